From an optimization exercise on the open Yosys and OpenROAD flow, aimed at small area; shortcuts taken in it are not production practice. RTL that was checked went through simulation tests only; none was proved equivalent to the original. Runs are listed by start time; runs that overlapped did not see each other's results, and the first one shown may already differ from the original design. Some runs may be left out. An edit can pass the tests and still lose a function that they never use. The RTL of runs 1 to 6 and 8 was laid out without a check of its function. Power and IR drop assume default switching activity.

<file path="run.sh">
#!/bin/bash
# synth_recipe.tcl (not shown) runs the flow's synth.tcl, then flattens the netlist and writes it again
# the make line also repeats each setting of config.mk as NAME=value (left out here)
make -C /OpenROAD-flow-scripts/flow DESIGN_CONFIG=/design/flow/config.mk WORK_HOME=/design/flow/orfs CLKGATE_MAP_FILE= SYNTH_SCRIPT=/design/flow/synth_recipe.tcl finish
</file>
<file path="config.mk">
export PLATFORM = sky130hd
export DESIGN_NAME = rob_top
export DESIGN_NICKNAME = rob_top
export VERILOG_FILES = /design/flow/design.v
export SDC_FILE = /design/flow/constraint.sdc
export NUM_CORES = 8
export LEC_CHECK = 0
export CAP_MARGIN = 20
export CORE_MARGIN = 2
export CORE_UTILIZATION = 40
export PLACE_DENSITY = 0.6
export SLEW_MARGIN = 20
</file>
<file path="constraint.sdc">
create_clock -name core_clock -period 7.0 [get_ports {clk}]
set_input_delay 1.4000 -clock core_clock [delete_from_list [all_inputs] [get_ports {clk}]]
set_output_delay 1.4000 -clock core_clock [all_outputs]
set_load 0.01 [all_outputs]
</file>
<file path="design.v">
`timescale 1ns/100ps
package rob_pkg;
    localparam int ROB_DEPTH  = 16;
    localparam int ROB_IDX_W  = 4;
    localparam int ROB_PTR_W  = 5;
    localparam int ARCH_REG_W = 5;
    localparam int PHYS_REG_W = 6;
    localparam int XLEN       = 32;
    localparam int ORDER_W    = 64;
    typedef enum logic [6:0] {
        op_lui   = 7'b0110111,
        op_auipc = 7'b0010111,
        op_jal   = 7'b1101111,
        op_jalr  = 7'b1100111,
        op_br    = 7'b1100011,
        op_load  = 7'b0000011,
        op_store = 7'b0100011,
        op_imm   = 7'b0010011,
        op_reg   = 7'b0110011
    } rv_opcode_e;
    typedef struct packed {
        logic                  valid;
        logic                  done;
        logic [XLEN-1:0]       inst;
        logic [XLEN-1:0]       pc_rdata;
        logic [XLEN-1:0]       pc_wdata;
        logic [ARCH_REG_W-1:0] rd_addr;
        logic [ARCH_REG_W-1:0] rs1_addr;
        logic [ARCH_REG_W-1:0] rs2_addr;
        logic [PHYS_REG_W-1:0] pd;
        logic                  regf_we;
        logic [XLEN-1:0]       rd_wdata;
        logic                  redirect;
        logic [XLEN-1:0]       redirect_addr;
    } rob_entry_t;
endpackage
`timescale 1ns/100ps
import rob_pkg::*;
module rob_dispatch_decode (
    input  logic [rob_pkg::XLEN-1:0]       inst,
    input  logic [rob_pkg::XLEN-1:0]       pc_rdata,
    input  logic [rob_pkg::XLEN-1:0]       pc_wdata,
    input  logic [rob_pkg::ARCH_REG_W-1:0] rd_addr,
    input  logic [rob_pkg::ARCH_REG_W-1:0] rs1_addr,
    input  logic [rob_pkg::ARCH_REG_W-1:0] rs2_addr,
    input  logic [rob_pkg::PHYS_REG_W-1:0] pd,
    input  logic                           regf_we,
    output rob_pkg::rob_entry_t            entry
);
    logic [6:0] opcode;
    logic       no_rd;
    logic       no_rs1;
    logic       no_rs2;
    assign opcode = inst[6:0];
    always_comb begin
        no_rd  = 1'b0;
        no_rs1 = 1'b0;
        no_rs2 = 1'b0;
        case (opcode)
            op_store, op_br: no_rd = 1'b1;
            op_lui, op_auipc, op_jal: begin
                no_rs1 = 1'b1;
                no_rs2 = 1'b1;
            end
            op_imm, op_load, op_jalr: no_rs2 = 1'b1;
            default: ;
        endcase
    end
    always_comb begin
        entry               = '0;
        entry.valid         = 1'b1;
        entry.done          = 1'b0;
        entry.inst          = inst;
        entry.pc_rdata      = pc_rdata;
        entry.pc_wdata      = pc_wdata;
        entry.rd_addr       = no_rd  ? '0 : rd_addr;
        entry.rs1_addr      = no_rs1 ? '0 : rs1_addr;
        entry.rs2_addr      = no_rs2 ? '0 : rs2_addr;
        entry.pd            = pd;
        entry.regf_we       = regf_we;
        entry.rd_wdata      = '0;
        entry.redirect      = 1'b0;
        entry.redirect_addr = '0;
    end
endmodule
`timescale 1ns/100ps
import rob_pkg::*;
module rob_ptr_ctrl (
    input  logic    clk,
    input  logic    rst,
    input  logic    dispatch_valid,
    output logic    dispatch_ready,
    input  logic    retire,
    input  logic    flush,
    output logic    alloc,
    output logic [rob_pkg::ROB_IDX_W-1:0] alloc_idx,
    output logic [rob_pkg::ROB_IDX_W-1:0] head_idx
);
    logic [ROB_PTR_W-1:0] head;
    logic [ROB_PTR_W-1:0] tail;
    logic [ROB_PTR_W-1:0] head_next;
    logic [ROB_PTR_W-1:0] occupancy;
    logic                 full;
    assign full = (head[ROB_IDX_W-1:0] == tail[ROB_IDX_W-1:0])
               && (head[ROB_IDX_W] != tail[ROB_IDX_W]);
    assign dispatch_ready = !full && !flush;
    assign alloc     = dispatch_valid && dispatch_ready;
    assign alloc_idx = tail[ROB_IDX_W-1:0];
    assign head_idx  = head[ROB_IDX_W-1:0];
    assign head_next = head + ROB_PTR_W'(retire);
    assign occupancy = tail - head;
    always_ff @(posedge clk) begin
        if (rst) begin
            head <= '0;
            tail <= '0;
        end else begin
            head <= head_next;
            if (flush) begin
                tail <= head_next;
            end else if (alloc) begin
                tail <= tail + 1'b1;
            end
        end
    end
endmodule
`timescale 1ns/100ps
import rob_pkg::*;
module rob_entry_store (
    input  logic                clk,
    input  logic                rst,
    input  rob_pkg::rob_entry_t new_entry,
    input  logic                alu_valid,
    input  logic [rob_pkg::ROB_IDX_W-1:0] alu_idx,
    input  logic [rob_pkg::XLEN-1:0]      alu_rd_wdata,
    input  logic                alu_br_taken,
    input  logic [rob_pkg::XLEN-1:0]      alu_br_target,
    input  logic                mem_valid,
    input  logic [rob_pkg::ROB_IDX_W-1:0] mem_idx,
    input  logic [rob_pkg::XLEN-1:0]      mem_rd_wdata,
    input  logic                mem_br_taken,
    input  logic [rob_pkg::XLEN-1:0]      mem_br_target,
    input  logic                br_valid,
    input  logic [rob_pkg::ROB_IDX_W-1:0] br_idx,
    input  logic [rob_pkg::XLEN-1:0]      br_rd_wdata,
    input  logic                br_br_taken,
    input  logic [rob_pkg::XLEN-1:0]      br_br_target,
    input  logic                alloc,
    input  logic [rob_pkg::ROB_IDX_W-1:0] alloc_idx,
    input  logic [rob_pkg::ROB_IDX_W-1:0] head_idx,
    input  logic                retire,
    input  logic                flush,
    output rob_pkg::rob_entry_t head_entry
);
    localparam int ENTRY_W = 4 + 5*XLEN + 3*ARCH_REG_W + PHYS_REG_W;
    logic [ROB_DEPTH-1:0][ENTRY_W-1:0] entries;
    function automatic rob_pkg::rob_entry_t complete(
        input rob_pkg::rob_entry_t      e,
        input logic [XLEN-1:0] wdata,
        input logic            taken,
        input logic [XLEN-1:0] target
    );
        rob_pkg::rob_entry_t r;
        r               = e;
        r.done          = 1'b1;
        r.rd_wdata      = wdata;
        r.redirect      = taken;
        r.redirect_addr = target;
        if (taken) begin
            r.pc_wdata = target;
        end
        complete = r;
    endfunction
    always_ff @(posedge clk) begin
        if (rst) begin
            for (int i = 0; i < ROB_DEPTH; i++) begin
                entries[i][ENTRY_W-1] <= 1'b0;
            end
        end else begin
            for (int i = 0; i < ROB_DEPTH; i++) begin
                if (alloc && alloc_idx == ROB_IDX_W'(i)) begin
                    entries[i] <= new_entry;
                end
                if (alu_valid && alu_idx == ROB_IDX_W'(i)) begin
                    entries[i] <= complete(entries[i], alu_rd_wdata,
                                           alu_br_taken, alu_br_target);
                end
                if (mem_valid && mem_idx == ROB_IDX_W'(i)) begin
                    entries[i] <= complete(entries[i], mem_rd_wdata,
                                           mem_br_taken, mem_br_target);
                end
                if (br_valid && br_idx == ROB_IDX_W'(i)) begin
                    entries[i] <= complete(entries[i], br_rd_wdata,
                                           br_br_taken, br_br_target);
                end
                if (flush) begin
                    entries[i][ENTRY_W-1] <= 1'b0;
                end else if (retire && head_idx == ROB_IDX_W'(i)) begin
                    entries[i][ENTRY_W-1] <= 1'b0;
                end
            end
        end
    end
    assign head_entry = entries[head_idx];
endmodule
`timescale 1ns/100ps
import rob_pkg::*;
module rob_commit (
    input  logic                           clk,
    input  logic                           rst,
    input  rob_pkg::rob_entry_t            head_entry,
    output logic                           retire,
    output logic                           flush,
    output logic                           commit_valid,
    output logic [rob_pkg::ORDER_W-1:0]    commit_order,
    output logic [rob_pkg::XLEN-1:0]       commit_inst,
    output logic [rob_pkg::XLEN-1:0]       commit_pc_rdata,
    output logic [rob_pkg::XLEN-1:0]       commit_pc_wdata,
    output logic [rob_pkg::ARCH_REG_W-1:0] commit_rd_addr,
    output logic [rob_pkg::ARCH_REG_W-1:0] commit_rs1_addr,
    output logic [rob_pkg::ARCH_REG_W-1:0] commit_rs2_addr,
    output logic [rob_pkg::PHYS_REG_W-1:0] commit_pd,
    output logic                           commit_regf_we,
    output logic [rob_pkg::XLEN-1:0]       commit_rd_wdata,
    output logic                           redirect_valid,
    output logic [rob_pkg::XLEN-1:0]       redirect_addr
);
    logic [ORDER_W-1:0] order_q;
    assign retire = head_entry.valid && head_entry.done;
    assign flush  = retire && head_entry.redirect;
    assign commit_valid    = retire;
    assign commit_order    = order_q;
    assign commit_inst     = head_entry.inst;
    assign commit_pc_rdata = head_entry.pc_rdata;
    assign commit_pc_wdata = head_entry.pc_wdata;
    assign commit_rd_addr  = head_entry.rd_addr;
    assign commit_rs1_addr = head_entry.rs1_addr;
    assign commit_rs2_addr = head_entry.rs2_addr;
    assign commit_pd       = head_entry.pd;
    assign commit_regf_we  = head_entry.regf_we;
    assign commit_rd_wdata = head_entry.rd_wdata;
    assign redirect_valid = flush;
    assign redirect_addr  = head_entry.redirect_addr;
    always_ff @(posedge clk) begin
        if (rst) begin
            order_q <= '0;
        end else if (retire) begin
            order_q <= order_q + 1'b1;
        end
    end
endmodule
`timescale 1ns/100ps
import rob_pkg::*;
module rob_top (
    input  logic                           clk,
    input  logic                           rst,
    input  logic                           dispatch_valid,
    input  logic [rob_pkg::XLEN-1:0]       dispatch_inst,
    input  logic [rob_pkg::XLEN-1:0]       dispatch_pc_rdata,
    input  logic [rob_pkg::XLEN-1:0]       dispatch_pc_wdata,
    input  logic [rob_pkg::ARCH_REG_W-1:0] dispatch_rd_addr,
    input  logic [rob_pkg::ARCH_REG_W-1:0] dispatch_rs1_addr,
    input  logic [rob_pkg::ARCH_REG_W-1:0] dispatch_rs2_addr,
    input  logic [rob_pkg::PHYS_REG_W-1:0] dispatch_pd,
    input  logic                           dispatch_regf_we,
    output logic                           dispatch_ready,
    output logic [rob_pkg::ROB_IDX_W-1:0]  dispatch_idx,
    input  logic                           alu_valid,
    input  logic [rob_pkg::ROB_IDX_W-1:0]  alu_idx,
    input  logic [rob_pkg::XLEN-1:0]       alu_rd_wdata,
    input  logic                           mem_valid,
    input  logic [rob_pkg::ROB_IDX_W-1:0]  mem_idx,
    input  logic [rob_pkg::XLEN-1:0]       mem_rd_wdata,
    input  logic                           br_valid,
    input  logic [rob_pkg::ROB_IDX_W-1:0]  br_idx,
    input  logic [rob_pkg::XLEN-1:0]       br_rd_wdata,
    input  logic                           br_taken,
    input  logic [rob_pkg::XLEN-1:0]       br_target,
    output logic                           commit_valid,
    output logic [rob_pkg::ORDER_W-1:0]    commit_order,
    output logic [rob_pkg::XLEN-1:0]       commit_inst,
    output logic [rob_pkg::XLEN-1:0]       commit_pc_rdata,
    output logic [rob_pkg::XLEN-1:0]       commit_pc_wdata,
    output logic [rob_pkg::ARCH_REG_W-1:0] commit_rd_addr,
    output logic [rob_pkg::ARCH_REG_W-1:0] commit_rs1_addr,
    output logic [rob_pkg::ARCH_REG_W-1:0] commit_rs2_addr,
    output logic [rob_pkg::PHYS_REG_W-1:0] commit_pd,
    output logic                           commit_regf_we,
    output logic [rob_pkg::XLEN-1:0]       commit_rd_wdata,
    output logic                           redirect_valid,
    output logic [rob_pkg::XLEN-1:0]       redirect_addr
);
    rob_pkg::rob_entry_t new_entry;
    rob_pkg::rob_entry_t head_entry;
    logic                 alloc;
    logic [ROB_IDX_W-1:0] alloc_idx;
    logic [ROB_IDX_W-1:0] head_idx;
    logic                 retire;
    logic                 flush;
    assign dispatch_idx = alloc_idx;
    rob_dispatch_decode u_decode (
        .inst     (dispatch_inst),
        .pc_rdata (dispatch_pc_rdata),
        .pc_wdata (dispatch_pc_wdata),
        .rd_addr  (dispatch_rd_addr),
        .rs1_addr (dispatch_rs1_addr),
        .rs2_addr (dispatch_rs2_addr),
        .pd       (dispatch_pd),
        .regf_we  (dispatch_regf_we),
        .entry    (new_entry)
    );
    rob_ptr_ctrl u_ptr_ctrl (
        .clk            (clk),
        .rst            (rst),
        .dispatch_valid (dispatch_valid),
        .dispatch_ready (dispatch_ready),
        .retire         (retire),
        .flush          (flush),
        .alloc          (alloc),
        .alloc_idx      (alloc_idx),
        .head_idx       (head_idx)
    );
    rob_entry_store u_entry_store (
        .clk        (clk),
        .rst        (rst),
        .new_entry  (new_entry),
        .alu_valid     (alu_valid),
        .alu_idx       (alu_idx),
        .alu_rd_wdata  (alu_rd_wdata),
        .alu_br_taken  (1'b0),
        .alu_br_target ('0),
        .mem_valid     (mem_valid),
        .mem_idx       (mem_idx),
        .mem_rd_wdata  (mem_rd_wdata),
        .mem_br_taken  (1'b0),
        .mem_br_target ('0),
        .br_valid      (br_valid),
        .br_idx        (br_idx),
        .br_rd_wdata   (br_rd_wdata),
        .br_br_taken   (br_taken),
        .br_br_target  (br_target),
        .alloc         (alloc),
        .alloc_idx     (alloc_idx),
        .head_idx      (head_idx),
        .retire        (retire),
        .flush         (flush),
        .head_entry (head_entry)
    );
    rob_commit u_commit (
        .clk             (clk),
        .rst             (rst),
        .head_entry      (head_entry),
        .retire          (retire),
        .flush           (flush),
        .commit_valid    (commit_valid),
        .commit_order    (commit_order),
        .commit_inst     (commit_inst),
        .commit_pc_rdata (commit_pc_rdata),
        .commit_pc_wdata (commit_pc_wdata),
        .commit_rd_addr  (commit_rd_addr),
        .commit_rs1_addr (commit_rs1_addr),
        .commit_rs2_addr (commit_rs2_addr),
        .commit_pd       (commit_pd),
        .commit_regf_we  (commit_regf_we),
        .commit_rd_wdata (commit_rd_wdata),
        .redirect_valid  (redirect_valid),
        .redirect_addr   (redirect_addr)
    );
endmodule
</file>
==> flow_metrics.tcl, run 1 <==
set metrics [dict create \
    cts_resized 0 \
    area_delta_synth_final_pct 16.5 \
    start_kind "flop" \
    path_cells "buf_4 -> mux4_2 -> mux2i_1 -> a21o_1 -> buf_4 -> nor2_4 -> a21oi_1 -> clkdlybuf4s50_1" \
    hp-class "reg -> reg" \
    routedWlPerCell_um 36.9 \
    cts_buffers 331 \
    synth_ff_type "edfxtp_1" \
    synth_xor_area_share_pct 0.0856 \
    synth-async-reset-ratio_pct 0 \
    synthSimpleGateAreaFrac_pct 4.74 \
    layout-drive-gt1-share_pct 21.9 \
    worst_pin_slew_ns 1.34 \
    post-cts-setup-buffer-count 0 \
    slowest_delay_ns 0.73 \
    track_usage_pct 27.0 \
    crit_fanout 28 \
    cap_viol_max_count 0 \
    status "finished clean" \
    place_congestion 0.869 \
    dieArea_um2 337000 \
    synth_cell_type_count 80 \
    critical_path_class "reg -> out" \
    worstPathRequired_ns 5.60 \
    hold-worst-slack_ns 0.489 \
    synth_comb_area_leader "multiplexers" \
    yosysTopAreaCellShare_pct 66.5 \
    ys_top_cells_by_area "edfxtp_1 (66%), mux4_2 (16%), a222oi_1 (3.6%)" \
    cts.clk_slew.worst_paths_ns 0.06 \
    post_dp_cell_area_um2 144000 \
    cp.arrival_ns 4.89 \
    drt_iter0_drc 16000 \
    synth_warnings 4 \
    drcViolationCount 0 \
    die_x_um 581 \
    p_per_area_nw_per_um2 304 \
    clockBufferDepth 4 \
    ctsHtreeMaxLevel 5 \
    regArea_um2 90200 \
    port_buffers 517 \
    grt_max_degree 146 \
    fp-row-count 211 \
    cts_sinks 3034 \
    vdd_ir_drop_max_mv 0.271 \
    crit_path_frequent_cell "buf_4" \
    core_um2 331000 \
    start_util_pct 40.2 \
    cts_root_buf "clkbuf_16" \
    setup_violations 0 \
    cpMaxStageDelayCell "clkdlybuf4s50_1" \
    die_y_um 581 \
    fillers 27700 \
    timing.fmax_ghz 0.159 \
    drtPass1Iterations 17 \
    fin_worst_skew_ns 0.0859 \
    cp_num_buf_inv 3 \
    multiInputGateArea_um2 39000 \
    cts_tree "built" \
    hold_buffers 0 \
    finalCritPeriodShare_pct 89.9 \
    reg2reg_slack_ns 1.69 \
    synth_area_per_cell_um2 17.5 \
    antenna_found_initial 90 \
    grt_pass1_wl_um 643000 \
    grt_pass1_vias 82400 \
    syn_area_um2 133000 \
    io_pins 518 \
    rsz0062_at_grt "false" \
    routed_wl_um 465000 \
    nNetsFinal 8236 \
    ys_seq_elements 3034 \
    synthMuxAreaShare_pct 15.6 \
    finalMaxSlewViolations 0 \
    synth_edf_count 2944 \
    finalCriticalPeriod_ns 6.29 \
    fin_area_um2 155000 \
    p_leak_nw 50.9 \
    synth_fa_ha_area_share_pct 0.0659 \
    overflow 0 \
    via_count 82300 \
    relSlewSlack_pct 10.4 \
    synth_cells 7600 \
    hold_violations 0 \
    viasPerCell 6.51 \
    end_kind "output pin" \
    hpwl_um 256000 \
    yosysTopAreaCell "edfxtp_1" \
    synth_sequential_area_ratio_pct 67.8 \
    power_w 0.0471 \
    path_delay_family "buffers and inverters" \
    antenna_left 0 \
    clock_latency_ns 0.97 \
    synth-compound-area-share_pct 7.98 \
    synth_fp_nets 7872 \
]
==> routing by layer <==
metal | share of wire (%) | up-vias | GRT usage, %
li1 | - | 32100 | -
met1 | 37 | 42800 | 36.3
met2 | 45 | 6058 | 41.3
met3 | 13 | 1181 | 7.59
met4 | 4.5 | 74 | 11.0
met5 | 0.11 | - | 0
==> cells by family (layout without fill, tap and decap cells) <==
logic type / count (synthesis) / after routing
other cells: 0 / 36
compound gates: 1276 / 1276
buf+inv: 1234 / 1857
mux: 932 / 932
fa+ha+maj: 7 / 7
xor+xnor: 13 / 13
simple gates: 1104 / 1104
flops: 3034 / 3034
==> synthesized netlist by cell type (all sizes together) (9+ instances only) <==
cell / count
and2: 344
xnor2: 9
a21o: 129
inv: 507
nand3: 46
edfxtp: 2944
or4: 57
a222oi: 480
nand2b: 9
a22oi: 33
nand2: 210
o21bai: 384
or3: 16
o21ai: 45
nor2: 78
and3: 222
nor2b: 26
nor3b: 9
o32ai: 12
mux4: 917
o22ai: 13
nor4: 11
o211ai: 13
nor3: 29
buf: 193
clkbuf: 531
nand4: 23
dfxtp: 90
o31ai: 52
a21oi: 73
==> through the flow <==
step,setup slack [ns],TNS [ns],cells,util [%]
finish,0.706,0,12600,46.9
global route,0.565,0,12600,46.9
floorplan,-0.594,-229.13,7600,-
global placement,1.72,0,12000,43.6
CTS,0.758,0,12600,46.9
detailed placement,1.53,0,12000,43.6
==> state kept, by name (all words and copies together), names as in the netlist <==
signal	flops
u_entry_store.entries	2960
u_ptr_ctrl.tail	5
u_commit.order_q	64
u_ptr_ctrl.head	5
==> final timing paths <==
check | startpoint | to | depth (start not counted)
setup reg to reg | u_ptr_ctrl.head[1] | u_entry_store.entries[2138] | 11
hold / removal | u_commit.order_q[63] | u_commit.order_q[63] | 2
setup / recovery | u_ptr_ctrl.head[1] | dispatch_ready | 8
hold reg to reg | u_commit.order_q[63] | u_commit.order_q[63] | 2
==> where the power goes <==
group	internal, W	switching (W)
Clock	0.0103	0.00745
Combinational	0.00408	0.00478
Sequential	0.0203	0.000148
==> worst reg2reg max path: stages, from the launching register on <==
cell and delay, ns:
dfxtp_4 0.69, buf_4 0.58, mux2i_1 0.26, a22oi_1 0.14, and4b_1 0.26, a21oi_4 0.19, buf_4 0.60, inv_2 0.40
a21boi_4 0.25, buf_4 0.61, o21a_2 0.56, buf_4 0.38
==> cells in the final DEF, fill, tap and decap left out, types with 39 or more instances in the layout <==
master           instances
a21o_1                 129
a21oi_1                 67
a222oi_1               480
and2_1                 340
and3_1                 220
buf_4                  204
bufinv_16               39
clkbuf_1                57
clkbuf_16              338
clkdlybuf4s50_1        516
clkinv_1                68
clkinv_2                54
dfxtp_1                 86
edfxtp_1              2944
inv_1                  506
mux4_2                 917
nand2_1                210
nand3_1                 46
nor2_1                  39
nor2_4                  39
o21ai_0                 43
o21bai_1               384
o31ai_1                 52
or4_1                   53
==> cell type report <==
cell class | count | area share, %
diodes | 36 | 0.0581
clock inverters | 193 | 1.37
inverters | 507 | 1.23
well taps | 4366 | 3.52
repair buffers | 758 | 4.81
flip-flops and latches | 3034 | 58.2
clock buffers | 399 | 5.63
multi-input cells | 3332 | 25.2
==> run 2: changes to the inputs <==
--- a/design.v
+++ b/design.v
@@ -8,4 +8,5 @@
     localparam int XLEN       = 32;
     localparam int ORDER_W    = 64;
+    localparam int DISP_W     = 3*XLEN + 3*ARCH_REG_W + PHYS_REG_W + 1;
     typedef enum logic [6:0] {
         op_lui   = 7'b0110111,
@@ -19,19 +20,4 @@
         op_reg   = 7'b0110011
     } rv_opcode_e;
-    typedef struct packed {
-        logic                  valid;
-        logic                  done;
-        logic [XLEN-1:0]       inst;
-        logic [XLEN-1:0]       pc_rdata;
-        logic [XLEN-1:0]       pc_wdata;
-        logic [ARCH_REG_W-1:0] rd_addr;
-        logic [ARCH_REG_W-1:0] rs1_addr;
-        logic [ARCH_REG_W-1:0] rs2_addr;
-        logic [PHYS_REG_W-1:0] pd;
-        logic                  regf_we;
-        logic [XLEN-1:0]       rd_wdata;
-        logic                  redirect;
-        logic [XLEN-1:0]       redirect_addr;
-    } rob_entry_t;
 endpackage
 `timescale 1ns/100ps
@@ -46,5 +32,5 @@
     input  logic [rob_pkg::PHYS_REG_W-1:0] pd,
     input  logic                           regf_we,
-    output rob_pkg::rob_entry_t            entry
+    output logic [rob_pkg::DISP_W-1:0]     fields
 );
     logic [6:0] opcode;
@@ -67,20 +53,9 @@
         endcase
     end
-    always_comb begin
-        entry               = '0;
-        entry.valid         = 1'b1;
-        entry.done          = 1'b0;
-        entry.inst          = inst;
-        entry.pc_rdata      = pc_rdata;
-        entry.pc_wdata      = pc_wdata;
-        entry.rd_addr       = no_rd  ? '0 : rd_addr;
-        entry.rs1_addr      = no_rs1 ? '0 : rs1_addr;
-        entry.rs2_addr      = no_rs2 ? '0 : rs2_addr;
-        entry.pd            = pd;
-        entry.regf_we       = regf_we;
-        entry.rd_wdata      = '0;
-        entry.redirect      = 1'b0;
-        entry.redirect_addr = '0;
-    end
+    assign fields = {inst, pc_rdata, pc_wdata,
+                     no_rd  ? 5'd0 : rd_addr,
+                     no_rs1 ? 5'd0 : rs1_addr,
+                     no_rs2 ? 5'd0 : rs2_addr,
+                     pd, regf_we};
 endmodule
 `timescale 1ns/100ps
@@ -94,4 +69,5 @@
     input  logic    flush,
     output logic    alloc,
+    output logic    empty,
     output logic [rob_pkg::ROB_IDX_W-1:0] alloc_idx,
     output logic [rob_pkg::ROB_IDX_W-1:0] head_idx
@@ -100,8 +76,8 @@
     logic [ROB_PTR_W-1:0] tail;
     logic [ROB_PTR_W-1:0] head_next;
-    logic [ROB_PTR_W-1:0] occupancy;
     logic                 full;
-    assign full = (head[ROB_IDX_W-1:0] == tail[ROB_IDX_W-1:0])
-               && (head[ROB_IDX_W] != tail[ROB_IDX_W]);
+    assign full  = (head[ROB_IDX_W-1:0] == tail[ROB_IDX_W-1:0])
+                && (head[ROB_IDX_W] != tail[ROB_IDX_W]);
+    assign empty = (head == tail);
     assign dispatch_ready = !full && !flush;
     assign alloc     = dispatch_valid && dispatch_ready;
@@ -109,5 +85,4 @@
     assign head_idx  = head[ROB_IDX_W-1:0];
     assign head_next = head + ROB_PTR_W'(retire);
-    assign occupancy = tail - head;
     always_ff @(posedge clk) begin
         if (rst) begin
@@ -129,77 +104,69 @@
     input  logic                clk,
     input  logic                rst,
-    input  rob_pkg::rob_entry_t new_entry,
+    input  logic [rob_pkg::DISP_W-1:0]    new_fields,
     input  logic                alu_valid,
     input  logic [rob_pkg::ROB_IDX_W-1:0] alu_idx,
     input  logic [rob_pkg::XLEN-1:0]      alu_rd_wdata,
-    input  logic                alu_br_taken,
-    input  logic [rob_pkg::XLEN-1:0]      alu_br_target,
     input  logic                mem_valid,
     input  logic [rob_pkg::ROB_IDX_W-1:0] mem_idx,
     input  logic [rob_pkg::XLEN-1:0]      mem_rd_wdata,
-    input  logic                mem_br_taken,
-    input  logic [rob_pkg::XLEN-1:0]      mem_br_target,
     input  logic                br_valid,
     input  logic [rob_pkg::ROB_IDX_W-1:0] br_idx,
     input  logic [rob_pkg::XLEN-1:0]      br_rd_wdata,
-    input  logic                br_br_taken,
-    input  logic [rob_pkg::XLEN-1:0]      br_br_target,
     input  logic                alloc,
     input  logic [rob_pkg::ROB_IDX_W-1:0] alloc_idx,
     input  logic [rob_pkg::ROB_IDX_W-1:0] head_idx,
-    input  logic                retire,
-    input  logic                flush,
-    output rob_pkg::rob_entry_t head_entry
+    output logic [rob_pkg::DISP_W-1:0]    head_fields,
+    output logic [rob_pkg::XLEN-1:0]      head_result,
+    output logic                          head_done
 );
-    localparam int ENTRY_W = 4 + 5*XLEN + 3*ARCH_REG_W + PHYS_REG_W;
-    logic [ROB_DEPTH-1:0][ENTRY_W-1:0] entries;
-    function automatic rob_pkg::rob_entry_t complete(
-        input rob_pkg::rob_entry_t      e,
-        input logic [XLEN-1:0] wdata,
-        input logic            taken,
-        input logic [XLEN-1:0] target
-    );
-        rob_pkg::rob_entry_t r;
-        r               = e;
-        r.done          = 1'b1;
-        r.rd_wdata      = wdata;
-        r.redirect      = taken;
-        r.redirect_addr = target;
-        if (taken) begin
-            r.pc_wdata = target;
+    logic [ROB_DEPTH-1:0][DISP_W-1:0] fields;
+    logic [ROB_DEPTH-1:0][XLEN-1:0]   result_n;
+    logic [ROB_DEPTH-1:0]             done;
+    logic [ROB_DEPTH-1:0]             head_sel;
+    logic [ROB_DEPTH-1:0]             alloc_sel;
+    logic [ROB_DEPTH-1:0]             alu_sel;
+    logic [ROB_DEPTH-1:0]             mem_sel;
+    logic [ROB_DEPTH-1:0]             br_sel;
+    logic [ROB_DEPTH-1:0]             comp_sel;
+    always_comb begin
+        for (int i = 0; i < ROB_DEPTH; i++) begin
+            alloc_sel[i] = alloc && alloc_idx == ROB_IDX_W'(i);
+            alu_sel[i]   = alu_valid && alu_idx == ROB_IDX_W'(i);
+            mem_sel[i]   = mem_valid && mem_idx == ROB_IDX_W'(i);
+            br_sel[i]    = br_valid && br_idx == ROB_IDX_W'(i);
+            head_sel[i]  = head_idx == ROB_IDX_W'(i);
         end
-        complete = r;
-    endfunction
+    end
+    assign comp_sel = alu_sel | mem_sel | br_sel;
     always_ff @(posedge clk) begin
-        if (rst) begin
-            for (int i = 0; i < ROB_DEPTH; i++) begin
-                entries[i][ENTRY_W-1] <= 1'b0;
+        for (int i = 0; i < ROB_DEPTH; i++) begin
+            if (alloc_sel[i]) begin
+                fields[i] <= new_fields;
             end
-        end else begin
-            for (int i = 0; i < ROB_DEPTH; i++) begin
-                if (alloc && alloc_idx == ROB_IDX_W'(i)) begin
-                    entries[i] <= new_entry;
-                end
-                if (alu_valid && alu_idx == ROB_IDX_W'(i)) begin
-                    entries[i] <= complete(entries[i], alu_rd_wdata,
-                                           alu_br_taken, alu_br_target);
-                end
-                if (mem_valid && mem_idx == ROB_IDX_W'(i)) begin
-                    entries[i] <= complete(entries[i], mem_rd_wdata,
-                                           mem_br_taken, mem_br_target);
-                end
-                if (br_valid && br_idx == ROB_IDX_W'(i)) begin
-                    entries[i] <= complete(entries[i], br_rd_wdata,
-                                           br_br_taken, br_br_target);
-                end
-                if (flush) begin
-                    entries[i][ENTRY_W-1] <= 1'b0;
-                end else if (retire && head_idx == ROB_IDX_W'(i)) begin
-                    entries[i][ENTRY_W-1] <= 1'b0;
-                end
+            if (comp_sel[i]) begin
+                result_n[i] <= ~(({XLEN{alu_sel[i]}} & alu_rd_wdata)
+                               | ({XLEN{mem_sel[i]}} & mem_rd_wdata)
+                               | ({XLEN{br_sel[i]}}  & br_rd_wdata));
             end
         end
     end
-    assign head_entry = entries[head_idx];
+    always_ff @(posedge clk) begin
+        if (rst) begin
+            done <= '0;
+        end else begin
+            done <= comp_sel | (done & ~alloc_sel);
+        end
+    end
+    always_comb begin
+        head_fields = '0;
+        head_result = '0;
+        head_done   = 1'b0;
+        for (int i = 0; i < ROB_DEPTH; i++) begin
+            head_fields = head_fields | ({DISP_W{head_sel[i]}} & fields[i]);
+            head_result = head_result | ({XLEN{head_sel[i]}} & ~result_n[i]);
+            head_done   = head_done   | (head_sel[i] & done[i]);
+        end
+    end
 endmodule
 `timescale 1ns/100ps
@@ -208,5 +175,13 @@
     input  logic                           clk,
     input  logic                           rst,
-    input  rob_pkg::rob_entry_t            head_entry,
+    input  logic                           empty,
+    input  logic [rob_pkg::ROB_IDX_W-1:0]  head_idx,
+    input  logic [rob_pkg::DISP_W-1:0]     head_fields,
+    input  logic [rob_pkg::XLEN-1:0]       head_result,
+    input  logic                           head_done,
+    input  logic                           br_valid,
+    input  logic [rob_pkg::ROB_IDX_W-1:0]  br_idx,
+    input  logic                           br_taken,
+    input  logic [rob_pkg::XLEN-1:0]       br_target,
     output logic                           retire,
     output logic                           flush,
@@ -226,19 +201,36 @@
 );
     logic [ORDER_W-1:0] order_q;
-    assign retire = head_entry.valid && head_entry.done;
-    assign flush  = retire && head_entry.redirect;
+    logic                 tk_valid;
+    logic [ROB_IDX_W-1:0] tk_idx;
+    logic [XLEN-1:0]      tk_addr;
+    logic                 tk_older;
+    logic [XLEN-1:0]      pc_wdata;
+    assign retire = !empty && head_done;
+    assign flush  = retire && tk_valid && (tk_idx == head_idx);
+    assign tk_older = ROB_IDX_W'(br_idx - head_idx) < ROB_IDX_W'(tk_idx - head_idx);
+    always_ff @(posedge clk) begin
+        if (rst) begin
+            tk_valid <= 1'b0;
+        end else if (flush) begin
+            tk_valid <= 1'b0;
+        end else if (br_valid && br_taken && (!tk_valid || tk_older)) begin
+            tk_valid <= 1'b1;
+        end
+    end
+    always_ff @(posedge clk) begin
+        if (!flush && br_valid && br_taken && (!tk_valid || tk_older)) begin
+            tk_idx  <= br_idx;
+            tk_addr <= br_target;
+        end
+    end
+    assign {commit_inst, commit_pc_rdata, pc_wdata,
+            commit_rd_addr, commit_rs1_addr, commit_rs2_addr,
+            commit_pd, commit_regf_we} = head_fields;
     assign commit_valid    = retire;
     assign commit_order    = order_q;
-    assign commit_inst     = head_entry.inst;
-    assign commit_pc_rdata = head_entry.pc_rdata;
-    assign commit_pc_wdata = head_entry.pc_wdata;
-    assign commit_rd_addr  = head_entry.rd_addr;
-    assign commit_rs1_addr = head_entry.rs1_addr;
-    assign commit_rs2_addr = head_entry.rs2_addr;
-    assign commit_pd       = head_entry.pd;
-    assign commit_regf_we  = head_entry.regf_we;
-    assign commit_rd_wdata = head_entry.rd_wdata;
+    assign commit_pc_wdata = flush ? tk_addr : pc_wdata;
+    assign commit_rd_wdata = head_result;
     assign redirect_valid = flush;
-    assign redirect_addr  = head_entry.redirect_addr;
+    assign redirect_addr  = tk_addr;
     always_ff @(posedge clk) begin
         if (rst) begin
@@ -290,7 +282,10 @@
     output logic [rob_pkg::XLEN-1:0]       redirect_addr
 );
-    rob_pkg::rob_entry_t new_entry;
-    rob_pkg::rob_entry_t head_entry;
+    logic [DISP_W-1:0]    new_fields;
+    logic [DISP_W-1:0]    head_fields;
+    logic [XLEN-1:0]      head_result;
+    logic                 head_done;
     logic                 alloc;
+    logic                 empty;
     logic [ROB_IDX_W-1:0] alloc_idx;
     logic [ROB_IDX_W-1:0] head_idx;
@@ -307,5 +302,5 @@
         .pd       (dispatch_pd),
         .regf_we  (dispatch_regf_we),
-        .entry    (new_entry)
+        .fields   (new_fields)
     );
     rob_ptr_ctrl u_ptr_ctrl (
@@ -317,37 +312,40 @@
         .flush          (flush),
         .alloc          (alloc),
+        .empty          (empty),
         .alloc_idx      (alloc_idx),
         .head_idx       (head_idx)
     );
     rob_entry_store u_entry_store (
-        .clk        (clk),
-        .rst        (rst),
-        .new_entry  (new_entry),
+        .clk           (clk),
+        .rst           (rst),
+        .new_fields    (new_fields),
         .alu_valid     (alu_valid),
         .alu_idx       (alu_idx),
         .alu_rd_wdata  (alu_rd_wdata),
-        .alu_br_taken  (1'b0),
-        .alu_br_target ('0),
         .mem_valid     (mem_valid),
         .mem_idx       (mem_idx),
         .mem_rd_wdata  (mem_rd_wdata),
-        .mem_br_taken  (1'b0),
-        .mem_br_target ('0),
         .br_valid      (br_valid),
         .br_idx        (br_idx),
         .br_rd_wdata   (br_rd_wdata),
-        .br_br_taken   (br_taken),
-        .br_br_target  (br_target),
         .alloc         (alloc),
         .alloc_idx     (alloc_idx),
         .head_idx      (head_idx),
-        .retire        (retire),
-        .flush         (flush),
-        .head_entry (head_entry)
+        .head_fields   (head_fields),
+        .head_result   (head_result),
+        .head_done     (head_done)
     );
     rob_commit u_commit (
         .clk             (clk),
         .rst             (rst),
-        .head_entry      (head_entry),
+        .empty           (empty),
+        .head_idx        (head_idx),
+        .head_fields     (head_fields),
+        .head_result     (head_result),
+        .head_done       (head_done),
+        .br_valid        (br_valid),
+        .br_idx          (br_idx),
+        .br_taken        (br_taken),
+        .br_target       (br_target),
         .retire          (retire),
         .flush           (flush),
==> flow_metrics.tcl, run 2 <==
set metrics [dict create \
    status "complete, but fails checks" \
    violations "antenna violations" \
    wl_met3_um 50900 \
    rsz0062_at_grt "false" \
    fp-row-count 184 \
    start_kind "flop" \
    cts_tree "built" \
    port_buffers 517 \
    hp-class "reg -> reg" \
    p_clk_share_pct 43.0 \
    overflow 0 \
    hpwl_um 212000 \
    antenna_found_initial 84 \
    cts.clk_slew.worst_paths_ns 0.06 \
    fin_worst_skew_ns 0.0789 \
    path_delay_family "buffers and inverters" \
    synth-async-reset-ratio_pct 0 \
    worst_pin_slew_ns 1.18 \
    final_cell_mix "edfxtp_1 (2436), a22o_1 (625), a21oi_1 (623)" \
    synth_ff_type "edfxtp_1" \
    crit_fanout 48 \
    grt_pass1_vias 67300 \
    p_per_area_nw_per_um2 273 \
    viasPerCell 6.64 \
    setup_violations 0 \
    reg2reg_slack_ns 1.31 \
    top_register "u_entry_store.fields" \
    ys_seq_elements 2527 \
    power_frac_seq_pct 52.0 \
    critical_path_class "reg -> out" \
    synthSimpleGateAreaFrac_pct 4.38 \
    grt_pass1_wl_um 527000 \
    cp.arrival_ns 5.42 \
    synth_area_per_cell_um2 15.2 \
    synth_cell_type_count 77 \
    crit_path_frequent_cell "buf_4" \
    met1Wirelength_um 139000 \
    rr_endpoint "u_entry_store.fields[329]" \
    p_sw_w 0.00713 \
    r2r-start "u_ptr_ctrl.head[3]" \
    finalMaxSlewViolations 0 \
    die_x_um 508 \
    stdcell_count 10700 \
    synth_warnings 4 \
    multiInputGateArea_um2 24300 \
    nNetsFinal 7349 \
    tns_ns 0 \
    final_common_cell "edfxtp_1" \
    synth_xor_area_share_pct 0.250 \
    reg2reg_depth 12 \
    yosysTopAreaCellShare_pct 72.1 \
    synth_fp_nets 6964 \
    worstPathRequired_ns 5.60 \
    ctsHtreeMaxLevel 5 \
    drcViolationCount 0 \
    dp_cells 10100 \
    ys_top_cells_by_area "edfxtp_1 (72%), a22o_1 (5.4%), a22oi_1 (3.6%)" \
    synth_most_common_cell "edfxtp_1" \
    setup_slack_ns 0.183 \
    routed_wl_um 382000 \
    die_y_um 508 \
    slowest_delay_ns 0.76 \
    grt_max_degree 119 \
    core_um2 252000 \
    synthMuxAreaShare_pct 1.06 \
    synth-compound-area-share_pct 17.5 \
    io_pins 518 \
    syn_area_um2 101000 \
    cpMaxStageDelayCell "dfxtp_4" \
    vdd_ir_drop_max_mv 0.308 \
    cp_num_buf_inv 3 \
    timing.fmax_ghz 0.147 \
    reg_top3 "u_entry_store.fields x1888, u_entry_store.result_n x512, u_commit.order_q x64" \
    track_usage_pct 28.8 \
    p_int_w 0.0256 \
    synth_cells 6681 \
    end_kind "output pin" \
    pre_cts_slack_ns 0.760 \
    clock_latency_ns 0.96 \
    drtPass1Iterations 9 \
    synth_sequential_area_ratio_pct 73.9 \
    place_congestion 0.874 \
    p_leak_nw 38.0 \
    via_count 70700 \
    area_delta_synth_final_pct 18.0 \
    synth_fa_ha_area_share_pct 0.237 \
    netSwitchingFraction_pct 21.8 \
    finalCritPeriodShare_pct 97.4 \
    drt_iter0_drc 12500 \
    dieArea_um2 258000 \
    synth_comb_area_leader "compound AO/OA/AOI/OAI gates" \
    crit_start "u_ptr_ctrl.head[3]" \
    antenna_left 1 \
    crit_end "commit_pc_wdata[5]" \
    wl_met2_um 172000 \
    fillers 21400 \
    path_cells "and3b_1 -> a221oi_2 -> a211oi_1 -> buf_4 -> o21ai_4 -> buf_4 -> nor3_2 -> a31oi_2 -> clkdlybuf4s50_1" \
    relSlewSlack_pct 21.3 \
    p_comb_share_pct 5.0 \
    cts_root_buf "clkbuf_16" \
    yosysTopAreaCell "edfxtp_1" \
    clockBufferDepth 4 \
    post-cts-setup-buffer-count 0 \
    cts_buffers 284 \
    regArea_um2 75000 \
    layout-drive-gt1-share_pct 10.9 \
    topRoutingLayerUsed "met5" \
    finalCriticalPeriod_ns 6.82 \
    synth_edf_count 2436 \
    largest_reg_flops 1888 \
    cap_viol_max_count 0 \
    cts_sinks 2527 \
    start_util_pct 40.3 \
    hold_violations 0 \
    routedWlPerCell_um 35.9 \
    critical_path_depth 9 \
    synth_common_cells "edfxtp_1 (2436), a22o_1 (625), a21oi_1 (624), clkbuf_1 (513), a22oi_1 (482)" \
]
[run 2: worst min-delay path by stage]
stage,start,to,cells after the start
after CTS,u_commit.order_q[54],u_commit.order_q[54],2
after detailed placement,u_commit.order_q[54],u_commit.order_q[54],2
after global routing,u_commit.order_q[53],u_commit.order_q[53],2
after floorplan,u_entry_store.done[13],u_entry_store.done[13],2
final,u_commit.order_q[54],u_commit.order_q[54],2
after global placement,u_commit.order_q[53],u_commit.order_q[53],2
[run 2: worst register-to-register path, stage by stage (launching register included)]
cell and delay (ns):
dfxtp_4 0.76, and3b_1 0.51, a221oi_2 0.53, a211oi_1 0.15, buf_4 0.19, o21ai_4 0.14
inv_2 0.06, nand2_2 0.61, inv_2 0.34, buf_4 0.36, nor3_4 0.21, buf_4 0.67
buf_4 0.76
[run 2: power groups by stage]
stage	clock [W]	combinational (W)	sequential (W)
after global placement	0	0.00158	0.0173
final	0.0141	0.00165	0.0170
after global routing	0.0148	0.00170	0.0170
after CTS	0.0142	0.00161	0.0170
after detailed placement	0	0.00160	0.0173
after floorplan	0	0.000662	0.0173
[run 2: area by class of cell]
cell class | instances | share of cell area [%]
clock buffers | 347 | 6.28
repair buffers | 755 | 6.12
well taps | 3348 | 3.50
inverters | 38 | 0.119
multi-input cells | 3460 | 20.3
flip-flops and latches | 2527 | 62.7
diodes | 38 | 0.0795
clock inverters | 138 | 0.901
[run 2: routing by layer]
metal | vias up | GRT usage, %
li1 | 28400 | -
met1 | 35600 | 37.5
met2 | 5479 | 43.9
met3 | 1121 | 8.88
met4 | 88 | 13.9
met5 | - | 0.241
[run 2: what timing repair did]
item / CTS / global route
setup endpoints to repair: 1 / 0
resized for setup: 2 / 0
hold buffers: 0 / 0
[run 2: logic make-up (layout without fill, tap and decap cells)]
| kind of cell | count (synthesis) | count (layout) |
|---|---|---|
| compound gates | 2449 | 2449 |
| xor+xnor | 29 | 29 |
| fa+ha+maj | 18 | 18 |
| buf+inv | 694 | 1278 |
| flops | 2527 | 2527 |
| mux | 102 | 102 |
| other cells | 0 | 38 |
| simple gates | 862 | 862 |
[run 2: metrics by stage]
stage	utilization (%)	total power [W]	cell area [µm²]	hold WS (ns)
6_report	47.6	0.0327	120000	0.480
5_1_grt	47.5	0.0335	120000	0.511
4_1_cts	47.5	0.0328	119000	0.483
3_5_place_dp	44.1	0.0189	111000	0.472
3_3_place_gp	44.1	0.0189	111000	0.469
2_1_floorplan	-	0.0180	101000	0.463
==> run 3: changes to the inputs <==
--- a/config.mk
+++ b/config.mk
@@ -8,5 +8,6 @@
 export CAP_MARGIN = 20
 export CORE_MARGIN = 2
-export CORE_UTILIZATION = 40
-export PLACE_DENSITY = 0.6
+export CORE_UTILIZATION = 65
+export CTS_BUF_LIST = sky130_fd_sc_hd__clkbuf_8
+export PLACE_DENSITY = 0.75
 export SLEW_MARGIN = 20
==> flow_metrics.tcl, run 3 <==
set metrics [dict create \
    synth_common_cells "edfxtp_1 (2436), a22o_1 (625), a21oi_1 (624), clkbuf_1 (513), a22oi_1 (482)" \
    p_comb_share_pct 5.4 \
    fin_worst_skew_ns 0.0651 \
    finalMaxSlewViolations 0 \
    cts_sinks 2527 \
    p_leak_nw 37.7 \
    start_kind "flop" \
    power_frac_seq_pct 57.4 \
    reg_top3 "u_entry_store.fields x1888, u_entry_store.result_n x512, u_commit.order_q x64" \
    p_clk_share_pct 37.2 \
    track_usage_pct 44.5 \
    ys_seq_elements 2527 \
    via_count 74000 \
    worstPathRequired_ns 5.60 \
    tns_ns -0.143 \
    cts.clk_slew.worst_paths_ns 0.06 \
    path_cells "and2_1 -> nand2_1 -> buf_4 -> o22ai_1 -> a211oi_1 -> o211ai_1 -> clkdlybuf4s50_1" \
    hpwl_um 193000 \
    drtPass1Iterations 14 \
    yosysTopAreaCell "edfxtp_1" \
    p_per_area_nw_per_um2 255 \
    violations "negative setup slack" \
    start_util_pct 65.6 \
    regArea_um2 75000 \
    synth_area_per_cell_um2 15.2 \
    finalCritPeriodShare_pct 102 \
    drt_iter0_drc 16700 \
    top_register "u_entry_store.fields" \
    synth_cells 6681 \
    port_buffers 517 \
    viasPerCell 7.76 \
    pre_cts_slack_ns 1.09 \
    netSwitchingFraction_pct 22.9 \
    post-route-util_pct 75.1 \
    synth_sequential_area_ratio_pct 73.9 \
    ctsHtreeMaxLevel 5 \
    setup_violations 1 \
    cts_buffers 398 \
    synth_warnings 4 \
    r2r-start "u_ptr_ctrl.head[1]" \
    finalCriticalPeriod_ns 7.14 \
    cap_viol_max_count 0 \
    clock_latency_ns 1.11 \
    wl_met3_um 64400 \
    rsz0062_at_grt "false" \
    grt_pass1_vias 71000 \
    dieArea_um2 159000 \
    status "complete, but fails checks" \
    routed_wl_um 359000 \
    synth_cell_type_count 77 \
    grt_max_degree 119 \
    yosysTopAreaCellShare_pct 72.1 \
    p_int_w 0.0228 \
    worst_pin_slew_ns 1.31 \
    critical_path_class "reg -> out" \
    multiInputGateArea_um2 24300 \
    synth_fp_nets 6964 \
    relSlewSlack_pct 12.7 \
    timing.fmax_ghz 0.140 \
    area_delta_synth_final_pct 14.5 \
    cpMaxStageDelayCell "nand2_1" \
    fillers 9290 \
    synth_most_common_cell "edfxtp_1" \
    final_common_cell "edfxtp_1" \
    io_pins 518 \
    topRoutingLayerUsed "met5" \
    hp-class "reg -> reg" \
    setup_slack_ns -0.143 \
    synth_ff_type "edfxtp_1" \
    die_x_um 399 \
    largest_reg_flops 1888 \
    drcViolationCount 0 \
    end_kind "output pin" \
    clockBufferDepth 4 \
    final_cell_mix "edfxtp_1 (2436), a22o_1 (625), a21oi_1 (624)" \
    place_congestion 0.963 \
    slowest_delay_ns 0.94 \
    layout-drive-gt1-share_pct 11.5 \
    die_y_um 399 \
    hold_violations 0 \
    cts_root_buf "clkbuf_8" \
    antenna_left 0 \
    synth-async-reset-ratio_pct 0 \
    crit_start "u_ptr_ctrl.head[1]" \
    grt_pass1_wl_um 500000 \
    antenna_found_initial 65 \
    post-cts-setup-buffer-count 0 \
    crit_fanout 41 \
    fp-row-count 144 \
    met1Wirelength_um 114000 \
    core_um2 155000 \
    p_sw_w 0.00679 \
    vdd_ir_drop_max_mv 0.244 \
    routedWlPerCell_um 37.7 \
    ys_top_cells_by_area "edfxtp_1 (72%), a22o_1 (5.4%), a22oi_1 (3.6%)" \
    wl_met2_um 154000 \
    synth_edf_count 2436 \
    nNetsFinal 7461 \
    overflow 0 \
    hold-worst-slack_ns 0.488 \
    hp-start "u_commit.order_q[54]" \
    cts_tree "built" \
    cp.arrival_ns 5.74 \
    syn_area_um2 101000 \
]
[run 3: cell counts after synthesis]
No cell type changed its count.
[run 3: repair_timing]
| action | CTS | global route |
|---|---|---|
| pin swaps | 0 | 1 |
| endpoints found under the setup margin | 5 | 6 |
| gates resized for setup | 1 | 1 |
| hold buffers | 0 | 0 |
[run 3: cell type report]
class	instances	area share, %
Multi-Input combinational cell	3460	20.9
Timing Repair Buffer	753	6.33
Inverter	38	0.123
Tap cell	2044	2.20
Clock inverter	266	0.954
Clock buffer	406	4.81
Antenna cell	42	0.0905
Sequential cell	2527	64.6
[run 3: path summary, 6_finish.rpt]
check                                     to  slack (ns)  cells past startpoint
setup reg to reg  u_entry_store.fields[1100]        1.36                     12
hold / removal          u_commit.order_q[54]        0.49                      2
setup / recovery         commit_rd_wdata[11]       -0.14                      7
hold reg to reg         u_commit.order_q[54]        0.49                      2
[run 3: cell families (layout without fill, tap and decap cells)]
family,count (synthesis),in the layout,synth area share [%]
other,0,42,0
buffers and inverters,694,1463,2.66
DFF,2527,2527,73.9
AOI/OAI and AO/OA,2449,2449,17.5
adders and majority gates,18,18,0.237
xor gates and xnor gates,29,29,0.250
and+or+nand+nor,862,862,4.38
muxes,102,102,1.06
[run 3: per-stage QoR]
stage	cell area, µm²	instances	power, W
after floorplan	101000	6681	0.0180
after global placement	109000	8819	0.0188
after detailed placement	109000	8820	0.0188
after CTS	116000	9492	0.0295
after global routing	116000	9519	0.0302
final	116000	9536	0.0296
[run 3: critical path, delay by kind of cell, from the launching register on]
kind	cells	cell delay (ns)
AND/OR/NAND/NOR	2	1.81
buffers and inverters	2	1.17
flip-flops	1	0.86
AO/OA/AOI/OAI	3	0.80
[run 3: power groups by stage]
| stage | registers, W | logic [W] | clock network (W) |
|---|---|---|---|
| 2_1_floorplan | 0.0173 | 0.000662 | 0 |
| 4_1_cts | 0.0170 | 0.00154 | 0.0109 |
| 5_1_grt | 0.0170 | 0.00164 | 0.0116 |
| 6_report | 0.0170 | 0.00161 | 0.0110 |
| 3_5_place_dp | 0.0173 | 0.00153 | 0 |
| 3_3_place_gp | 0.0173 | 0.00150 | 0 |
[run 3: layer usage]
layer  global-route usage [%]  up-vias
li1                         -    28600
met4                     26.2       60
met1                     56.3    35700
met3                     19.2     1904
met5                    0.272        -
met2                     64.0     7789
==> run 4: changes to the inputs <==
--- a/design.v
+++ b/design.v
@@ -101,4 +101,115 @@
 `timescale 1ns/100ps
 import rob_pkg::*;
+module rob_o22 (
+    input  logic a_n,
+    input  logic sa_n,
+    input  logic b_n,
+    input  logic sb_n,
+    output logic y
+);
+    assign y = ~((a_n | sa_n) & (b_n | sb_n));
+endmodule
+module rob_a222 (
+    input  logic a,
+    input  logic sa,
+    input  logic b,
+    input  logic sb,
+    input  logic c,
+    input  logic sc,
+    output logic y_n
+);
+    assign y_n = ~((a & sa) | (b & sb) | (c & sc));
+endmodule
+module rob_nor2 (
+    input  logic a,
+    input  logic b,
+    output logic y
+);
+    assign y = ~(a | b);
+endmodule
+module rob_nand2 (
+    input  logic a,
+    input  logic b,
+    output logic y
+);
+    assign y = ~(a & b);
+endmodule
+module rob_nand3 (
+    input  logic a,
+    input  logic b,
+    input  logic c,
+    output logic y
+);
+    assign y = ~(a & b & c);
+endmodule
+module rob_nand4 (
+    input  logic a,
+    input  logic b,
+    input  logic c,
+    input  logic d,
+    output logic y
+);
+    assign y = ~(a & b & c & d);
+endmodule
+module rob_nand4b (
+    input  logic a,
+    input  logic b,
+    input  logic c,
+    input  logic d,
+    output logic y
+);
+    assign y = ~(~a & b & c & d);
+endmodule
+module rob_rd16 (
+    input  logic [15:0] d,
+    input  logic [15:0] s,
+    output logic        y
+);
+    logic [5:0] n;
+    logic       x;
+    for (genvar k = 0; k < 5; k++) begin : g_n
+        rob_a222 u_a222 (
+            .a (d[3*k]),   .sa(s[3*k]),
+            .b (d[3*k+1]), .sb(s[3*k+1]),
+            .c (d[3*k+2]), .sc(s[3*k+2]),
+            .y_n(n[k])
+        );
+    end
+    rob_nand2  u_n5 (.a(d[15]), .b(s[15]), .y(n[5]));
+    rob_nand3  u_x  (.a(n[0]), .b(n[1]), .c(n[2]), .y(x));
+    rob_nand4b u_y  (.a(x), .b(n[3]), .c(n[4]), .d(n[5]), .y(y));
+endmodule
+module rob_rd16n (
+    input  logic [15:0] d_n,
+    input  logic [15:0] s_n,
+    output logic        y
+);
+    logic [7:0] p;
+    logic [3:0] q;
+    for (genvar k = 0; k < 8; k++) begin : g_p
+        rob_o22 u_o22 (
+            .a_n (d_n[2*k]),
+            .sa_n(s_n[2*k]),
+            .b_n (d_n[2*k+1]),
+            .sb_n(s_n[2*k+1]),
+            .y   (p[k])
+        );
+    end
+    for (genvar k = 0; k < 4; k++) begin : g_q
+        rob_nor2 u_nor2 (.a(p[2*k]), .b(p[2*k+1]), .y(q[k]));
+    end
+    rob_nand4 u_y (.a(q[0]), .b(q[1]), .c(q[2]), .d(q[3]), .y(y));
+endmodule
+module rob_res_d (
+    input  logic a,
+    input  logic sa,
+    input  logic m,
+    input  logic sm,
+    input  logic b,
+    input  logic sb,
+    output logic y_n
+);
+    assign y_n = ~((a & sa) | (m & sm) | (b & sb));
+endmodule
 module rob_entry_store (
     input  logic                clk,
@@ -123,6 +234,8 @@
     logic [ROB_DEPTH-1:0][DISP_W-1:0] fields;
     logic [ROB_DEPTH-1:0][XLEN-1:0]   result_n;
+    logic [ROB_DEPTH-1:0][XLEN-1:0]   result_d_n;
     logic [ROB_DEPTH-1:0]             done;
     logic [ROB_DEPTH-1:0]             head_sel;
+    logic [ROB_DEPTH-1:0]             head_sel_n;
     logic [ROB_DEPTH-1:0]             alloc_sel;
     logic [ROB_DEPTH-1:0]             alu_sel;
@@ -132,12 +245,26 @@
     always_comb begin
         for (int i = 0; i < ROB_DEPTH; i++) begin
-            alloc_sel[i] = alloc && alloc_idx == ROB_IDX_W'(i);
-            alu_sel[i]   = alu_valid && alu_idx == ROB_IDX_W'(i);
-            mem_sel[i]   = mem_valid && mem_idx == ROB_IDX_W'(i);
-            br_sel[i]    = br_valid && br_idx == ROB_IDX_W'(i);
-            head_sel[i]  = head_idx == ROB_IDX_W'(i);
+            alloc_sel[i]  = alloc && alloc_idx == ROB_IDX_W'(i);
+            alu_sel[i]    = alu_valid && alu_idx == ROB_IDX_W'(i);
+            mem_sel[i]    = mem_valid && mem_idx == ROB_IDX_W'(i);
+            br_sel[i]     = br_valid && br_idx == ROB_IDX_W'(i);
+            head_sel[i]   = head_idx == ROB_IDX_W'(i);
+            head_sel_n[i] = head_idx != ROB_IDX_W'(i);
         end
     end
     assign comp_sel = alu_sel | mem_sel | br_sel;
+    for (genvar i = 0; i < ROB_DEPTH; i++) begin : g_slot
+        for (genvar b = 0; b < XLEN; b++) begin : g_res
+            rob_res_d u_res_d (
+                .a  (alu_rd_wdata[b]),
+                .sa (alu_sel[i]),
+                .m  (mem_rd_wdata[b]),
+                .sm (mem_sel[i]),
+                .b  (br_rd_wdata[b]),
+                .sb (br_sel[i]),
+                .y_n(result_d_n[i][b])
+            );
+        end
+    end
     always_ff @(posedge clk) begin
         for (int i = 0; i < ROB_DEPTH; i++) begin
@@ -146,7 +273,5 @@
             end
             if (comp_sel[i]) begin
-                result_n[i] <= ~(({XLEN{alu_sel[i]}} & alu_rd_wdata)
-                               | ({XLEN{mem_sel[i]}} & mem_rd_wdata)
-                               | ({XLEN{br_sel[i]}}  & br_rd_wdata));
+                result_n[i] <= result_d_n[i];
             end
         end
@@ -159,14 +284,19 @@
         end
     end
-    always_comb begin
-        head_fields = '0;
-        head_result = '0;
-        head_done   = 1'b0;
-        for (int i = 0; i < ROB_DEPTH; i++) begin
-            head_fields = head_fields | ({DISP_W{head_sel[i]}} & fields[i]);
-            head_result = head_result | ({XLEN{head_sel[i]}} & ~result_n[i]);
-            head_done   = head_done   | (head_sel[i] & done[i]);
+    for (genvar b = 0; b < DISP_W; b++) begin : g_rd_fields
+        logic [ROB_DEPTH-1:0] col;
+        for (genvar i = 0; i < ROB_DEPTH; i++) begin : g_col
+            assign col[i] = fields[i][b];
+        end
+        rob_rd16 u_rd (.d(col), .s(head_sel), .y(head_fields[b]));
+    end
+    for (genvar b = 0; b < XLEN; b++) begin : g_rd_result
+        logic [ROB_DEPTH-1:0] col_n;
+        for (genvar i = 0; i < ROB_DEPTH; i++) begin : g_col
+            assign col_n[i] = result_n[i][b];
         end
+        rob_rd16n u_rd (.d_n(col_n), .s_n(head_sel_n), .y(head_result[b]));
     end
+    assign head_done = done[head_idx];
 endmodule
 `timescale 1ns/100ps
--- a/config.mk
+++ b/config.mk
@@ -8,6 +8,9 @@
 export CAP_MARGIN = 20
 export CORE_MARGIN = 2
-export CORE_UTILIZATION = 65
-export CTS_BUF_LIST = sky130_fd_sc_hd__clkbuf_8
-export PLACE_DENSITY = 0.75
+export CORE_UTILIZATION = 40
+export CTS_BUF_LIST = sky130_fd_sc_hd__clkbuf_16
+export CTS_CLUSTER_DIAMETER = 100
+export CTS_CLUSTER_SIZE = 25
+export PLACE_DENSITY = 0.6
 export SLEW_MARGIN = 20
+export SYNTH_HIERARCHICAL = 1
==> flow_metrics.tcl, run 4 <==
set metrics [dict create \
    synth_edf_count 2436 \
    top_register "u_entry_store.fields" \
    core_um2 240000 \
    p_clk_share_pct 30.5 \
    clock_latency_ns 0.88 \
    cts_resized 0 \
    layout-drive-gt1-share_pct 7.48 \
    setup_violations 0 \
    hold_violations 0 \
    io_pins 518 \
    dp_cells 8932 \
    stdcell_count 9114 \
    synth_warnings 10 \
    p_sw_w 0.00594 \
    fin_worst_skew_ns 0.0872 \
    cp_num_buf_inv 3 \
    post-cts-setup-buffer-count 0 \
    end_kind "output pin" \
    port_buffers 517 \
    cts_root_buf "clkbuf_16" \
    path_delay_family "buffers and inverters" \
    final_common_cell "edfxtp_1" \
    path_cells "nor2b_1 -> nand2_1 -> inv_6 -> buf_4 -> a222oi_1 -> nand4b_1 -> mux2_2 -> clkdlybuf4s50_1" \
    start_util_pct 40.1 \
    worst_pin_slew_ns 1.20 \
    drcViolationCount 0 \
    critical_path_class "reg -> out" \
    p_leak_nw 33.6 \
    overflow 0 \
    antenna_left 0 \
    rsz0062_at_grt "false" \
    cp.arrival_ns 4.69 \
    p_per_area_nw_per_um2 244 \
    p_comb_share_pct 5.8 \
    ctsHtreeMaxLevel 3 \
    post-route-util_pct 45.5 \
    antenna_found_initial 55 \
    place_congestion 0.849 \
    hpwl_um 166000 \
    yosysTopAreaCellShare_pct 75.9 \
    largest_reg_flops 1888 \
    fp-row-count 180 \
    hp-class "reg -> reg" \
    synth_area_per_cell_um2 18.1 \
    crit_fanout 84 \
    cts_buffers 120 \
    fillers 20600 \
    synth-async-reset-ratio_pct 0 \
    grt_pass1_wl_um 439000 \
    clockBufferDepth 3 \
    ys_top_cells_by_area "edfxtp_1 (76%), a222oi_1 (11%), dfxtp_1 (1.9%)" \
    power_w 0.0266 \
    finalCriticalPeriod_ns 6.09 \
    cts_tree "built" \
    die_x_um 495 \
    via_count 62200 \
    start_kind "flop" \
    synth_ff_type "edfxtp_1" \
    ys_seq_elements 2527 \
    synth_sequential_area_ratio_pct 77.8 \
    setup_slack_ns 0.907 \
    routed_wl_um 313000 \
    worstPathRequired_ns 5.60 \
    slowest_delay_ns 0.77 \
    grt_pass1_vias 60900 \
    vdd_ir_drop_max_mv 0.289 \
    cap_viol_max_count 0 \
    synth_common_cells "edfxtp_1 (2436), a222oi_1 (1102), o22ai_1 (256), buf_4 (231), nor2_1 (198)" \
    hold_buffers 0 \
    reg_top3 "u_entry_store.fields x1888, u_entry_store.result_n x512, u_commit.order_q x64" \
    die_y_um 495 \
    cts.clk_slew.worst_paths_ns 0.09 \
    p_int_w 0.0207 \
    synth_cells 5321 \
    grt_max_degree 119 \
    yosysTopAreaCell "edfxtp_1" \
    timing.fmax_ghz 0.164 \
    netSwitchingFraction_pct 22.3 \
    cpMaxStageDelayCell "dfxtp_1" \
    pre_cts_slack_ns 1.68 \
    area_delta_synth_final_pct 13.5 \
    final_cell_mix "edfxtp_1 (2436), a222oi_1 (1102), clkdlybuf4s50_1 (516)" \
    routedWlPerCell_um 34.3 \
    drt_iter0_drc 14000 \
    status "finished clean" \
    finalCritPeriodShare_pct 87.0 \
    syn_area_um2 96300 \
    synth_most_common_cell "edfxtp_1" \
    synth_fp_nets 5601 \
    power_frac_seq_pct 63.7 \
    dieArea_um2 245000 \
    drtPass1Iterations 17 \
    synth_cell_type_count 58 \
    cts_sinks 2527 \
    track_usage_pct 24.6 \
    viasPerCell 6.82 \
    nNetsFinal 6149 \
    relSlewSlack_pct 20.0 \
    finalMaxSlewViolations 0 \
]
-- run 4: cell count changes after synthesis, sizes merged, moves of 96 or more --
| cell | before | now |
|---|---|---|
| a22o | 625 | 0 |
| a222oi | 107 | 1102 |
| a22oi | 482 | 1 |
| a221oi | 109 | 1 |
| clkbuf | 514 | 16 |
| nand4b | 2 | 121 |
| a21oi | 624 | 44 |
| buf | 142 | 238 |
-- run 4: stage by stage --
stage / instance area, µm² / TNS (ns) / hold WS, ns
final: 109000 / 0 / 0.494
after floorplan: 96300 / -713.39 / 0.497
after global placement: 106000 / 0 / 0.474
after global routing: 109000 / 0 / 0.532
after CTS: 109000 / 0 / 0.500
after detailed placement: 106000 / 0 / 0.485
-- run 4: modules after synthesis (local to each module, per instance), a selection --
module        cells  flops+latches  times used  area, µm²
rob_commit      597            101           1       5720
rob_ptr_ctrl     67             10           1        622
rob_res_d         1              0         512       10.0
rob_nand4b        1              0         118       8.76
rob_o22           1              0         256       6.26
rob_nand3         1              0         118       5.00
rob_nor2          1              0         128       3.75
-- run 4: final timing paths --
path                               end  cells past startpoint  slack, ns                 start
max                commit_pc_wdata[22]                      8       0.91    u_ptr_ctrl.head[0]
min               u_commit.order_q[63]                      2       0.49  u_commit.order_q[63]
max reg2reg  u_entry_store.fields[336]                     12       1.76    u_ptr_ctrl.head[0]
min reg2reg       u_commit.order_q[63]                      2       0.49  u_commit.order_q[63]
-- run 4: cells by family after synthesis --
family | count (synthesis) | synth area share, %
flip-flops | 2527 | 77.8
AO/OA/AOI/OAI | 1479 | 13.9
AND/OR/NAND/NOR | 875 | 4.89
buffers and inverters | 339 | 2.23
XOR/XNOR | 49 | 0.453
multiplexers | 37 | 0.490
adder cells (fa/ha/maj) | 15 | 0.210
-- run 4: cell type report --
cell class | instances | area, µm² | area share, %
flip-flops and latches | 2527 | 75000 | 68.6
multi-input cells | 2455 | 19400 | 17.8
repair buffers | 680 | 6880 | 6.30
well taps | 3185 | 3990 | 3.65
clock buffers | 121 | 3030 | 2.77
clock inverters | 40 | 532 | 0.487
inverters | 85 | 399 | 0.365
diodes | 21 | 52.6 | 0.0481
-- run 4: power groups by stage --
| stage | clock [W] | combinational (W) | sequential (W) |
|---|---|---|---|
| after detailed placement | 0 | 0.00152 | 0.0173 |
| final | 0.00811 | 0.00155 | 0.0170 |
| after floorplan | 0 | 0.000722 | 0.0173 |
| after global routing | 0.00874 | 0.00162 | 0.0170 |
| after CTS | 0.00826 | 0.00153 | 0.0170 |
| after global placement | 0 | 0.00150 | 0.0173 |
-- run 4: worst reg2reg max path, cell delays in order, from the launching register on --
cell     delay (ns)
dfxtp_1        0.77
mux4_1         0.66
a22oi_2        0.18
nand3_1        0.18
nor2b_1        0.19
nand2_1        0.11
nor2_4         0.15
buf_4          0.36
inv_1          0.19
and2_1         0.19
or3b_1         0.59
nor2_4         0.81
buf_4          0.52
-- run 4: metal layers --
layer / track usage, % / wire length [µm] / vias to the layer above
met5: 0 / 357 / -
met4: 8.47 / 10800 / 52
met3: 6.40 / 38300 / 700
met2: 39.3 / 146000 / 4490
met1: 32.5 / 117000 / 31800
li1: - / - / 25200
==> run 5: changes to the inputs <==
--- a/design.v
+++ b/design.v
@@ -71,5 +71,6 @@
     output logic    empty,
     output logic [rob_pkg::ROB_IDX_W-1:0] alloc_idx,
-    output logic [rob_pkg::ROB_IDX_W-1:0] head_idx
+    output logic [rob_pkg::ROB_IDX_W-1:0] head_idx,
+    output logic [rob_pkg::ROB_DEPTH-1:0] head_sel
 );
     logic [ROB_PTR_W-1:0] head;
@@ -87,4 +88,11 @@
     always_ff @(posedge clk) begin
         if (rst) begin
+            head_sel <= ROB_DEPTH'(1);
+        end else if (retire) begin
+            head_sel <= {head_sel[ROB_DEPTH-2:0], head_sel[ROB_DEPTH-1]};
+        end
+    end
+    always_ff @(posedge clk) begin
+        if (rst) begin
             head <= '0;
             tail <= '0;
@@ -227,5 +235,5 @@
     input  logic                alloc,
     input  logic [rob_pkg::ROB_IDX_W-1:0] alloc_idx,
-    input  logic [rob_pkg::ROB_IDX_W-1:0] head_idx,
+    input  logic [rob_pkg::ROB_DEPTH-1:0] head_sel,
     output logic [rob_pkg::DISP_W-1:0]    head_fields,
     output logic [rob_pkg::XLEN-1:0]      head_result,
@@ -236,5 +244,4 @@
     logic [ROB_DEPTH-1:0][XLEN-1:0]   result_d_n;
     logic [ROB_DEPTH-1:0]             done;
-    logic [ROB_DEPTH-1:0]             head_sel;
     logic [ROB_DEPTH-1:0]             head_sel_n;
     logic [ROB_DEPTH-1:0]             alloc_sel;
@@ -249,9 +256,8 @@
             mem_sel[i]    = mem_valid && mem_idx == ROB_IDX_W'(i);
             br_sel[i]     = br_valid && br_idx == ROB_IDX_W'(i);
-            head_sel[i]   = head_idx == ROB_IDX_W'(i);
-            head_sel_n[i] = head_idx != ROB_IDX_W'(i);
         end
     end
-    assign comp_sel = alu_sel | mem_sel | br_sel;
+    assign comp_sel   = alu_sel | mem_sel | br_sel;
+    assign head_sel_n = ~head_sel;
     for (genvar i = 0; i < ROB_DEPTH; i++) begin : g_slot
         for (genvar b = 0; b < XLEN; b++) begin : g_res
@@ -298,5 +304,5 @@
         rob_rd16n u_rd (.d_n(col_n), .s_n(head_sel_n), .y(head_result[b]));
     end
-    assign head_done = done[head_idx];
+    assign head_done = |(done & head_sel);
 endmodule
 `timescale 1ns/100ps
@@ -335,7 +341,9 @@
     logic [XLEN-1:0]      tk_addr;
     logic                 tk_older;
+    logic                 tk_hit;
     logic [XLEN-1:0]      pc_wdata;
     assign retire = !empty && head_done;
-    assign flush  = retire && tk_valid && (tk_idx == head_idx);
+    assign tk_hit = tk_valid && (tk_idx == head_idx);
+    assign flush  = retire && tk_hit;
     assign tk_older = ROB_IDX_W'(br_idx - head_idx) < ROB_IDX_W'(tk_idx - head_idx);
     always_ff @(posedge clk) begin
@@ -359,5 +367,5 @@
     assign commit_valid    = retire;
     assign commit_order    = order_q;
-    assign commit_pc_wdata = flush ? tk_addr : pc_wdata;
+    assign commit_pc_wdata = tk_hit ? tk_addr : pc_wdata;
     assign commit_rd_wdata = head_result;
     assign redirect_valid = flush;
@@ -420,4 +428,5 @@
     logic [ROB_IDX_W-1:0] alloc_idx;
     logic [ROB_IDX_W-1:0] head_idx;
+    logic [ROB_DEPTH-1:0] head_sel;
     logic                 retire;
     logic                 flush;
@@ -444,5 +453,6 @@
         .empty          (empty),
         .alloc_idx      (alloc_idx),
-        .head_idx       (head_idx)
+        .head_idx       (head_idx),
+        .head_sel       (head_sel)
     );
     rob_entry_store u_entry_store (
@@ -461,5 +471,5 @@
         .alloc         (alloc),
         .alloc_idx     (alloc_idx),
-        .head_idx      (head_idx),
+        .head_sel      (head_sel),
         .head_fields   (head_fields),
         .head_result   (head_result),
==> flow_metrics.tcl, run 5 <==
set metrics [dict create \
    reg_top3 "u_entry_store.fields x1888, u_entry_store.result_n x512, u_commit.order_q x64" \
    stdcell_count 9117 \
    finalMaxSlewViolations 0 \
    worst_pin_slew_ns 1.30 \
    hold_buffers 0 \
    cts_resized 0 \
    ys_top_cells_by_area "edfxtp_1 (75%), a222oi_1 (11%), dfxtp_1 (2.2%)" \
    start_util_pct 40.3 \
    drt_iter0_drc 14100 \
    hold-worst-slack_ns 0.503 \
    cts.clk_slew.worst_paths_ns 0.10 \
    p_per_area_nw_per_um2 241 \
    clock_latency_ns 0.85 \
    synth_area_per_cell_um2 18.1 \
    die_y_um 496 \
    hold_violations 0 \
    cts_root_buf "clkbuf_16" \
    pre_cts_slack_ns 1.71 \
    post-cts-setup-buffer-count 0 \
    synth-async-reset-ratio_pct 0 \
    p_sw_w 0.00579 \
    die_x_um 496 \
    final_common_cell "edfxtp_1" \
    via_count 63000 \
    grt_pass1_vias 60200 \
    dp_cells 8936 \
    setup_slack_ns 1.46 \
    nNetsFinal 6153 \
    synth_warnings 10 \
    fp-row-count 180 \
    synth_most_common_cell "edfxtp_1" \
    synth_cells 5360 \
    synth_ff_type "edfxtp_1" \
    timing.fmax_ghz 0.181 \
    finalCriticalPeriod_ns 5.54 \
    power_frac_seq_pct 64.5 \
    dieArea_um2 246000 \
    ys_seq_elements 2543 \
    status "finished clean" \
    cp_num_buf_inv 1 \
    setup_violations 0 \
    cap_viol_max_count 0 \
    antenna_found_initial 67 \
    rsz0062_at_grt "false" \
    core_um2 241000 \
    critical_path_class "reg -> out" \
    routed_wl_um 323000 \
    port_buffers 517 \
    antenna_left 0 \
    path_delay_family "simple AND/OR/NAND/NOR gates" \
    ctsHtreeMaxLevel 3 \
    p_clk_share_pct 29.7 \
    cp.arrival_ns 4.14 \
    drcViolationCount 0 \
    p_comb_share_pct 5.8 \
    synth_edf_count 2436 \
    cts_tree "built" \
    io_pins 518 \
    grt_max_degree 122 \
    hp-class "reg -> reg" \
    end_kind "output pin" \
    place_congestion 0.861 \
    viasPerCell 6.91 \
    post_dp_cell_area_um2 106000 \
    cts_buffers 117 \
    crit_fanout 55 \
    yosysTopAreaCell "edfxtp_1" \
    cts_sinks 2543 \
    path_cells "a22o_1 -> a221oi_1 -> nand4_1 -> nor2b_2 -> and2_1 -> clkdlybuf4s50_1" \
    area_delta_synth_final_pct 13.0 \
    fillers 20500 \
    largest_reg_flops 1888 \
    fin_area_um2 110000 \
    layout-drive-gt1-share_pct 7.43 \
    p_int_w 0.0207 \
    slowest_delay_ns 1.02 \
    fin_worst_skew_ns 0.0431 \
    routedWlPerCell_um 35.4 \
    synth_cell_type_count 69 \
    finalCritPeriodShare_pct 79.1 \
    relSlewSlack_pct 13.3 \
    overflow 0 \
    track_usage_pct 25.1 \
    synth_common_cells "edfxtp_1 (2436), a222oi_1 (1102), o22ai_1 (256), nor2_1 (234), buf_4 (231)" \
    grt_pass1_wl_um 448000 \
    syn_area_um2 96900 \
    synth_sequential_area_ratio_pct 77.7 \
    drtPass1Iterations 17 \
    p_leak_nw 33.5 \
    yosysTopAreaCellShare_pct 75.5 \
    cpMaxStageDelayCell "dfxtp_4" \
    worstPathRequired_ns 5.60 \
    start_kind "flop" \
    vdd_ir_drop_max_mv 0.235 \
    clockBufferDepth 3 \
    synth_fp_nets 5640 \
    final_cell_mix "edfxtp_1 (2436), a222oi_1 (1102), clkdlybuf4s50_1 (516)" \
    power_w 0.0264 \
    top_register "u_entry_store.fields" \
    netSwitchingFraction_pct 21.9 \
    hpwl_um 170000 \
]
run 5: changes by cell type after synthesis, moves of 12 or more:
cell and change:
a41oi_1 -13, nand2_1 -18, inv_1 -24, nand3_1 -20
dfxtp_1 +16, a31oi_1 +13, a22oi_1 +12, mux2i_1 +16
nor2_1 +36
run 5: stage by stage:
step,util (%),setup TNS (ns)
6_report,45.5,0
4_1_cts,45.4,0
5_1_grt,45.5,0
3_3_place_gp,44.0,0
3_5_place_dp,44.0,0
2_1_floorplan,-,-2603.78
run 5: cell type report:
type                    count  area [µm²]  area share, %
well taps                3185        3990           3.64
inverters                  61         229          0.209
repair buffers            657        6670           6.09
multi-input cells        2493       19900           18.1
clock buffers             119        2980           2.72
diodes                     22        55.1         0.0503
clock inverters            37         380          0.347
flip-flops and latches   2543       75400           68.8
run 5: Yosys stat by module, one instance, submodules excluded, a selection:
module	copies in the design	flops+latches
rob_o22	256	0
rob_nor2	128	0
rob_ptr_ctrl	1	26
rob_entry_store	1	2416
rob_nand2	118	0
rob_commit	1	101
rob_dispatch_decode	1	0
rob_nand4b	118	0
rob_nand4	32	0
rob_a222	590	0
rob_nand3	118	0
rob_res_d	512	0
run 5: logic make-up after synthesis:
logic type	Yosys count	share of synthesized area [%]
simple gates	884	4.99
mux	50	0.559
compound gates	1496	13.9
buf+inv	324	2.18
flops	2543	77.7
fa+ha+maj	15	0.209
xor+xnor	48	0.449
run 5: power by group through the flow:
stage	combinational (W)	clock (W)	sequential (W)
2_1_floorplan	0.000703	0	0.0174
3_3_place_gp	0.00148	0	0.0174
3_5_place_dp	0.00151	0	0.0174
4_1_cts	0.00151	0.00800	0.0170
5_1_grt	0.00161	0.00847	0.0171
6_report	0.00154	0.00785	0.0170
run 5: worst paths after layout:
check	slack, ns	start	endpoint	cells past startpoint
max	1.46	u_ptr_ctrl.head_sel[9]	redirect_valid	6
min	0.50	u_commit.order_q[52]	u_commit.order_q[52]	2
max reg2reg	1.96	u_ptr_ctrl.head_sel[9]	u_entry_store.fields[437]	9
min reg2reg	0.50	u_commit.order_q[52]	u_commit.order_q[52]	2
run 5: tightest hold or removal path, cell delays in order, from the launching register on:
cell and delay, ns:
dfxtp_1 0.34, o31ai_1 0.07, a21oi_1 0.06
run 5: per-layer routing:
metal  up-vias  wire (µm)  GRT usage [%]
met1     32200     119000           33.5
met3       731      41200           6.21
li1      25300          -              -
met5         -        356              0
met2      4659     151000           40.2
met4        56      11300           8.56
==> run 6: changes to the inputs <==
==> flow/run.sh (new file) <==
#!/bin/bash
# Standard layout with two changes: the port buffers are the smallest
# buffer cell, and clock tree synthesis clusters sinks without dummy loads.
set -uo pipefail
bash standard.sh \
  BUFFER_PORTS_ARGS="-buffer_cell sky130_fd_sc_hd__buf_1" \
  CTS_ARGS="-sink_clustering_enable -repair_clock_nets -buf_list sky130_fd_sc_hd__clkbuf_16 -sink_clustering_size 25 -sink_clustering_max_diameter 100 -dont_use_dummy_load" \
  finish > standard.log 2>&1
==> standard.sh (new file) <==
#!/bin/bash
# synth_recipe.tcl (not shown) runs the flow's synth.tcl, then flattens the netlist and writes it again
# the make line also repeats each setting of config.mk as NAME=value (left out here)
make -C /OpenROAD-flow-scripts/flow DESIGN_CONFIG=/design/flow/config.mk WORK_HOME=/design/flow/orfs CLKGATE_MAP_FILE= SYNTH_SCRIPT=/design/flow/synth_recipe.tcl "${@:-finish}"
removed: run.sh
==> flow_metrics.tcl, run 6 <==
set metrics [dict create \
    fp-row-count 180 \
    tns_ns 0 \
    end_kind "output pin" \
    cts_buffers 119 \
    synth_fp_nets 5640 \
    crit_fanout 59 \
    reg2reg_depth 10 \
    synth_sequential_area_ratio_pct 77.7 \
    start_util_pct 40.3 \
    cts_resized 0 \
    slowest_delay_ns 0.91 \
    crit_path_frequent_cell "buf_4" \
    finalMaxSlewViolations 0 \
    hold_violations 0 \
    synth_edf_count 2436 \
    nNetsFinal 6158 \
    pre_cts_slack_ns 1.92 \
    stdcell_count 9080 \
    area_delta_synth_final_pct 9.05 \
    die_x_um 496 \
    synth-async-reset-ratio_pct 0 \
    cpMaxStageDelayCell "buf_4" \
    worst_pin_slew_ns 1.25 \
    start_kind "flop" \
    cts_sinks 2543 \
    drt_iter0_drc 14200 \
    finalCriticalPeriod_ns 5.45 \
    synth_cell_type_count 69 \
    reg2reg_slack_ns 2.29 \
    die_y_um 496 \
    vdd_ir_drop_max_mv 0.256 \
    via_count 62700 \
    synth_area_per_cell_um2 18.1 \
    yosysTopAreaCell "edfxtp_1" \
    track_usage_pct 24.5 \
    io_pins 518 \
    p_leak_nw 31.9 \
    ys_top_cells_by_area "edfxtp_1 (75%), a222oi_1 (11%), dfxtp_1 (2.2%)" \
    hpwl_um 169000 \
    drtPass1Iterations 17 \
    cts.clk_slew.worst_paths_ns 0.10 \
    syn_area_um2 96900 \
    hold_buffers 0 \
    timing.fmax_ghz 0.184 \
    grt_pass1_wl_um 438000 \
    ys_seq_elements 2543 \
    reg_top3 "u_entry_store.fields x1888, u_entry_store.result_n x512, u_commit.order_q x64" \
    cts_root_buf "clkbuf_16" \
    cap_viol_max_count 0 \
    cp.arrival_ns 4.05 \
    dp_cells 8940 \
    synth_cells 5360 \
    rsz0062_at_grt "false" \
    viasPerCell 6.91 \
    critical_path_class "reg -> out" \
    synth_ff_type "edfxtp_1" \
    yosysTopAreaCellShare_pct 75.5 \
    hold-worst-slack_ns 0.498 \
    port_buffers 517 \
    fillers 21000 \
    clock_latency_ns 0.86 \
    hp-class "reg -> reg" \
    clockBufferDepth 3 \
    grt_max_degree 119 \
    ctsHtreeMaxLevel 3 \
    setup_slack_ns 1.55 \
    path_cells "buf_4 -> buf_4 -> a222oi_1 -> nand4b_1 -> mux2_2 -> buf_1" \
    place_congestion 0.854 \
    synth_most_common_cell "edfxtp_1" \
    setup_violations 0 \
    relSlewSlack_pct 16.8 \
    fin_worst_skew_ns 0.148 \
    antenna_left 0 \
    grt_pass1_vias 60000 \
    core_um2 241000 \
    worstPathRequired_ns 5.60 \
    min_path_cells 2 \
    final_cell_mix "edfxtp_1 (2436), a222oi_1 (1102), buf_1 (516)" \
    synth_common_cells "edfxtp_1 (2436), a222oi_1 (1102), o22ai_1 (256), nor2_1 (234), buf_4 (231)" \
    antenna_found_initial 74 \
    routedWlPerCell_um 34.8 \
    routed_wl_um 316000 \
    largest_reg_flops 1888 \
    post-cts-setup-buffer-count 0 \
    dieArea_um2 246000 \
    status "finished clean" \
    top_register "u_entry_store.fields" \
    cts_tree "built" \
    overflow 0 \
    drcViolationCount 0 \
    final_common_cell "edfxtp_1" \
    p_per_area_nw_per_um2 245 \
    post-route-util_pct 43.9 \
    finalCritPeriodShare_pct 77.8 \
    synth_warnings 10 \
    layout-drive-gt1-share_pct 7.23 \
]
==> run 6: metal layers <==
metal | vias to the layer above | track usage [%] | wire (µm)
met2 | 4508 | 39.0 | 147000
met1 | 32100 | 32.3 | 117000
met4 | 66 | 8.45 | 11200
met3 | 763 | 6.68 | 39900
met5 | - | 0.386 | 473
li1 | 25200 | - | -
==> run 6: modules after synthesis, one instance, submodules excluded, a selection <==
module	flops+latches	area, µm²	copies in the design	cells
rob_dispatch_decode	0	948	1	128
rob_ptr_ctrl	26	1250	1	129
rob_o22	0	6.26	256	1
rob_commit	101	5770	1	590
rob_nand4b	0	8.76	118	1
rob_res_d	0	10.0	512	1
rob_nand2	0	3.75	118	1
rob_nand3	0	5.00	118	1
rob_nor2	0	3.75	128	1
rob_entry_store	2416	73600	1	2641
rob_a222	0	10.0	590	1
==> run 6: report_power, final <==
part / switching (W) / internal (W)
Sequential: 0.0000932 / 0.0170
Clock: 0.00451 / 0.00302
Combinational: 0.00100 / 0.000321
Total: 0.00561 / 0.0203
==> run 6: through the flow <==
| step | total power [W] | area (µm²) |
|---|---|---|
| after CTS | 0.0260 | 106000 |
| final | 0.0259 | 106000 |
| after floorplan | 0.0181 | 96900 |
| after global placement | 0.0187 | 103000 |
| after detailed placement | 0.0187 | 103000 |
| after global routing | 0.0266 | 106000 |
==> run 6: cells by family after synthesis <==
logic type | count (synthesis) | share of synthesized area, %
flops | 2543 | 77.7
compound gates | 1496 | 13.9
simple gates | 884 | 4.99
buf+inv | 324 | 2.18
mux | 50 | 0.559
xor+xnor | 48 | 0.449
fa+ha+maj | 15 | 0.209
==> run 6: area by class of cell <==
| class | instances | area (µm²) | share of cell area [%] |
|---|---|---|---|
| Clock buffer | 119 | 2980 | 2.82 |
| Timing Repair Buffer | 660 | 3300 | 3.12 |
| Antenna cell | 19 | 47.5 | 0.0450 |
| Tap cell | 3185 | 3990 | 3.77 |
| Inverter | 61 | 229 | 0.217 |
| Multi-Input combinational cell | 2493 | 19800 | 18.7 |
| Sequential cell | 2543 | 75400 | 71.3 |
==> run 6: path summary, 6_finish.rpt <==
| check | startpoint | to |
|---|---|---|
| hold reg to reg | u_commit.order_q[63] | u_commit.order_q[63] |
| hold / removal | u_commit.order_q[63] | u_commit.order_q[63] |
| setup reg to reg | u_ptr_ctrl.head_sel[11] | u_entry_store.fields[387] |
| setup / recovery | u_ptr_ctrl.head_sel[9] | commit_pc_wdata[3] |
==> run 6: critical path: cells and delay by family (launching register included) <==
family          cells  cell delay [ns]
mux                 1             0.21
flops               1             0.67
simple gates        1             0.34
buf+inv             3             1.65
compound gates      1             0.26
==> run 7: changes to the inputs <==
--- a/design.v
+++ b/design.v
@@ -308,4 +308,65 @@
 `timescale 1ns/100ps
 import rob_pkg::*;
+module rob_cnt_bit (
+    input  logic q,
+    input  logic t,
+    input  logic rst,
+    output logic d
+);
+    assign d = ~(rst | ~(q ^ t));
+endmodule
+module rob_and2 (
+    input  logic a,
+    input  logic b,
+    output logic y
+);
+    assign y = a & b;
+endmodule
+module rob_and3 (
+    input  logic a,
+    input  logic b,
+    input  logic c,
+    output logic y
+);
+    assign y = a & b & c;
+endmodule
+module rob_and4 (
+    input  logic a,
+    input  logic b,
+    input  logic c,
+    input  logic d,
+    output logic y
+);
+    assign y = a & b & c & d;
+endmodule
+module rob_order_cnt (
+    input  logic                        clk,
+    input  logic                        rst,
+    input  logic                        inc,
+    output logic [rob_pkg::ORDER_W-1:0] order
+);
+    localparam int NG = rob_pkg::ORDER_W / 4;
+    logic [NG:0]                  gc;
+    logic [NG-1:0]                ga;
+    logic [rob_pkg::ORDER_W-1:0]  t;
+    logic [rob_pkg::ORDER_W-1:0]  d;
+    assign gc[0] = inc;
+    for (genvar g = 0; g < NG; g++) begin : g_grp
+        assign t[4*g] = gc[g];
+        rob_and2 u_t1 (.a(gc[g]), .b(order[4*g]), .y(t[4*g+1]));
+        rob_and3 u_t2 (.a(gc[g]), .b(order[4*g]), .c(order[4*g+1]), .y(t[4*g+2]));
+        rob_and4 u_t3 (.a(gc[g]), .b(order[4*g]), .c(order[4*g+1]), .d(order[4*g+2]),
+                       .y(t[4*g+3]));
+        rob_and4 u_ga (.a(order[4*g]), .b(order[4*g+1]), .c(order[4*g+2]), .d(order[4*g+3]),
+                       .y(ga[g]));
+        rob_and2 u_gc (.a(gc[g]), .b(ga[g]), .y(gc[g+1]));
+    end
+    for (genvar i = 0; i < rob_pkg::ORDER_W; i++) begin : g_bit
+        rob_cnt_bit u_bit (.q(order[i]), .t(t[i]), .rst(rst), .d(d[i]));
+    end
+    always_ff @(posedge clk) begin
+        order <= d;
+    end
+endmodule
 module rob_commit (
     input  logic                           clk,
@@ -371,11 +432,10 @@
     assign redirect_valid = flush;
     assign redirect_addr  = tk_addr;
-    always_ff @(posedge clk) begin
-        if (rst) begin
-            order_q <= '0;
-        end else if (retire) begin
-            order_q <= order_q + 1'b1;
-        end
-    end
+    rob_order_cnt u_order (
+        .clk  (clk),
+        .rst  (rst),
+        .inc  (retire),
+        .order(order_q)
+    );
 endmodule
 `timescale 1ns/100ps
==> flow_metrics.tcl, run 7 <==
set metrics [dict create \
    overflow 0 \
    clock_latency_ns 0.85 \
    synth_cells 5276 \
    p_per_area_nw_per_um2 245 \
    routed_wl_um 323000 \
    antenna_found_initial 61 \
    cp.arrival_ns 6.52 \
    setup_slack_ns 1.15 \
    synth_area_per_cell_um2 18.3 \
    synth_fp_nets 5555 \
    cts_resized 0 \
    die_x_um 496 \
    synth_most_common_cell "edfxtp_1" \
    final_cell_mix "edfxtp_1 (2436), a222oi_1 (1102), buf_1 (514)" \
    slowest_delay_ns 0.81 \
    fin_worst_skew_ns 0.149 \
    cts_sinks 2543 \
    port_buffers 517 \
    hold_buffers 0 \
    end_kind "flop" \
    cts_root_buf "clkbuf_16" \
    synth_ff_type "edfxtp_1" \
    synth_fa_ha_area_share_pct 0.197 \
    nNetsFinal 6090 \
    cap_viol_max_count 0 \
    hold-worst-slack_ns 0.532 \
    top_register "u_entry_store.fields" \
    synthMuxAreaShare_pct 0.655 \
    yosysTopAreaCellShare_pct 75.7 \
    fillers 21000 \
    worstPathRequired_ns 7.67 \
    io_pins 518 \
    place_congestion 0.850 \
    synth_warnings 11 \
    post-cts-setup-buffer-count 0 \
    synth_common_cells "edfxtp_1 (2436), a222oi_1 (1102), o22ai_1 (256), nor2_1 (253), buf_4 (231)" \
    tns_ns 0 \
    finalCritPeriodShare_pct 83.5 \
    antenna_left 0 \
    syn_area_um2 96700 \
    hp-class "reg -> reg" \
    timing.fmax_ghz 0.171 \
    grt_pass1_wl_um 446000 \
    multiInputGateArea_um2 19600 \
    hold_violations 0 \
    via_count 62600 \
    setup_violations 0 \
    rsz0062_at_grt "false" \
    dieArea_um2 246000 \
    clockBufferDepth 3 \
    track_usage_pct 25.1 \
    status "finished clean" \
    hpwl_um 165000 \
    p_leak_nw 32.0 \
    core_um2 241000 \
    crit_path_frequent_cell "and2_1" \
    viasPerCell 6.94 \
    drt_iter0_drc 14400 \
    cp_num_buf_inv 0 \
    cpMaxStageDelayCell "dfxtp_4" \
    grt_max_degree 122 \
    pre_cts_slack_ns 0.989 \
    stdcell_count 9032 \
    reg_top3 "u_entry_store.fields x1888, u_entry_store.result_n x512, u_commit.u_order.order x64" \
    synth_edf_count 2436 \
    drtPass1Iterations 17 \
    layout-drive-gt1-share_pct 7.16 \
    largest_reg_flops 1888 \
    path_delay_family "simple AND/OR/NAND/NOR gates" \
    cts_buffers 117 \
    synth_cell_type_count 66 \
    dp_cells 8874 \
    cts.clk_slew.worst_paths_ns 0.10 \
    path_cells "a22o_1 -> a221oi_1 -> nand4_1 -> nor2b_4 -> and2_1 -> and2_1 -> and2_1 -> and2_1 -> and2_1 -> and2_1 -> and2_1 -> and2_1 -> and2_1 -> and2_1 -> and2_1 -> and2_1 -> and2_1 -> and2_1 -> and2_1 -> and4_1 -> xnor2_1 -> nor2_1" \
    routedWlPerCell_um 35.8 \
    ys_seq_elements 2543 \
    final_common_cell "edfxtp_1" \
    vdd_ir_drop_max_mv 0.233 \
    synthSimpleGateAreaFrac_pct 4.77 \
    synth-async-reset-ratio_pct 0 \
    grt_pass1_vias 60200 \
    yosysTopAreaCell "edfxtp_1" \
    synth-compound-area-share_pct 13.6 \
    power_w 0.0259 \
    drcViolationCount 0 \
    crit_fanout 44 \
    start_util_pct 40.2 \
    critical_path_class "reg -> reg" \
    relSlewSlack_pct 8.96 \
    die_y_um 496 \
    ctsHtreeMaxLevel 3 \
    synth_sequential_area_ratio_pct 77.9 \
    area_delta_synth_final_pct 9.34 \
    cts_tree "built" \
    synth_xor_area_share_pct 0.739 \
    fp-row-count 180 \
    worst_pin_slew_ns 1.37 \
    start_kind "flop" \
    finalCriticalPeriod_ns 5.85 \
    synth_comb_area_leader "compound AO/OA/AOI/OAI gates" \
    finalMaxSlewViolations 0 \
    regArea_um2 75400 \
    ys_top_cells_by_area "edfxtp_1 (76%), a222oi_1 (11%), dfxtp_1 (2.2%)" \
]
## run 7: cell types whose count changed after synthesis, sizes merged, moves of 14 or more
cell    delta
xnor2     +53
a21oi     -28
and2      +28
and4      +25
nand3     -24
nand4     -24
xor2      -22
nand2     -20
nor2      +20
or3       -20
o21ai     -18
clkbuf    -14
## run 7: report_power, final
group	leakage [nW]	switching, W	internal [W]
logic	6.52	0.00103	0.000339
registers	24.1	0.0000873	0.0170
clock network	1.44	0.00448	0.00297
## run 7: worst paths after layout
kind	start	endpoint	slack, ns	depth (start not counted)
worst max-delay path	u_ptr_ctrl.head_sel[5]	u_commit.u_order.order[63]	1.15	22
worst min-delay path	u_commit.u_order.order[31]	u_commit.u_order.order[31]	0.53	2
worst max register to register	u_ptr_ctrl.head_sel[5]	u_commit.u_order.order[63]	1.15	22
worst min register to register	u_commit.u_order.order[31]	u_commit.u_order.order[31]	0.53	2
## run 7: area by class of cell
cell class                 instances  area share, %
inverter                          52          0.189
timing repair buffer             664           3.36
antenna                           38         0.0899
tap                             3185           3.77
multi-input combinational       2433           18.5
clock buffer                     117           2.77
sequential                      2543           71.3
## run 7: modules after synthesis (local to each module, per instance), excerpt
module / cells / copies in the design / area [µm²]
rob_entry_store: 2641 / 1 / 73600
rob_order_cnt: 64 / 1 / 1280
rob_ptr_ctrl: 129 / 1 / 1250
rob_dispatch_decode: 128 / 1 / 948
rob_cnt_bit: 2 / 64 / 12.5
rob_a222: 1 / 590 / 10.0
rob_nand4b: 1 / 118 / 8.76
rob_and4: 1 / 31 / 8.76
rob_nand4: 1 / 32 / 6.26
rob_nand3: 1 / 118 / 5.00
rob_nor2: 1 / 128 / 3.75
## run 7: logic make-up (layout without fill, tap and decap cells)
logic type / count (synthesis) / count (layout)
compound gates: 1438 / 1438
mux: 48 / 48
other cells: 0 / 38
fa+ha+maj: 14 / 14
flops: 2543 / 2543
buf+inv: 300 / 833
xor+xnor: 79 / 79
simple gates: 854 / 854
## run 7: worst reg2reg max path: cells and delay by family (launching register included)
family,cells,cell delay [ns]
simple gates,19,4.49
compound gates,2,0.31
flops,1,0.81
xor+xnor,1,0.11
## run 7: routing by layer
metal  global-route usage, %  wire length (µm)  part of all wire (%)  vias to the layer above
li1                        -                 -                     -                    24900
met1                    32.5            117000                    36                    31800
met2                    40.1            149000                    46                     4899
met3                    6.88             42400                    13                      928
met4                    10.2             14500                   4.5                       40
met5                   0.676               319                 0.099                        -
## run 7: through the flow
step,util [%],instance area (µm²)
4_1_cts,43.9,106000
3_5_place_dp,42.7,103000
6_report,44.0,106000
3_3_place_gp,42.6,103000
2_1_floorplan,-,96700
5_1_grt,43.9,106000
==> run 8: changes to the inputs <==
--- a/design.v
+++ b/design.v
@@ -209,4 +209,21 @@
     rob_nand4 u_y (.a(q[0]), .b(q[1]), .c(q[2]), .d(q[3]), .y(y));
 endmodule
+module rob_hold (
+    input  logic d,
+    input  logic we,
+    input  logic q,
+    input  logic we_n,
+    output logic y
+);
+    assign y = (d & we) | (q & we_n);
+endmodule
+module rob_hold_n (
+    input  logic we,
+    input  logic q_n,
+    input  logic d_n,
+    output logic y_n
+);
+    assign y_n = (we | q_n) & d_n;
+endmodule
 module rob_res_d (
     input  logic a,
@@ -246,4 +263,7 @@
     logic [ROB_DEPTH-1:0]             head_sel_n;
     logic [ROB_DEPTH-1:0]             alloc_sel;
+    logic [ROB_DEPTH-1:0]             alloc_sel_n;
+    logic [ROB_DEPTH-1:0][DISP_W-1:0] fields_d;
+    logic [ROB_DEPTH-1:0][XLEN-1:0]   result_nd;
     logic [ROB_DEPTH-1:0]             alu_sel;
     logic [ROB_DEPTH-1:0]             mem_sel;
@@ -258,5 +278,6 @@
         end
     end
-    assign comp_sel   = alu_sel | mem_sel | br_sel;
+    assign comp_sel    = alu_sel | mem_sel | br_sel;
+    assign alloc_sel_n = ~alloc_sel;
     assign head_sel_n = ~head_sel;
     for (genvar i = 0; i < ROB_DEPTH; i++) begin : g_slot
@@ -271,15 +292,24 @@
                 .y_n(result_d_n[i][b])
             );
+            rob_hold_n u_hold (
+                .we (comp_sel[i]),
+                .q_n(result_n[i][b]),
+                .d_n(result_d_n[i][b]),
+                .y_n(result_nd[i][b])
+            );
+        end
+        for (genvar b = 0; b < DISP_W; b++) begin : g_fld
+            rob_hold u_hold (
+                .d   (new_fields[b]),
+                .we  (alloc_sel[i]),
+                .q   (fields[i][b]),
+                .we_n(alloc_sel_n[i]),
+                .y   (fields_d[i][b])
+            );
         end
     end
     always_ff @(posedge clk) begin
-        for (int i = 0; i < ROB_DEPTH; i++) begin
-            if (alloc_sel[i]) begin
-                fields[i] <= new_fields;
-            end
-            if (comp_sel[i]) begin
-                result_n[i] <= result_d_n[i];
-            end
-        end
+        fields   <= fields_d;
+        result_n <= result_nd;
     end
     always_ff @(posedge clk) begin
@@ -403,4 +433,8 @@
     logic                 tk_older;
     logic                 tk_hit;
+    logic                 tk_we;
+    logic                 tk_we_n;
+    logic [ROB_IDX_W-1:0] tk_idx_d;
+    logic [XLEN-1:0]      tk_addr_d;
     logic [XLEN-1:0]      pc_wdata;
     assign retire = !empty && head_done;
@@ -413,13 +447,21 @@
         end else if (flush) begin
             tk_valid <= 1'b0;
-        end else if (br_valid && br_taken && (!tk_valid || tk_older)) begin
+        end else if (tk_we) begin
             tk_valid <= 1'b1;
         end
     end
+    assign tk_we   = !flush && br_valid && br_taken && (!tk_valid || tk_older);
+    assign tk_we_n = !tk_we;
+    for (genvar b = 0; b < ROB_IDX_W; b++) begin : g_tk_idx
+        rob_hold u_hold (.d(br_idx[b]), .we(tk_we), .q(tk_idx[b]), .we_n(tk_we_n),
+                         .y(tk_idx_d[b]));
+    end
+    for (genvar b = 0; b < XLEN; b++) begin : g_tk_addr
+        rob_hold u_hold (.d(br_target[b]), .we(tk_we), .q(tk_addr[b]), .we_n(tk_we_n),
+                         .y(tk_addr_d[b]));
+    end
     always_ff @(posedge clk) begin
-        if (!flush && br_valid && br_taken && (!tk_valid || tk_older)) begin
-            tk_idx  <= br_idx;
-            tk_addr <= br_target;
-        end
+        tk_idx  <= tk_idx_d;
+        tk_addr <= tk_addr_d;
     end
     assign {commit_inst, commit_pc_rdata, pc_wdata,
==> flow_metrics.tcl, run 8 <==
set metrics [dict create \
    fp-row-count 177 \
    synth_xor_area_share_pct 0.768 \
    synth_common_cells "dfxtp_1 (2543), a22o_1 (1928), a222oi_1 (1102), o21a_1 (512), o22ai_1 (256)" \
    dieArea_um2 237000 \
    synth-async-reset-ratio_pct 0 \
    power_frac_seq_pct 60.2 \
    cpMaxStageDelayCell "buf_4" \
    crit_fanout 47 \
    synth-compound-area-share_pct 36.4 \
    p_int_w 0.0217 \
    clockBufferDepth 3 \
    cts_buffers 117 \
    p_clk_share_pct 25.8 \
    core_um2 232000 \
    place_congestion 0.904 \
    cap_viol_max_count 0 \
    routed_wl_um 401000 \
    netSwitchingFraction_pct 27.0 \
    syn_area_um2 93100 \
    area_delta_synth_final_pct 9.27 \
    start_kind "flop" \
    path_delay_family "buffers and inverters" \
    yosysTopAreaCellShare_pct 54.7 \
    slowest_delay_ns 0.88 \
    finalCriticalPeriod_ns 5.82 \
    drcViolationCount 0 \
    synth_cell_type_count 69 \
    synth_ff_type "dfxtp_1" \
    antenna_found_initial 83 \
    synth_area_per_cell_um2 12.0 \
    ctsHtreeMaxLevel 3 \
    finalMaxSlewViolations 0 \
    synth_fa_ha_area_share_pct 0.204 \
    synth_sequential_area_ratio_pct 54.7 \
    routedWlPerCell_um 35.4 \
    hold_buffers 0 \
    final_common_cell "dfxtp_1" \
    top_register "u_entry_store.fields" \
    cp.arrival_ns 4.42 \
    cts_root_buf "clkbuf_16" \
    grt_pass1_vias 80100 \
    end_kind "output pin" \
    p_per_area_nw_per_um2 292 \
    p_leak_nw 36.8 \
    cts_sinks 2543 \
    synthSimpleGateAreaFrac_pct 4.98 \
    relSlewSlack_pct 14.6 \
    post_dp_cell_area_um2 98600 \
    die_y_um 486 \
    nNetsFinal 8524 \
    rsz0062_at_grt "false" \
    path_cells "buf_4 -> buf_4 -> a222oi_1 -> nand4b_1 -> mux2_4 -> buf_1" \
    cts_tree "built" \
    fin_area_um2 102000 \
    hold_violations 0 \
    worst_pin_slew_ns 1.28 \
    vdd_ir_drop_max_mv 0.212 \
    die_x_um 486 \
    grt_max_degree 122 \
    cts.clk_slew.worst_paths_ns 0.09 \
    hp-class "reg -> reg" \
    timing.fmax_ghz 0.172 \
    setup_violations 0 \
    grt_pass1_wl_um 567000 \
    largest_reg_flops 1888 \
    synth_fp_nets 8007 \
    cp_num_buf_inv 3 \
    drtPass1Iterations 15 \
    drt_iter0_drc 18600 \
    synthMuxAreaShare_pct 0.680 \
    ys_seq_elements 2543 \
    cts_resized 0 \
    finalCritPeriodShare_pct 83.1 \
    clock_latency_ns 0.86 \
    synth_cells 7728 \
    worstPathRequired_ns 5.60 \
    synth_comb_area_leader "compound AO/OA/AOI/OAI gates" \
    hpwl_um 200000 \
    final_cell_mix "dfxtp_1 (2527), a22o_1 (1928), a222oi_1 (1102)" \
    p_sw_w 0.00803 \
    overflow 0 \
    fin_worst_skew_ns 0.153 \
    port_buffers 517 \
    synth_most_common_cell "dfxtp_1" \
    layout-drive-gt1-share_pct 5.13 \
    via_count 84600 \
    yosysTopAreaCell "dfxtp_1" \
    dp_cells 11200 \
    ys_top_cells_by_area "dfxtp_1 (55%), a22o_1 (18%), a222oi_1 (12%)" \
    reg_top3 "u_entry_store.fields x1888, u_entry_store.result_n x512, u_commit.u_order.order x64" \
    status "finished clean" \
    p_comb_share_pct 14.0 \
    crit_path_frequent_cell "buf_4" \
    track_usage_pct 31.6 \
    viasPerCell 7.47 \
    post-cts-setup-buffer-count 0 \
    stdcell_count 11300 \
    synth_edf_count 0 \
    io_pins 518 \
    start_util_pct 40.1 \
    critical_path_class "reg -> out" \
    antenna_left 0 \
    synth_warnings 11 \
]
-- run 8: cell types whose count changed after synthesis, moves of 3 or more --
| cell | previous run | this run |
|---|---|---|
| o21ai_0 | 16 | 19 |
| dfxtp_1 | 107 | 2543 |
| nor2_1 | 253 | 250 |
| o21a_1 | 1 | 512 |
| edfxtp_1 | 2436 | 0 |
| o21ai_1 | 5 | 2 |
| nor3_1 | 15 | 9 |
| a22oi_1 | 12 | 9 |
| nor2b_1 | 8 | 11 |
| inv_1 | 52 | 68 |
| nand2_1 | 152 | 158 |
| a22o_1 | 4 | 1928 |
-- run 8: final timing paths --
check | end | depth (start not counted) | slack, ns | start
min | u_entry_store.result_n[376] | 1 | 0.47 | u_entry_store.result_n[376]
max | commit_pc_wdata[12] | 6 | 1.18 | u_ptr_ctrl.head_sel[10]
max reg2reg | u_commit.u_order.order[63] | 21 | 1.44 | u_ptr_ctrl.head_sel[0]
min reg2reg | u_entry_store.result_n[376] | 1 | 0.47 | u_entry_store.result_n[376]
-- run 8: metrics by stage --
| step | power (W) | worst slack, ns | util [%] | setup TNS, ns | hold slack [ns] |
|---|---|---|---|---|---|
| CTS | 0.0296 | 1.32 | 43.8 | 0 | 0.468 |
| detailed placement | 0.0221 | 1.58 | 42.5 | 0 | 0.454 |
| floorplan | 0.0208 | -1.28 | - | -1548.37 | 0.442 |
| finish | 0.0297 | 1.18 | 43.8 | 0 | 0.469 |
| global placement | 0.0219 | 1.68 | 42.5 | 0 | 0.446 |
| global route | 0.0307 | 1.04 | 43.8 | 0 | 0.477 |
-- run 8: routing by layer --
metal / GRT usage, % / wire, µm / vias to the layer above
li1: - / - / 34300
met1: 42.7 / 158000 / 42300
met2: 45.8 / 169000 / 6918
met3: 9.65 / 54700 / 1072
met4: 15.1 / 19500 / 66
met5: 0.449 / 464 / -
-- run 8: modules after synthesis, one instance, submodules excluded, a selection --
module               copies in the design  area [µm²]  cells  flip-flops and latches
rob_entry_store                         1       49600   2657                    2416
rob_commit                              1        2540    236                      37
rob_order_cnt                           1        1280     64                      64
rob_ptr_ctrl                            1        1250    129                      26
rob_dispatch_decode                     1         948    128                       0
rob_cnt_bit                            64        12.5      2                       0
rob_a222                              590        10.0      1                       0
rob_res_d                             512        10.0      1                       0
rob_and4                               31        8.76      1                       0
rob_hold                             1924        8.76      1                       0
rob_nand4                              32        6.26      1                       0
rob_o22                               256        6.26      1                       0
rob_and2                               31        6.26      1                       0
rob_nand3                             118        5.00      1                       0
rob_nand2                             118        3.75      1                       0
rob_nor2                              128        3.75      1                       0
-- run 8: final cells by class --
cell class	instances	area [µm²]
Tap cell	3043	3810
Antenna cell	45	113
Clock buffer	117	2930
Fill cell	21500	130000
Timing Repair Buffer	644	3140
Sequential cell	2543	51000
Inverter	68	335
Multi-Input combinational cell	4871	40400
-- run 8: cells by family (layout without fill, tap and decap cells) --
logic type      count (synthesis)  count (layout)
compound gates               3875            3875
simple gates                  855             855
mux                            48              48
other cells                     0              45
fa+ha+maj                      14              14
flops                        2543            2543
buf+inv                       314             829
xor+xnor                       79              79
-- run 8: power groups by stage --
stage / clock (W) / combinational (W) / sequential (W)
6_report: 0.00765 / 0.00416 / 0.0179
5_1_grt: 0.00821 / 0.00437 / 0.0181
4_1_cts: 0.00770 / 0.00404 / 0.0178
3_5_place_dp: 0 / 0.00403 / 0.0181
3_3_place_gp: 0 / 0.00389 / 0.0180
2_1_floorplan: 0 / 0.00300 / 0.0178
==> run 9: changes to the inputs <==
--- a/design.v
+++ b/design.v
@@ -433,4 +433,5 @@
     logic                 tk_older;
     logic                 tk_hit;
+    logic                 tk_hit_n;
     logic                 tk_we;
     logic                 tk_we_n;
@@ -470,5 +471,9 @@
     assign commit_valid    = retire;
     assign commit_order    = order_q;
-    assign commit_pc_wdata = tk_hit ? tk_addr : pc_wdata;
+    assign tk_hit_n = !tk_hit;
+    for (genvar b = 0; b < XLEN; b++) begin : g_pc_wdata
+        rob_hold u_sel (.d(tk_addr[b]), .we(tk_hit), .q(pc_wdata[b]), .we_n(tk_hit_n),
+                        .y(commit_pc_wdata[b]));
+    end
     assign commit_rd_wdata = head_result;
     assign redirect_valid = flush;
==> flow_metrics.tcl, run 9 <==
set metrics [dict create \
    power_w 0.0297 \
    reg_top3 "u_entry_store.fields x1888, u_entry_store.result_n x512, u_commit.u_order.order x64" \
    clockBufferDepth 3 \
    p_comb_share_pct 14.1 \
    nNetsFinal 8541 \
    overflow 0 \
    setup_slack_ns 1.26 \
    hpwl_um 205000 \
    setup_violations 0 \
    layout-drive-gt1-share_pct 4.90 \
    synth_most_common_cell "dfxtp_1" \
    status "finished clean" \
    via_count 85500 \
    antenna_left 0 \
    drtPass1Iterations 15 \
    finalCritPeriodShare_pct 82.0 \
    synth_cell_type_count 65 \
    drt_iter0_drc 18700 \
    dieArea_um2 236000 \
    rsz0062_at_grt "false" \
    p_per_area_nw_per_um2 293 \
    viasPerCell 7.54 \
    yosysTopAreaCellShare_pct 54.8 \
    core_um2 230000 \
    synth_warnings 11 \
    largest_reg_flops 1888 \
    hp-start "u_entry_store.result_n[236]" \
    finalMaxSlewViolations 0 \
    cts_resized 0 \
    ctsHtreeMaxLevel 3 \
    power_frac_seq_pct 60.0 \
    synth-async-reset-ratio_pct 0 \
    worstPathRequired_ns 7.67 \
    multiInputGateArea_um2 40300 \
    synth_fp_nets 8006 \
    r2r-start "u_ptr_ctrl.head_sel[5]" \
    io_pins 518 \
    synth_edf_count 0 \
    cap_viol_max_count 0 \
    hp-class "reg -> reg" \
    top_register "u_entry_store.fields" \
    p_leak_nw 36.8 \
    final_cell_mix "dfxtp_1 (2527), a22o_1 (1960), a222oi_1 (1102)" \
    hold_buffers 0 \
    end_kind "flop" \
    area_delta_synth_final_pct 9.52 \
    routed_wl_um 406000 \
    place_congestion 0.894 \
    synth_ff_type "dfxtp_1" \
    syn_area_um2 92800 \
    p_sw_w 0.00810 \
    die_y_um 486 \
    start_util_pct 40.3 \
    antenna_found_initial 92 \
    finalCriticalPeriod_ns 5.74 \
    timing.fmax_ghz 0.174 \
    clock_latency_ns 0.85 \
    track_usage_pct 32.2 \
    start_kind "flop" \
    relSlewSlack_pct 11.8 \
    fp-row-count 176 \
    p_int_w 0.0216 \
    fillers 21200 \
    crit_fanout 62 \
    cts_sinks 2543 \
    netSwitchingFraction_pct 27.2 \
    cts_buffers 117 \
    synth_sequential_area_ratio_pct 54.8 \
    synth_common_cells "dfxtp_1 (2543), a22o_1 (1960), a222oi_1 (1102), o21a_1 (512), o22ai_1 (256)" \
    hold_violations 0 \
    grt_pass1_vias 81900 \
    p_clk_share_pct 25.8 \
    grt_max_degree 120 \
    crit_start "u_ptr_ctrl.head_sel[5]" \
    ys_top_cells_by_area "dfxtp_1 (55%), a22o_1 (18%), a222oi_1 (12%)" \
    regArea_um2 51000 \
    cts_tree "built" \
    routedWlPerCell_um 35.8 \
    vdd_ir_drop_max_mv 0.268 \
    critical_path_class "reg -> reg" \
    cp.arrival_ns 6.41 \
    drcViolationCount 0 \
    hold-worst-slack_ns 0.470 \
    post-cts-setup-buffer-count 0 \
    grt_pass1_wl_um 576000 \
    final_common_cell "dfxtp_1" \
    fin_worst_skew_ns 0.125 \
    synth_cells 7727 \
    worst_pin_slew_ns 1.32 \
    cts.clk_slew.worst_paths_ns 0.10 \
    ys_seq_elements 2543 \
    cts_root_buf "clkbuf_16" \
    die_x_um 486 \
    yosysTopAreaCell "dfxtp_1" \
    pre_cts_slack_ns 1.28 \
    synth_area_per_cell_um2 12.0 \
    port_buffers 517 \
]
==> run 9: cell types whose count changed after synthesis, moves of 2 or more <==
| cell | delta |
|---|---|
| a22o_1 | +32 |
| mux2_4 | -30 |
| buf_12 | -3 |
| mux2_2 | -2 |
| nand2_1 | +2 |
==> run 9: cells by family after synthesis <==
family	count (synthesis)	share of synthesized area [%]
flops	2543	54.8
simple gates	857	5.00
mux	16	0.173
buf+inv	312	2.21
compound gates	3906	36.8
xor+xnor	79	0.762
fa+ha+maj	14	0.205
==> run 9: metrics by stage <==
stage	area [µm²]	utilization [%]	cells	setup TNS (ns)
after floorplan	92900	-	7727	-1606.71
after global placement	98500	42.8	11200	0
after detailed placement	98500	42.8	11200	0
after CTS	101000	44.1	11300	0
after global routing	102000	44.1	11300	0
final	102000	44.1	11300	0
==> run 9: path summary, 6_finish.rpt <==
check	depth (start not counted)	slack [ns]	end
max reg2reg	21	1.26	u_commit.u_order.order[63]
min	1	0.47	u_entry_store.result_n[236]
max	21	1.26	u_commit.u_order.order[63]
min reg2reg	1	0.47	u_entry_store.result_n[236]
==> run 9: area by class of cell <==
class / instances / area share, %
inverter: 69 / 0.337
clock buffer: 117 / 2.88
tap: 3026 / 3.72
multi-input combinational: 4872 / 39.6
timing repair buffer: 659 / 3.19
sequential: 2543 / 50.1
antenna: 53 / 0.130
==> run 9: worst max-delay path, cell delays in order (launching register included) <==
cell      delay, ns
dfxtp_4        1.10
a221oi_1       0.22
nand4_1        0.20
nor2b_2        0.22
and2_1         0.23
and2_1         0.24
and2_1         0.23
and2_1         0.24
and2_1         0.24
and2_1         0.24
and2_1         0.24
and2_1         0.24
and2_1         0.23
and2_1         0.23
and2_1         0.22
and2_1         0.22
and2_1         0.23
and2_1         0.22
and2_1         0.22
and4_1         0.23
xnor2_1        0.14
nor2_1         0.05
==> run 9: Yosys stat by module (local to each module, per instance), excerpt <==
module | cell area [µm²] | flops+latches
rob_ptr_ctrl | 1250 | 26
rob_nand4 | 6.26 | 0
rob_hold_n | 7.51 | 0
rob_hold | 8.76 | 0
rob_a222 | 10.0 | 0
rob_commit | 2000 | 37
rob_and2 | 6.26 | 0
rob_nand3 | 5.00 | 0
rob_entry_store | 49600 | 2416
rob_nor2 | 3.75 | 0
rob_o22 | 6.26 | 0
rob_and3 | 6.26 | 0
==> run 9: per-layer routing <==
| metal | vias to the layer above | GRT usage [%] | share of wire, % |
|---|---|---|---|
| met5 | - | 0.449 | 0.13 |
| met4 | 67 | 17.5 | 5.4 |
| met3 | 1281 | 9.41 | 13 |
| met2 | 7118 | 47.3 | 42 |
| met1 | 42700 | 42.3 | 39 |
| li1 | 34300 | - | - |
==> run 9: power groups by stage <==
stage          sequential [W]  clock [W]  combinational [W]
5_1_grt                0.0181    0.00820            0.00442
3_5_place_dp           0.0181          0            0.00406
2_1_floorplan          0.0178          0            0.00296
6_report               0.0179    0.00769            0.00420
4_1_cts                0.0178    0.00771            0.00408
3_3_place_gp           0.0180          0            0.00393
==> run 10: changes to the inputs <==
--- a/design.v
+++ b/design.v
@@ -85,12 +85,10 @@
     assign alloc_idx = tail[ROB_IDX_W-1:0];
     assign head_idx  = head[ROB_IDX_W-1:0];
-    assign head_next = head + ROB_PTR_W'(retire);
-    always_ff @(posedge clk) begin
-        if (rst) begin
-            head_sel <= ROB_DEPTH'(1);
-        end else if (retire) begin
-            head_sel <= {head_sel[ROB_DEPTH-2:0], head_sel[ROB_DEPTH-1]};
+    always_comb begin
+        for (int i = 0; i < ROB_DEPTH; i++) begin
+            head_sel[i] = head_idx == ROB_IDX_W'(i);
         end
     end
+    assign head_next = head + ROB_PTR_W'(retire);
     always_ff @(posedge clk) begin
         if (rst) begin
==> flow_metrics.tcl, run 10 <==
set metrics [dict create \
    critical_path_class "reg -> out" \
    reg2reg_slack_ns 0.68 \
    core_um2 230000 \
    p_comb_share_pct 14.5 \
    grt_max_degree 120 \
    antenna_found_initial 92 \
    antenna_left 0 \
    timing.fmax_ghz 0.156 \
    drtPass1Iterations 17 \
    cts.clk_slew.worst_paths_ns 0.11 \
    io_pins 518 \
    largest_reg_flops 1888 \
    p_per_area_nw_per_um2 296 \
    fillers 21200 \
    hp-start "u_entry_store.result_n[119]" \
    ctsHtreeMaxLevel 3 \
    overflow 0 \
    relSlewSlack_pct 13.0 \
    synth-async-reset-ratio_pct 0 \
    synth_common_cells "dfxtp_1 (2527), a22o_1 (1960), a222oi_1 (1102), o21a_1 (513), o22ai_1 (256)" \
    finalCriticalPeriod_ns 6.42 \
    synth_cells 7707 \
    layout-drive-gt1-share_pct 4.85 \
    status "finished clean" \
    min_path_cells 1 \
    synth_cell_type_count 58 \
    hpwl_um 195000 \
    power_w 0.0300 \
    via_count 85100 \
    p_sw_w 0.00818 \
    place_congestion 0.872 \
    track_usage_pct 32.6 \
    synth_ff_type "dfxtp_1" \
    hold_violations 0 \
    crit_fanout 57 \
    worstPathRequired_ns 5.60 \
    cp.arrival_ns 5.02 \
    cts_root_buf "clkbuf_16" \
    routedWlPerCell_um 36.4 \
    port_buffers 517 \
    synth_edf_count 0 \
    worst_pin_slew_ns 1.30 \
    die_x_um 485 \
    die_y_um 485 \
    cts_tree "built" \
    viasPerCell 7.54 \
    clockBufferDepth 3 \
    end_kind "output pin" \
    min_to "u_entry_store.result_n[119]" \
    cpMaxStageDelayCell "buf_4" \
    synth_sequential_area_ratio_pct 54.7 \
    synth_warnings 11 \
    nNetsFinal 8507 \
    drt_iter0_drc 18700 \
    setup_slack_ns 0.581 \
    cts_sinks 2527 \
    post-cts-setup-buffer-count 0 \
    area_delta_synth_final_pct 9.77 \
    ys_seq_elements 2527 \
    p_clk_share_pct 25.4 \
    start_kind "flop" \
    rsz0062_at_grt "false" \
    path_cells "nand2b_1 -> nor2_4 -> buf_4 -> inv_2 -> o22ai_1 -> nor2_1 -> nand4_1 -> buf_1" \
    yosysTopAreaCell "dfxtp_1" \
    routed_wl_um 410000 \
    cts_buffers 116 \
    hold_buffers 0 \
    final_common_cell "dfxtp_1" \
    fin_worst_skew_ns 0.0992 \
    p_int_w 0.0218 \
    hp-class "reg -> reg" \
    p_leak_nw 36.7 \
    synth_fp_nets 7986 \
    cts_resized 0 \
    stdcell_count 11300 \
    top_register "u_entry_store.fields" \
    reg_top3 "u_entry_store.fields x1888, u_entry_store.result_n x512, u_commit.u_order.order x64" \
    critical_path_depth 8 \
    reg2reg_depth 24 \
    ys_top_cells_by_area "dfxtp_1 (55%), a22o_1 (19%), a222oi_1 (12%)" \
    start_util_pct 40.2 \
    hold-worst-slack_ns 0.470 \
    grt_pass1_vias 81400 \
    path_delay_family "buffers and inverters" \
    synth_area_per_cell_um2 12.0 \
    finalCritPeriodShare_pct 91.7 \
    drcViolationCount 0 \
    vdd_ir_drop_max_mv 0.229 \
    setup_violations 0 \
    r2r-start "u_ptr_ctrl.head[3]" \
    slowest_delay_ns 0.90 \
    power_frac_seq_pct 60.1 \
    syn_area_um2 92400 \
    finalMaxSlewViolations 0 \
    fp-row-count 176 \
    cap_viol_max_count 0 \
    pre_cts_slack_ns 0.700 \
    synth_most_common_cell "dfxtp_1" \
    dieArea_um2 235000 \
    netSwitchingFraction_pct 27.2 \
    grt_pass1_wl_um 579000 \
    dp_cells 11100 \
    final_cell_mix "dfxtp_1 (2525), a22o_1 (1960), a222oi_1 (1102)" \
    clock_latency_ns 0.84 \
    rr_endpoint "u_commit.u_order.order[63]" \
    yosysTopAreaCellShare_pct 54.7 \
    cp_num_buf_inv 3 \
]
-- run 10: changes by cell type after synthesis, moves of 3 or more --
cell and delta:
inv_1 -3, mux2i_1 -16, nand3_1 +3, a21oi_1 +3
nor4_1 +3, nand2b_1 +4, nor3_1 +5, dfxtp_1 -16
xor2_1 +4
-- run 10: worst register-to-register path, cell delays in order (launching register included) --
cell,delay (ns)
dfxtp_1,0.61
nand2_1,0.35
nor3_4,0.24
a22o_1,0.17
a221oi_1,0.05
nand4_1,0.15
nor2b_4,0.28
and2_1,0.25
and2_1,0.23
and2_1,0.24
and2_1,0.27
and2_1,0.25
and2_1,0.27
and2_1,0.32
and2_1,0.26
and2_1,0.37
and2_1,0.28
and2_1,0.24
and2_1,0.28
and2_1,0.25
and2_1,0.23
and2_1,0.22
and4_1,0.22
xnor2_1,0.12
nor2_1,0.05
-- run 10: final cells by class --
| type | count | area, µm² | area share (%) |
|---|---|---|---|
| inverters | 66 | 324 | 0.320 |
| diodes | 39 | 97.6 | 0.0962 |
| flip-flops and latches | 2527 | 50600 | 49.9 |
| clock buffers | 116 | 2900 | 2.86 |
| repair buffers | 648 | 3410 | 3.36 |
| multi-input cells | 4869 | 40300 | 39.7 |
| well taps | 3026 | 3790 | 3.73 |
-- run 10: through the flow --
step | utilization, % | TNS, ns | instance area, µm²
2_1_floorplan | - | -370.89 | 92800
3_3_place_gp | 42.8 | 0 | 98300
3_5_place_dp | 42.8 | 0 | 98300
4_1_cts | 44.0 | 0 | 101000
5_1_grt | 44.1 | 0 | 101000
6_report | 44.1 | 0 | 101000
-- run 10: logic make-up (layout without fill, tap and decap cells) --
family | Yosys count | in the layout | synth area share, %
buffers and inverters | 311 | 830 | 2.22
other | 0 | 39 | 0
adders and majority gates | 14 | 14 | 0.206
DFF | 2527 | 2527 | 54.7
xor gates and xnor gates | 79 | 79 | 0.749
AOI/OAI and AO/OA | 3902 | 3902 | 36.9
and+or+nand+nor | 874 | 874 | 5.13
-- run 10: worst max path at each step --
stage / start / to
after floorplan: u_ptr_ctrl.head[1] / u_entry_store.fields[1000]
after global placement: u_ptr_ctrl.head[0] / u_commit.u_order.order[63]
after detailed placement: u_ptr_ctrl.head[3] / u_commit.u_order.order[62]
after CTS: u_ptr_ctrl.head[1] / commit_pc_wdata[29]
after global routing: u_ptr_ctrl.head[3] / u_commit.u_order.order[63]
final: u_ptr_ctrl.head[3] / commit_rd_wdata[22]
-- run 10: Yosys stat by module, one instance, submodules excluded, excerpt --
module / times used / cells / cell area, µm²
rob_entry_store: 1 / 2657 / 49600
rob_commit: 1 / 203 / 2000
rob_order_cnt: 1 / 64 / 1280
rob_dispatch_decode: 1 / 128 / 948
rob_nand4: 32 / 1 / 6.26
rob_and2: 31 / 1 / 6.26
rob_and3: 16 / 1 / 6.26
rob_nand2: 118 / 1 / 3.75
-- run 10: layer usage --
metal,routed length (µm),vias to the layer above,share of wire [%],track usage [%]
met3,56800,1330,14,10.5
met2,174000,7149,42,47.7
met1,157000,42300,38,42.7
met5,569,-,0.14,0
li1,-,34200,-,-
met4,22100,86,5.4,17.0
-- run 10: power by group through the flow --
stage	Clock, W	Sequential, W	Combinational [W]
2_1_floorplan	0	0.0179	0.00314
3_3_place_gp	0	0.0182	0.00408
3_5_place_dp	0	0.0182	0.00421
4_1_cts	0.00768	0.0179	0.00423
5_1_grt	0.00815	0.0182	0.00461
6_report	0.00762	0.0180	0.00436
==> run 11: changes to the inputs <==
==> flow/run.sh (replaced) <==
#!/bin/bash
# Standard layout with two changes: the port buffers are the smallest
# buffer cell, and clock tree synthesis clusters sinks without dummy loads.
set -uo pipefail
bash standard.sh \
  BUFFER_PORTS_ARGS="-buffer_cell sky130_fd_sc_hd__buf_1" \
  CTS_ARGS="-sink_clustering_enable -repair_clock_nets -buf_list sky130_fd_sc_hd__clkbuf_16 -sink_clustering_size 26 -sink_clustering_max_diameter 120 -dont_use_dummy_load" \
  finish > standard.log 2>&1
--- a/config.mk
+++ b/config.mk
@@ -10,6 +10,6 @@
 export CORE_UTILIZATION = 40
 export CTS_BUF_LIST = sky130_fd_sc_hd__clkbuf_16
-export CTS_CLUSTER_DIAMETER = 100
-export CTS_CLUSTER_SIZE = 25
+export CTS_CLUSTER_DIAMETER = 120
+export CTS_CLUSTER_SIZE = 26
 export PLACE_DENSITY = 0.6
 export SLEW_MARGIN = 20
==> flow_metrics.tcl, run 11 <==
set metrics [dict create \
    status "finished clean" \
    worstPathRequired_ns 5.60 \
    path_delay_family "buffers and inverters" \
    viasPerCell 7.55 \
    timing.fmax_ghz 0.154 \
    synth_common_cells "dfxtp_1 (2527), a22o_1 (1960), a222oi_1 (1102), o21a_1 (513), o22ai_1 (256)" \
    path_cells "nand2b_1 -> nor2_4 -> buf_6 -> buf_4 -> buf_4 -> a222oi_1 -> nand3_1 -> nand4b_1 -> a22o_1 -> buf_1" \
    cts_sinks 2527 \
    hpwl_um 195000 \
    via_count 85200 \
    place_congestion 0.872 \
    synth-async-reset-ratio_pct 0 \
    yosysTopAreaCellShare_pct 54.7 \
    regArea_um2 50600 \
    critical_path_depth 10 \
    hold_violations 0 \
    hp-class "reg -> reg" \
    start_kind "flop" \
    fin_worst_skew_ns 0.107 \
    finalMaxSlewViolations 0 \
    cp_num_buf_inv 4 \
    cts_tree "built" \
    critical_path_class "reg -> out" \
    largest_reg_flops 1888 \
    grt_max_degree 120 \
    cp.arrival_ns 5.09 \
    reg2reg_depth 24 \
    cts_resized 0 \
    p_comb_share_pct 14.6 \
    crit_fanout 60 \
    synth_fp_nets 7986 \
    post-cts-setup-buffer-count 0 \
    yosysTopAreaCell "dfxtp_1" \
    start_util_pct 40.2 \
    p_per_area_nw_per_um2 294 \
    overflow 0 \
    die_x_um 485 \
    cts_buffers 109 \
    p_sw_w 0.00814 \
    reg_top3 "u_entry_store.fields x1888, u_entry_store.result_n x512, u_commit.u_order.order x64" \
    synth_area_per_cell_um2 12.0 \
    synth_warnings 11 \
    synth_most_common_cell "dfxtp_1" \
    netSwitchingFraction_pct 27.3 \
    final_cell_mix "dfxtp_1 (2525), a22o_1 (1960), a222oi_1 (1102)" \
    drtPass1Iterations 17 \
    syn_area_um2 92400 \
    min_path_cells 1 \
    io_pins 518 \
    relSlewSlack_pct 11.5 \
    end_kind "output pin" \
    clockBufferDepth 3 \
    cts_root_buf "clkbuf_16" \
    finalCriticalPeriod_ns 6.49 \
    worst_pin_slew_ns 1.33 \
    ctsHtreeMaxLevel 3 \
    vdd_ir_drop_max_mv 0.247 \
    ys_top_cells_by_area "dfxtp_1 (55%), a22o_1 (19%), a222oi_1 (12%)" \
    synth_sequential_area_ratio_pct 54.7 \
    cts.clk_slew.worst_paths_ns 0.11 \
    p_int_w 0.0217 \
    fp-row-count 176 \
    slowest_delay_ns 0.70 \
    synth_cell_type_count 58 \
    dieArea_um2 235000 \
    setup_violations 0 \
    power_frac_seq_pct 60.5 \
    grt_pass1_vias 81200 \
    area_delta_synth_final_pct 9.58 \
    cap_viol_max_count 0 \
    p_leak_nw 36.6 \
    drcViolationCount 0 \
    ys_seq_elements 2527 \
    synth_ff_type "dfxtp_1" \
    fillers 21200 \
    post-route-util_pct 44.0 \
    drt_iter0_drc 19000 \
    multiInputGateArea_um2 40300 \
    die_y_um 485 \
    rsz0062_at_grt "false" \
    cpMaxStageDelayCell "buf_6" \
    port_buffers 517 \
    track_usage_pct 32.6 \
    crit_path_frequent_cell "buf_4" \
    routedWlPerCell_um 36.3 \
    top_register "u_entry_store.fields" \
    hold-worst-slack_ns 0.475 \
    hold_buffers 0 \
    finalCritPeriodShare_pct 92.7 \
    antenna_left 0 \
    synth_cells 7707 \
    clock_latency_ns 0.86 \
    core_um2 230000 \
    routed_wl_um 410000 \
    layout-drive-gt1-share_pct 4.77 \
    synth_edf_count 0 \
    antenna_found_initial 87 \
    final_common_cell "dfxtp_1" \
    grt_pass1_wl_um 577000 \
    nNetsFinal 8500 \
    p_clk_share_pct 24.9 \
]
## run 11: cell counts after synthesis
Identical to the previous run, type by type.
## run 11: layout make-up
type / count / share of cell area, %
inverters: 66 / 0.321
well taps: 3026 / 3.74
clock buffers: 109 / 2.69
repair buffers: 648 / 3.37
multi-input cells: 4869 / 39.8
flip-flops and latches: 2527 / 50.0
diodes: 41 / 0.101
## run 11: stage by stage
step,area (µm²),setup slack (ns),cells,power (W),setup TNS (ns)
6_report,101000,0.513,11300,0.0298,0
5_1_grt,101000,0.132,11300,0.0308,0
4_1_cts,101000,0.543,11200,0.0296,0
3_5_place_dp,98300,0.700,11100,0.0225,0
3_3_place_gp,98300,0.930,11100,0.0222,0
2_1_floorplan,92800,-0.298,7707,0.0211,-370.89
## run 11: layer usage
layer | global-route usage, % | wire, µm
met1 | 42.4 | 158000
met2 | 47.6 | 174000
met3 | 10.8 | 55800
met4 | 17.1 | 22100
met5 | 0.245 | 538
## run 11: Yosys stat by module, one instance, submodules excluded, a selection
module               cell area [µm²]  times used
rob_order_cnt                   1280           1
rob_a222                        10.0         590
rob_dispatch_decode              948           1
rob_and4                        8.76          31
rob_hold                        8.76        1956
rob_commit                      2000           1
rob_ptr_ctrl                     826           1
rob_nand4                       6.26          32
rob_and2                        6.26          31
rob_cnt_bit                     12.5          64
rob_nand4b                      8.76         118
rob_and3                        6.26          16
rob_nand3                       5.00         118
## run 11: power groups by stage
stage                     combinational [W]  sequential (W)  clock (W)
after floorplan                     0.00314          0.0179          0
after global placement              0.00408          0.0182          0
after detailed placement            0.00421          0.0182          0
after CTS                           0.00423          0.0179    0.00744
after global routing                0.00461          0.0182    0.00793
final                               0.00436          0.0180    0.00742
## run 11: cell families after synthesis
family | after synthesis | synth area share, %
AO/OA/AOI/OAI | 3902 | 36.9
XOR/XNOR | 79 | 0.749
adder cells (fa/ha/maj) | 14 | 0.206
buffers and inverters | 311 | 2.22
flip-flops | 2527 | 54.7
AND/OR/NAND/NOR | 874 | 5.13
## run 11: worst paths after layout
check	from	endpoint	slack, ns
max	u_ptr_ctrl.head[1]	commit_pc_wdata[29]	0.51
min	u_entry_store.fields[1278]	u_entry_store.fields[1278]	0.48
max reg2reg	u_ptr_ctrl.head[3]	u_commit.u_order.order[62]	0.71
min reg2reg	u_entry_store.fields[1278]	u_entry_store.fields[1278]	0.48

## separate check: timing with driven ports
How much do the figures lean on ideal ports? The routed layouts below were timed once more, with nothing changed but the port constraints. Step 1, drivers: a clkbuf_16 drives clk and a buf_2 each remaining input, both assumed. Step 2 adds t to the input delays and takes it off the output delays; t is the mean of the earliest and latest rising clock arrival at the registers after step 1. Input paths then give back, and output paths get back, about the clock's delay inside the block. a / b / c = ideal ports / drivers / drivers and shift; a / b = the first two.
| run | shift t [ns] | setup slack, ns | worst setup path at the end | slew at the worst register clock pin (ns) | pins driven straight from the clock port |
|---|---|---|---|---|---|
| run 1 | 1.027 | 0.706 / 0.613 / 1.325 | input to register | 0.07 / 0.07 | 1 |
| run 2 | 1.018 | 0.183 / 0.098 / 1.116 | register to output | 0.07 / 0.07 | 1 |
| run 3 | 1.158 | -0.143 / -0.232 / 0.926 | register to output | 0.07 / 0.07 | 1 |
| run 4 | 0.922 | 0.907 / 0.818 / 1.740 | register to output | 0.11 / 0.11 | 1 |
| run 5 | 0.911 | 1.464 / 1.371 / 1.542 | input to register | 0.11 / 0.11 | 1 |
| run 6 | 0.875 | 1.553 / 1.463 / 1.846 | input to register | 0.11 / 0.11 | 1 |
| run 7 | 0.862 | 1.153 / 1.153 / 1.153 | register to register | 0.11 / 0.11 | 1 |
| run 8 | 0.858 | 1.183 / 1.091 / 1.440 | register to register | 0.11 / 0.11 | 1 |
| run 9 | 0.895 | 1.260 / 1.194 / 1.260 | register to register | 0.11 / 0.11 | 1 |
| run 10 | 0.894 | 0.581 / 0.490 / 0.677 | register to register | 0.11 / 0.11 | 1 |
| run 11 | 0.895 | 0.513 / 0.423 / 0.709 | register to register | 0.11 / 0.11 | 1 |
